This design comes from an exercise in tuning for small area on the open sky130 flow, not from production work.
The RTL was checked by simulation tests, not by an equivalence proof against the original design.
Runs are listed by start time; runs that overlapped did not see each other's results, and the first one shown may already differ from the original design.
Not every run is shown, and edits may drop behaviour that the tests do not exercise.
Power is estimated from default activity; no workload was simulated.

===== design/flow/run.sh =====
#!/bin/bash
# synth_recipe.tcl (not shown) runs the flow's synth.tcl, then flattens the netlist and writes it again
# the make line also repeats each setting of config.mk as NAME=value (left out here)
make -C /OpenROAD-flow-scripts/flow DESIGN_CONFIG=/design/flow/config.mk WORK_HOME=/design/flow/orfs CLKGATE_MAP_FILE= SYNTH_SCRIPT=/design/flow/synth_recipe.tcl finish

===== design/flow/config.mk =====
export PLATFORM = sky130hd
export DESIGN_NAME = id_stage
export DESIGN_NICKNAME = id_stage
export VERILOG_FILES = /design/flow/design.v
export SDC_FILE = /design/flow/constraint.sdc
export NUM_CORES = 4
export LEC_CHECK = 0
export CAP_MARGIN = 20
export CORE_MARGIN = 2
export CORE_UTILIZATION = 40
export SETUP_SLACK_MARGIN = 0.3
export SLEW_MARGIN = 20
export SYNTH_HIERARCHICAL = 1

===== design/flow/constraint.sdc =====
create_clock -name core_clock -period 8.0 [get_ports {clk_i}]
set_input_delay 1.6000 -clock core_clock [delete_from_list [all_inputs] [get_ports {clk_i}]]
set_output_delay 1.6000 -clock core_clock [all_outputs]
set_load 0.01 [all_outputs]

===== design/flow/design.v =====
package id_pkg;
  typedef logic [31:0] word_t;
  typedef logic [4:0]  reg_addr_t;
  typedef logic [1:0]  mem_size_t;
  localparam logic [6:0] OPC_OP     = 7'h33;
  localparam logic [6:0] OPC_OP_IMM = 7'h13;
  localparam logic [6:0] OPC_LUI    = 7'h37;
  localparam logic [6:0] OPC_AUIPC  = 7'h17;
  localparam logic [6:0] OPC_LOAD   = 7'h03;
  localparam logic [6:0] OPC_STORE  = 7'h23;
  localparam logic [6:0] OPC_BRANCH = 7'h63;
  localparam logic [6:0] OPC_JAL    = 7'h6f;
  localparam word_t PC_INCR = 32'd4;
  typedef enum logic [4:0] {
    ALU_ADD, ALU_SUB, ALU_XOR, ALU_OR, ALU_AND,
    ALU_SLL, ALU_SRL, ALU_SRA, ALU_SLT, ALU_SLTU,
    ALU_EQ, ALU_NE, ALU_LT, ALU_GE, ALU_LTU, ALU_GEU
  } alu_op_e;
  typedef enum logic [1:0] {OP_A_REG, OP_A_PC, OP_A_ZERO} op_a_sel_e;
  typedef enum logic {OP_B_REG, OP_B_IMM} op_b_sel_e;
  typedef enum logic [2:0] {IMM_I, IMM_S, IMM_B, IMM_U, IMM_J, IMM_INCR} imm_b_sel_e;
  typedef enum logic {RF_WD_EX, RF_WD_LSU} rf_wd_sel_e;
  typedef enum logic {IDLE, WAIT_MULTICYCLE} id_fsm_e;
  typedef struct packed {
    word_t instr;
    word_t pc;
  } fetch_t;
  typedef struct packed {
    logic       rf_we;
    rf_wd_sel_e rf_wd_sel;
    reg_addr_t  raddr_a;
    reg_addr_t  raddr_b;
    reg_addr_t  waddr;
    alu_op_e    alu_op;
    op_a_sel_e  op_a_sel;
    op_b_sel_e  op_b_sel;
    imm_b_sel_e imm_b_sel;
    logic       data_req;
    logic       data_we;
    mem_size_t  data_size;
    logic       data_sign_ext;
    logic       branch;
    logic       jump;
    logic       illegal;
  } dec_ctrl_t;
  typedef struct packed {
    word_t i;
    word_t s;
    word_t b;
    word_t u;
    word_t j;
  } imm_set_t;
  typedef struct packed {
    alu_op_e alu_op;
    word_t   operand_a;
    word_t   operand_b;
  } ex_req_t;
  typedef struct packed {
    logic      req;
    logic      we;
    mem_size_t size;
    logic      sign_ext;
    word_t     wdata;
  } lsu_req_t;
endpackage
`timescale 1ns/1ns
module id_rf_aoi222 (
  input  logic a0, b0, a1, b1, a2, b2,
  output logic y
);
  assign y = ~((a0 & b0) | (a1 & b1) | (a2 & b2));
endmodule
module id_rf_aoi22 (
  input  logic a0, b0, a1, b1,
  output logic y
);
  assign y = ~((a0 & b0) | (a1 & b1));
endmodule
module id_rf_nand2 (
  input  logic a, b,
  output logic y
);
  assign y = ~(a & b);
endmodule
module id_rf_nand3 (
  input  logic a, b, c,
  output logic y
);
  assign y = ~(a & b & c);
endmodule
module id_rf_nand4 (
  input  logic a, b, c, d,
  output logic y
);
  assign y = ~(a & b & c & d);
endmodule
module id_rf_or3 (
  input  logic a, b, c,
  output logic y
);
  assign y = a | b | c;
endmodule
module id_rf_column (
  input  logic [31:0] sel_i,
  input  logic [31:0] data_i,
  output logic        y_o
);
  logic [10:0] t;
  for (genvar g = 0; g < 10; g++) begin : g_aoi
    id_rf_aoi222 u_aoi (
      .a0 (sel_i[3*g+1]), .b0 (data_i[3*g+1]),
      .a1 (sel_i[3*g+2]), .b1 (data_i[3*g+2]),
      .a2 (sel_i[3*g+3]), .b2 (data_i[3*g+3]),
      .y  (t[g])
    );
  end
  id_rf_aoi22 u_aoi_last (
    .a0 (sel_i[31]), .b0 (data_i[31]),
    .a1 (sel_i[0]),  .b1 (data_i[0]),
    .y  (t[10])
  );
  logic [2:0] p;
  id_rf_nand4 u_nand_0 (.a(t[0]), .b(t[1]), .c(t[2]), .d(t[3]), .y(p[0]));
  id_rf_nand4 u_nand_1 (.a(t[4]), .b(t[5]), .c(t[6]), .d(t[7]), .y(p[1]));
  id_rf_nand3 u_nand_2 (.a(t[8]), .b(t[9]), .c(t[10]), .y(p[2]));
  id_rf_or3   u_or     (.a(p[0]), .b(p[1]), .c(p[2]), .y(y_o));
endmodule
`timescale 1ns/1ns
module id_stage (
  input  logic        clk_i,
  input  logic        rst_ni,
  input  logic [31:0] fetch_instr_i,
  input  logic [31:0] fetch_pc_i,
  input  logic        instr_new_i,
  input  logic        branch_decision_i,
  input  logic        ex_valid_i,
  input  logic        lsu_valid_i,
  input  logic        lsu_load_err_i,
  input  logic [31:0] regfile_wdata_ex_i,
  input  logic [31:0] regfile_wdata_lsu_i,
  output logic [4:0]  ex_alu_op_o,
  output logic [31:0] ex_operand_a_o,
  output logic [31:0] ex_operand_b_o,
  output logic        lsu_req_o,
  output logic        lsu_we_o,
  output logic [1:0]  lsu_size_o,
  output logic        lsu_sign_ext_o,
  output logic [31:0] lsu_wdata_o,
  output logic        id_ready_o,
  output logic        pc_set_o,
  output logic        instr_ret_o,
  output logic        illegal_insn_o
);
  id_pkg::dec_ctrl_t ctrl;
  id_pkg::imm_set_t  imm;
  logic [6:0]        opcode;
  logic [2:0]        funct3;
  logic [6:0]        funct7;
  id_pkg::reg_addr_t rs1;
  id_pkg::reg_addr_t rs2;
  id_pkg::reg_addr_t rd;
  assign opcode = fetch_instr_i[6:0];
  assign rd     = fetch_instr_i[11:7];
  assign funct3 = fetch_instr_i[14:12];
  assign rs1    = fetch_instr_i[19:15];
  assign rs2    = fetch_instr_i[24:20];
  assign funct7 = fetch_instr_i[31:25];
  always_comb begin
    imm.i = {{20{fetch_instr_i[31]}}, fetch_instr_i[31:20]};
    imm.s = {{20{fetch_instr_i[31]}}, fetch_instr_i[31:25], fetch_instr_i[11:7]};
    imm.b = {{19{fetch_instr_i[31]}}, fetch_instr_i[31], fetch_instr_i[7], fetch_instr_i[30:25],
               fetch_instr_i[11:8], 1'b0};
    imm.u = {fetch_instr_i[31:12], 12'b0};
    imm.j = {{12{fetch_instr_i[31]}}, fetch_instr_i[19:12], fetch_instr_i[20], fetch_instr_i[30:21], 1'b0};
  end
  always_comb begin
    ctrl.rf_we         = 1'b0;
    ctrl.rf_wd_sel     = id_pkg::RF_WD_EX;
    ctrl.raddr_a       = rs1;
    ctrl.raddr_b       = rs2;
    ctrl.waddr         = rd;
    ctrl.alu_op        = id_pkg::ALU_ADD;
    ctrl.op_a_sel      = id_pkg::OP_A_REG;
    ctrl.op_b_sel      = id_pkg::OP_B_IMM;
    ctrl.imm_b_sel     = id_pkg::IMM_I;
    ctrl.data_req      = 1'b0;
    ctrl.data_we       = 1'b0;
    ctrl.data_size     = funct3[1:0];
    ctrl.data_sign_ext = ~funct3[2];
    ctrl.branch        = 1'b0;
    ctrl.jump          = 1'b0;
    ctrl.illegal       = 1'b0;
    case (opcode)
      id_pkg::OPC_OP_IMM: begin
        ctrl.rf_we = 1'b1;
        case (funct3)
          3'b000: ctrl.alu_op = id_pkg::ALU_ADD;
          3'b010: ctrl.alu_op = id_pkg::ALU_SLT;
          3'b011: ctrl.alu_op = id_pkg::ALU_SLTU;
          3'b100: ctrl.alu_op = id_pkg::ALU_XOR;
          3'b110: ctrl.alu_op = id_pkg::ALU_OR;
          3'b111: ctrl.alu_op = id_pkg::ALU_AND;
          3'b001: begin
            ctrl.alu_op  = id_pkg::ALU_SLL;
            ctrl.illegal = (funct7 != 7'b0000000);
          end
          default: begin
            ctrl.alu_op  = funct7[5] ? id_pkg::ALU_SRA : id_pkg::ALU_SRL;
            ctrl.illegal = ({funct7[6], funct7[4:0]} != 6'b0);
          end
        endcase
      end
      id_pkg::OPC_OP: begin
        ctrl.rf_we    = 1'b1;
        ctrl.op_b_sel = id_pkg::OP_B_REG;
        case ({funct7, funct3})
          {7'b0000000, 3'b000}: ctrl.alu_op = id_pkg::ALU_ADD;
          {7'b0100000, 3'b000}: ctrl.alu_op = id_pkg::ALU_SUB;
          {7'b0000000, 3'b001}: ctrl.alu_op = id_pkg::ALU_SLL;
          {7'b0000000, 3'b010}: ctrl.alu_op = id_pkg::ALU_SLT;
          {7'b0000000, 3'b011}: ctrl.alu_op = id_pkg::ALU_SLTU;
          {7'b0000000, 3'b100}: ctrl.alu_op = id_pkg::ALU_XOR;
          {7'b0000000, 3'b101}: ctrl.alu_op = id_pkg::ALU_SRL;
          {7'b0100000, 3'b101}: ctrl.alu_op = id_pkg::ALU_SRA;
          {7'b0000000, 3'b110}: ctrl.alu_op = id_pkg::ALU_OR;
          {7'b0000000, 3'b111}: ctrl.alu_op = id_pkg::ALU_AND;
          default:              ctrl.illegal = 1'b1;
        endcase
      end
      id_pkg::OPC_LUI: begin
        ctrl.rf_we     = 1'b1;
        ctrl.op_a_sel  = id_pkg::OP_A_ZERO;
        ctrl.imm_b_sel = id_pkg::IMM_U;
      end
      id_pkg::OPC_AUIPC: begin
        ctrl.rf_we     = 1'b1;
        ctrl.op_a_sel  = id_pkg::OP_A_PC;
        ctrl.imm_b_sel = id_pkg::IMM_U;
      end
      id_pkg::OPC_LOAD: begin
        ctrl.rf_we     = 1'b1;
        ctrl.rf_wd_sel = id_pkg::RF_WD_LSU;
        ctrl.data_req  = 1'b1;
        ctrl.illegal   = (funct3[1:0] == 2'b11) || (funct3 == 3'b110);
      end
      id_pkg::OPC_STORE: begin
        ctrl.data_req  = 1'b1;
        ctrl.data_we   = 1'b1;
        ctrl.imm_b_sel = id_pkg::IMM_S;
        ctrl.illegal   = funct3[2] || (funct3[1:0] == 2'b11);
      end
      id_pkg::OPC_BRANCH: begin
        ctrl.branch    = 1'b1;
        ctrl.op_b_sel  = id_pkg::OP_B_REG;
        ctrl.imm_b_sel = id_pkg::IMM_B;
        case (funct3)
          3'b000:  ctrl.alu_op = id_pkg::ALU_EQ;
          3'b001:  ctrl.alu_op = id_pkg::ALU_NE;
          3'b100:  ctrl.alu_op = id_pkg::ALU_LT;
          3'b101:  ctrl.alu_op = id_pkg::ALU_GE;
          3'b110:  ctrl.alu_op = id_pkg::ALU_LTU;
          3'b111:  ctrl.alu_op = id_pkg::ALU_GEU;
          default: ctrl.illegal = 1'b1;
        endcase
      end
      id_pkg::OPC_JAL: begin
        ctrl.jump      = 1'b1;
        ctrl.rf_we     = 1'b1;
        ctrl.op_a_sel  = id_pkg::OP_A_PC;
        ctrl.imm_b_sel = id_pkg::IMM_INCR;
      end
      default: ctrl.illegal = 1'b1;
    endcase
    if (ctrl.illegal) begin
      ctrl.rf_we    = 1'b0;
      ctrl.data_req = 1'b0;
      ctrl.data_we  = 1'b0;
      ctrl.branch   = 1'b0;
      ctrl.jump     = 1'b0;
    end
  end
  logic wait_q, wait_d;
  logic branch_set_q, branch_set_d;
  logic jump_set;
  logic multicycle;
  logic stall;
  logic complete;
  logic executing;
  logic regfile_we;
  assign multicycle = ctrl.data_req | ctrl.branch | ctrl.jump;
  assign executing  = instr_new_i | (multicycle & wait_q);
  always_ff @(posedge clk_i or negedge rst_ni) begin
    if (!rst_ni) begin
      wait_q       <= 1'b0;
      branch_set_q <= 1'b0;
    end else begin
      wait_q       <= wait_d;
      branch_set_q <= branch_set_d;
    end
  end
  always_comb begin
    wait_d       = wait_q;
    branch_set_d = 1'b0;
    jump_set     = 1'b0;
    stall        = 1'b0;
    complete     = 1'b0;
    instr_ret_o  = 1'b0;
    if (!wait_q) begin
      if (instr_new_i) begin
        if (ctrl.data_req) begin
          wait_d = 1'b1;
          stall  = 1'b1;
        end else if (ctrl.branch) begin
          wait_d       = branch_decision_i;
          stall        = branch_decision_i;
          branch_set_d = branch_decision_i;
          instr_ret_o  = ~branch_decision_i;
        end else if (ctrl.jump) begin
          wait_d   = 1'b1;
          stall    = 1'b1;
          jump_set = 1'b1;
        end else begin
          instr_ret_o = ~ctrl.illegal;
        end
      end
    end else begin
      if (ctrl.data_req ? lsu_valid_i : (ex_valid_i & ~branch_set_q)) begin
        wait_d      = 1'b0;
        complete    = 1'b1;
        instr_ret_o = 1'b1;
      end else begin
        stall = 1'b1;
      end
    end
  end
  always_comb begin
    if (!executing || ctrl.illegal) begin
      regfile_we = 1'b0;
    end else if (ctrl.data_req || ctrl.jump) begin
      regfile_we = complete & ctrl.rf_we & ~(ctrl.data_req & lsu_load_err_i);
    end else begin
      regfile_we = ctrl.rf_we;
    end
  end
  assign id_ready_o = ~stall;
  assign pc_set_o   = branch_set_q | jump_set;
  id_pkg::word_t regfile_wdata;
  logic [31:1]   valid_q;
  logic [31:1]   we_dec;
  logic [31:0]   sel_a;
  logic [31:0]   sel_b;
  logic [31:0]   rf_bit [32];   
  assign regfile_wdata = (ctrl.rf_wd_sel == id_pkg::RF_WD_LSU) ? regfile_wdata_lsu_i
                                                               : regfile_wdata_ex_i;
  always_comb begin
    we_dec = '0;
    sel_a  = '0;
    sel_b  = '0;
    for (int i = 1; i < 32; i++) begin
      we_dec[i] = regfile_we && (ctrl.waddr == i[4:0]);
      sel_a[i]  = valid_q[i] && (ctrl.raddr_a == i[4:0]) &&
                  (ctrl.op_a_sel == id_pkg::OP_A_REG);
      sel_b[i]  = valid_q[i] && (ctrl.raddr_b == i[4:0]);
    end
    sel_a[0] = (ctrl.op_a_sel == id_pkg::OP_A_PC);
  end
  always_ff @(posedge clk_i or negedge rst_ni) begin
    if (!rst_ni) begin
      valid_q <= '0;
    end else begin
      valid_q <= valid_q | we_dec;
    end
  end
  for (genvar i = 1; i < 32; i++) begin : g_reg
    id_pkg::word_t q;
    always_ff @(posedge clk_i) begin
      if (we_dec[i]) begin
        q <= regfile_wdata;
      end
    end
    for (genvar b = 0; b < 32; b++) begin : g_bit
      assign rf_bit[b][i] = q[b];
    end
  end
  id_pkg::word_t rdata_b;
  id_pkg::word_t imm_b;
  for (genvar b = 0; b < 32; b++) begin : g_col
    id_rf_column u_col_a (
      .sel_i  (sel_a),
      .data_i ({rf_bit[b][31:1], fetch_pc_i[b]}),
      .y_o    (ex_operand_a_o[b])
    );
    id_rf_column u_col_b (
      .sel_i  (sel_b),
      .data_i ({rf_bit[b][31:1], 1'b0}),
      .y_o    (rdata_b[b])
    );
  end
  always_comb begin
    case (ctrl.imm_b_sel)
      id_pkg::IMM_I:    imm_b = imm.i;
      id_pkg::IMM_S:    imm_b = imm.s;
      id_pkg::IMM_B:    imm_b = imm.b;
      id_pkg::IMM_U:    imm_b = imm.u;
      id_pkg::IMM_J:    imm_b = imm.j;
      id_pkg::IMM_INCR: imm_b = id_pkg::PC_INCR;
      default:          imm_b = '0;
    endcase
  end
  assign ex_alu_op_o    = ctrl.alu_op;
  assign ex_operand_b_o = (ctrl.op_b_sel == id_pkg::OP_B_IMM) ? imm_b : rdata_b;
  assign lsu_req_o      = ctrl.data_req & executing;
  assign lsu_we_o       = ctrl.data_we;
  assign lsu_size_o     = ctrl.data_size;
  assign lsu_sign_ext_o = ctrl.data_sign_ext;
  assign lsu_wdata_o    = rdata_b;
  assign illegal_insn_o = ctrl.illegal;
endmodule

==> run notes, run 1 <==
result of the run timing/DRC/antenna clean; Fin Clk Skew roughly 0.026 ns; Synth Instances about 2400; clk buf depth 3; most numerous cell on the critical path sky130_fd_sc_hd__clkdlybuf4s50_1; largest fanout of any net on the critical path 10; count of flip-flops with a built-in enable after synthesis slightly below 1000; via count around 34000; post-route setup TNS 0 ns; router iterations before antenna repair 13; Top Ports approximately 250; depth of the worst register-to-register path 8; part of the cycle the worst path needs about 98%; ranking of synthesized cells by area sky130_fd_sc_hd__edfxtp_1, sky130_fd_sc_hd__a222oi_1, sky130_fd_sc_hd__dfrtp_1; actual transition at the worst max-transition pin roughly 1.2 ns; worst-path cell chain clkdlybuf4s50_1 -> nor2b_1 -> and3_1 -> buf_4 -> a222oi_1 -> nand4_1 -> or3_1 -> a221o_1 -> clkdlybuf4s50_1; post-synthesis area per instance about 17 µm²; Clock Sink Count 1025; wire length of the first global-routing pass around 250000 µm; worst-case hold path end point valid_q[13]$_DFF_PN0_; slowest cell on the critical path sky130_fd_sc_hd__and3_1; synthesis-stage register bit count ~1000; I/O Buffers approximately 240; global-route total usage across every layer 32.8%; DP Worst Slack around 0.38 ns; kind of critical path in2out; final number of max-transition violations 0; area of the core region 0.105 mm²; average wire per standard cell 41.3 µm; reported max-cap violation count 0; total power consumption of the routed design 11.2 mW; register-to-register setup slack about 4.6 ns; GRT Max-Usage Layer met2; cell taking the most area after synthesis sky130_fd_sc_hd__edfxtp_1; Min-Delay Path Depth 1; clock latency on the worst-skew pair 0.70 ns; Syn-to-layout area delta 21.5%; maximum clock rate ~130 MHz; predominant post-synthesis flop cell sky130_fd_sc_hd__edfxtp_1; endpoint type of the worst setup path output port; final weighted congestion in routability-driven placement 0.923; GRT met1 Usage about two fifths; area share of the leading cell type in the synthesized netlist 70.3%; Crit path arrival time approximately 6.2 ns; layout cell share with drive strength beyond 1 15.3%; maximum level of the CTS H-tree 3; mapped cell area ~0.042 mm²; endpoint required time on the critical path about 6.4 ns; buffering stage count on the worst path with inverters included 3; category of the worst setup path launch point input pin; worst max-slew margin expressed relative to the limit between 10% and 20%; TritonCTS clock tree done; PD cells 217 mW/mm²; vias in the first global route approximately 32000; fraction of registers with async set or reset after synthesis 3.22%; hold buffers post-CTS 0; effective utilization at floorplan between 40% and 50%; Final ANT Viol Nets 0; Reg clk slew, reported paths about 0.060 ns; reg2reg end g_reg[24].q[28]$_DFFE_PP_; final instance count without filler cells about 4400; GRT met3 Usage between 10% and 20%; minimum clock period between 7 and 8 ns; Die X between 300 and 400 µm; net total in the final layout 3100; number of distinct library cells after synthesis 65; GR Layer Usage met2 around 49%; estimated wirelength of the detail-placed design 112000 µm; Clock Root Buffer sky130_fd_sc_hd__clkbuf_16; final wirelength around 180000 µm; antenna violations before repair 28; vertical die dimension around 330 µm; TritonCTS buffer count roughly 110; maximum number of pins on one net before global-route repair 36; final hold violations 0; sequential cell area fraction in the yosys report 72.2%; DP Cell Count 4245; global route total overflow 0; Setup Viol. Count Final 0; reg2reg start branch_set_q$_DFF_PN0_; number of rows created at floorplan approximately 120; Crit path max-delay family simple AND/OR/NAND/NOR gates; starting DRC count in detailed routing 9192; die footprint 0.109 mm²; worst hold path class reg2reg; detailed-route vias per instance between 7 and 8; detailed-route DRC error count 0; Min-Delay Startpoint valid_q[13]$_DFF_PN0_; Final Core Density 49.0%; largest incremental delay on the critical path 0.95 ns; setup repair after global routing missed its margin false; number of warnings reported in the yosys synthesis log 8; smallest setup slack after layout approximately 0.16 ns; maximum vdd ir drop between 0.15 and 0.2 mV; LEAKAGE 16.8 nW
-- where the power goes --
part	leakage, nW	internal [mW]	switching (mW)
clock	1.63	2.72	2.16
sequential	9.37	5.89	0.000557
combinational	5.82	0.140	0.251
-- what timing repair did --
action                     CTS  global route
setup endpoints to repair    0             1
gates resized for setup      0             1
setup buffers                0             0
-- registers in the layout (all words and copies together) (netlist names) --
signal and cells:
valid_q 31, wait_q 1, branch_set_q 1, g.q 992
-- synth_stat cells, types with 12 or more instances --
library cell,n
sky130_fd_sc_hd__and3_1,74
sky130_fd_sc_hd__nor3_1,12
sky130_fd_sc_hd__nor2_1,27
sky130_fd_sc_hd__or3_1,66
sky130_fd_sc_hd__dfrtp_1,33
sky130_fd_sc_hd__a222oi_1,641
sky130_fd_sc_hd__a21o_1,15
sky130_fd_sc_hd__edfxtp_1,992
sky130_fd_sc_hd__nand2_1,42
sky130_fd_sc_hd__clkbuf_1,17
sky130_fd_sc_hd__nand3_1,77
sky130_fd_sc_hd__mux2_2,32
sky130_fd_sc_hd__a22oi_2,64
sky130_fd_sc_hd__a221o_1,19
sky130_fd_sc_hd__or2_1,14
sky130_fd_sc_hd__nor2b_1,23
sky130_fd_sc_hd__nor4_2,15
sky130_fd_sc_hd__nand4_1,131
-- routing by layer --
layer | wire (µm) | vias up | part of all wire, %
met5 | 326 | - | 0.18
met4 | 10800 | 24 | 5.9
met3 | 30200 | 640 | 16
met2 | 79600 | 3414 | 43
met1 | 62700 | 16700 | 34
li1 | - | 12800 | -
-- worst max path at each step --
stage                      start  slack, ns            endpoint  depth (start not counted)
6_report       fetch_instr_i[24]       0.16  ex_operand_b_o[23]                          9
5_1_grt        fetch_instr_i[23]       0.38  ex_operand_b_o[23]                         10
4_1_cts        fetch_instr_i[24]       0.37  ex_operand_b_o[28]                          8
3_5_place_dp   fetch_instr_i[24]       0.38  ex_operand_b_o[28]                          8
3_3_place_gp   fetch_instr_i[24]       0.36  ex_operand_b_o[28]                          8
2_1_floorplan   fetch_instr_i[2]       0.47   ex_operand_a_o[0]                          9
-- worst reg2reg max path: stages, from the launching register on --
cell	delay, ns
sky130_fd_sc_hd__dfrtp_1	0.39
sky130_fd_sc_hd__nor2b_1	0.19
sky130_fd_sc_hd__nand4_1	0.13
sky130_fd_sc_hd__a222oi_1	0.46
sky130_fd_sc_hd__o311ai_4	0.16
sky130_fd_sc_hd__buf_4	0.36
sky130_fd_sc_hd__or4b_1	0.63
sky130_fd_sc_hd__nor2_4	0.10
sky130_fd_sc_hd__buf_4	0.59
-- modules after synthesis (local to each module, per instance), a selection --
module / cells inside / area [µm²] / flops+latches
id_rf_aoi22: 1 / 12.5 / 0
id_rf_aoi222: 1 / 10.0 / 0
id_rf_nand3: 1 / 5.00 / 0
id_rf_nand4: 1 / 6.26 / 0
id_rf_or3: 1 / 6.26 / 0
id_stage: 1471 / 33700 / 1025
-- placed cells by master (no fill, tap or decap), types with 64 or more instances in the layout --
master	instances
sky130_fd_sc_hd__clkbuf_16	105
sky130_fd_sc_hd__or3_1	66
sky130_fd_sc_hd__buf_4	150
sky130_fd_sc_hd__a22oi_2	64
sky130_fd_sc_hd__nand3_1	77
sky130_fd_sc_hd__a222oi_1	641
sky130_fd_sc_hd__edfxtp_1	992
sky130_fd_sc_hd__conb_1	65
sky130_fd_sc_hd__clkdlybuf4s50_1	243
sky130_fd_sc_hd__nand4_1	131
-- final cells by class --
class / count / area [µm²]
Clock inverter: 66 / 657
Inverter: 10 / 37.5
Multi-Input combinational cell: 1420 / 12000
Fill cell: 8840 / 53600
Timing Repair Buffer: 399 / 3680
Antenna cell: 7 / 17.5
Clock buffer: 129 / 2720
Sequential cell: 1025 / 30600
Tap cell: 1391 / 1740
-- cell families after synthesis --
family / synth area share (%)
AOI/OAI and AO/OA: 18.6
xor gates and xnor gates: 0.0207
adders and majority gates: 0.142
buffers and inverters: 0.584
DFF: 72.2
muxes: 0.992
other: 0.00885
and+or+nand+nor: 7.42
-- per-stage QoR --
step	hold WS [ns]	area, µm²
4_1_cts	0.476	51500
6_report	0.482	51500
2_1_floorplan	0.433	42600
3_5_place_dp	0.464	48100
3_3_place_gp	0.462	48100
5_1_grt	0.503	51500
==> run 2: changes to the inputs <==
--- a/design/flow/design.v
+++ b/design/flow/design.v
@@ -70,12 +70,6 @@
 );
   assign y = ~((a0 & b0) | (a1 & b1) | (a2 & b2));
 endmodule
-module id_rf_aoi22 (
-  input  logic a0, b0, a1, b1,
-  output logic y
-);
-  assign y = ~((a0 & b0) | (a1 & b1));
-endmodule
 module id_rf_nand2 (
   input  logic a, b,
   output logic y
@@ -94,6 +88,12 @@
 );
   assign y = ~(a & b & c & d);
 endmodule
+module id_rf_ao2111 (
+  input  logic a0, b0, c, d, e,
+  output logic y
+);
+  assign y = (a0 & b0) | c | d | e;
+endmodule
 module id_rf_or3 (
   input  logic a, b, c,
   output logic y
@@ -101,11 +101,36 @@
   assign y = a | b | c;
 endmodule
 module id_rf_column (
-  input  logic [31:0] sel_i,
-  input  logic [31:0] data_i,
+  input  logic [31:1] sel_i,
+  input  logic [31:1] data_i,
+  input  logic        extra_sel_i,
+  input  logic        extra_i,
+  output logic        y_o
+);
+  logic [10:0] t;
+  logic [2:0]  p;
+  for (genvar g = 0; g < 10; g++) begin : g_aoi
+    id_rf_aoi222 u_aoi (
+      .a0 (sel_i[3*g+1]), .b0 (data_i[3*g+1]),
+      .a1 (sel_i[3*g+2]), .b1 (data_i[3*g+2]),
+      .a2 (sel_i[3*g+3]), .b2 (data_i[3*g+3]),
+      .y  (t[g])
+    );
+  end
+  id_rf_nand2 u_nand_31 (.a(sel_i[31]), .b(data_i[31]), .y(t[10]));
+  id_rf_nand4  u_nand_0 (.a(t[0]), .b(t[1]), .c(t[2]), .d(t[3]), .y(p[0]));
+  id_rf_nand4  u_nand_1 (.a(t[4]), .b(t[5]), .c(t[6]), .d(t[7]), .y(p[1]));
+  id_rf_nand3  u_nand_2 (.a(t[8]), .b(t[9]), .c(t[10]), .y(p[2]));
+  id_rf_ao2111 u_or     (.a0(extra_sel_i), .b0(extra_i), .c(p[0]), .d(p[1]), .e(p[2]),
+                         .y(y_o));
+endmodule
+module id_rf_column31 (
+  input  logic [31:1] sel_i,
+  input  logic [31:1] data_i,
   output logic        y_o
 );
   logic [10:0] t;
+  logic [2:0]  p;
   for (genvar g = 0; g < 10; g++) begin : g_aoi
     id_rf_aoi222 u_aoi (
       .a0 (sel_i[3*g+1]), .b0 (data_i[3*g+1]),
@@ -114,12 +139,7 @@
       .y  (t[g])
     );
   end
-  id_rf_aoi22 u_aoi_last (
-    .a0 (sel_i[31]), .b0 (data_i[31]),
-    .a1 (sel_i[0]),  .b1 (data_i[0]),
-    .y  (t[10])
-  );
-  logic [2:0] p;
+  id_rf_nand2 u_nand_31 (.a(sel_i[31]), .b(data_i[31]), .y(t[10]));
   id_rf_nand4 u_nand_0 (.a(t[0]), .b(t[1]), .c(t[2]), .d(t[3]), .y(p[0]));
   id_rf_nand4 u_nand_1 (.a(t[4]), .b(t[5]), .c(t[6]), .d(t[7]), .y(p[1]));
   id_rf_nand3 u_nand_2 (.a(t[8]), .b(t[9]), .c(t[10]), .y(p[2]));
@@ -386,13 +406,15 @@
   id_pkg::word_t imm_b;
   for (genvar b = 0; b < 32; b++) begin : g_col
     id_rf_column u_col_a (
-      .sel_i  (sel_a),
-      .data_i ({rf_bit[b][31:1], fetch_pc_i[b]}),
-      .y_o    (ex_operand_a_o[b])
+      .sel_i       (sel_a[31:1]),
+      .data_i      (rf_bit[b][31:1]),
+      .extra_sel_i (sel_a[0]),
+      .extra_i     (fetch_pc_i[b]),
+      .y_o         (ex_operand_a_o[b])
     );
-    id_rf_column u_col_b (
-      .sel_i  (sel_b),
-      .data_i ({rf_bit[b][31:1], 1'b0}),
+    id_rf_column31 u_col_b (
+      .sel_i  (sel_b[31:1]),
+      .data_i (rf_bit[b][31:1]),
       .y_o    (rdata_b[b])
     );
   end
==> design/flow/flow/run.sh (new file) <==
#!/bin/bash
# Standard ORFS layout with three changes:
#  - port buffers are buf_1 instead of the default buffer cell,
#  - nets with a fanout of 20 or more get one buf_2 before repair_design,
#  - CTS uses clkbuf_8 with larger sink clusters and no dummy loads.
set -euo pipefail
W=$(pwd)
cat >> config.mk <<EOM
export PRE_RESIZE_TCL = $W/flow/pre_resize.tcl
export BUFFER_PORTS_ARGS = -buffer_cell sky130_fd_sc_hd__buf_1
export CTS_ARGS = -sink_clustering_enable -repair_clock_nets -buf_list sky130_fd_sc_hd__clkbuf_8 -sink_clustering_size 16 -sink_clustering_max_diameter 50 -dont_use_dummy_load
EOM
bash standard.sh finish > standard.log 2>&1
==> design/flow/flow/pre_resize.tcl (new file) <==
# Give every high-fanout signal net one buffer next to its driver, so that
# repair_design does not build a tree of large buffers for it.
set fo_min 20
set n_buf 0
foreach net [get_nets *] {
  set name [get_property $net name]
  if { $name == "clk_i" } { continue }
  set loads [get_pins -of_objects $net -filter "direction==input"]
  set drv [get_pins -of_objects $net -filter "direction==output"]
  if { [llength $loads] >= $fo_min && [llength $drv] == 1 } {
    set loc [[[sta::sta_to_db_pin $drv] getInst] getLocation]
    insert_buffer -buffer_cell sky130_fd_sc_hd__buf_2 -net $name \
      -location [list [expr {[lindex $loc 0] / 1000.0}] [expr {[lindex $loc 1] / 1000.0}]]
    incr n_buf
  }
}
puts "pre_resize: buffered $n_buf high-fanout nets"
==> design/flow/standard.sh (new file) <==
#!/bin/bash
# synth_recipe.tcl (not shown) runs the flow's synth.tcl, then flattens the netlist and writes it again
# the make line also repeats each setting of config.mk as NAME=value (left out here)
make -C /OpenROAD-flow-scripts/flow DESIGN_CONFIG=/design/flow/config.mk WORK_HOME=/design/flow/orfs CLKGATE_MAP_FILE= SYNTH_SCRIPT=/design/flow/synth_recipe.tcl "${@:-finish}"
--- a/design/flow/config.mk
+++ b/design/flow/config.mk
@@ -7,7 +7,11 @@
 export LEC_CHECK = 0
 export CAP_MARGIN = 20
 export CORE_MARGIN = 2
-export CORE_UTILIZATION = 40
+export CORE_UTILIZATION = 65
+export GPL_TIMING_DRIVEN = 0
 export SETUP_SLACK_MARGIN = 0.3
 export SLEW_MARGIN = 20
 export SYNTH_HIERARCHICAL = 1
+export PRE_RESIZE_TCL = /design/flow/flow/pre_resize.tcl
+export BUFFER_PORTS_ARGS = -buffer_cell sky130_fd_sc_hd__buf_1
+export CTS_ARGS = -sink_clustering_enable -repair_clock_nets -buf_list sky130_fd_sc_hd__clkbuf_8 -sink_clustering_size 16 -sink_clustering_max_diameter 50 -dont_use_dummy_load
removed: design/flow/run.sh
==> run notes, run 2 <==
clock latency on the worst-skew pair 0.76 ns (+0.06 ns); final wirelength 154000 µm (-16%); worst-case hold path end point valid_q[23]$_DFF_PN0_; area of the core region 0.0641 mm² (-39%); wire length of the first global-routing pass 213000 µm (-14%); minimum clock period 7.32 ns (-0.525 ns); effective utilization at floorplan 65.5% (+25 points); Top Ports 245 (unchanged); commonest cells in the netlist sky130_fd_sc_hd__edfxtp_1, sky130_fd_sc_hd__a222oi_1, sky130_fd_sc_hd__nand4_1; worst max-slew margin expressed relative to the limit 15.2% (-2.9 points); sequential cell area fraction in the yosys report 72.9% (+0.69 points); Crit path arrival time 5.72 ns (-0.52 ns); buffer count from post-CTS setup fixing 0 (unchanged); commonest cells after routing, fill and taps aside sky130_fd_sc_hd__edfxtp_1, sky130_fd_sc_hd__a222oi_1, sky130_fd_sc_hd__buf_1; layout cell share with drive strength beyond 1 10.3% (-4.9 points); most frequent cell after synthesis sky130_fd_sc_hd__edfxtp_1; maximum clock rate 137 MHz (+7.2%); smallest setup slack after layout 0.684 ns (+0.525 ns); Final Instance Area 0.0459 mm² (-11%); reg2reg end g_reg[4].q[19]$_DFFE_PP_; Post-Route Hold Slack 0.475 ns (-0.00683 ns); vias in the first global route 30900 (-3.9%); detailed-route DRC error count 0 (unchanged); average wire per standard cell 41.2 µm (-0.25%); largest fanout of any net on the critical path 32 (+22); mapped cell area 0.0420 mm² (-0.94%); ranking of synthesized cells by area sky130_fd_sc_hd__edfxtp_1, sky130_fd_sc_hd__a222oi_1, sky130_fd_sc_hd__dfrtp_1; instance area at placement 0.0446 mm² (-7.3%); area share of the leading cell type in the synthesized netlist 71.0% (+0.67 points); post-route setup TNS 0 ns (unchanged); total stage count of the critical path 13 (+4); estimated wirelength of the detail-placed design 88700 µm (-21%); starting DRC count in detailed routing 9462 (+2.9%); part of the cycle the worst path needs 91.4% (-6.6 points); actual transition at the worst max-transition pin 1.27 ns (+0.0442 ns); number of warnings reported in the yosys synthesis log 9 (+1); I/O Buffers 236 (-2.9%); Crit path max-delay family simple AND/OR/NAND/NOR gates; vertical die dimension 258 µm (-22%); Clock Sink Count 1025 (unchanged); setup repair after global routing missed its margin false; die footprint 0.0666 mm² (-39%); number of rows created at floorplan 93 (-22%); number of distinct library cells after synthesis 65 (unchanged); via count 32600 (-2.8%); maximum number of pins on one net before global-route repair 34 (-5.6%); Fin Clk Skew 0.0666 ns (+0.0403 ns); category of the worst setup path launch point input pin; DP Cell Count 3650 (-14%); detailed-route vias per instance 8.72 (+15%); Regs by FF count g.q x992, valid_q x31; most frequent standard cell in the layout excluding fill and tap cells sky130_fd_sc_hd__edfxtp_1; worst hold path class reg2reg; router iterations before antenna repair 13 (unchanged); largest incremental delay on the critical path 0.56 ns (-0.39 ns); top register by number of flip-flops g.q; final hold violations 0 (unchanged); final instance count without filler cells 3744 (-16%); maximum level of the CTS H-tree 3 (unchanged); Clock Root Buffer sky130_fd_sc_hd__clkbuf_8; count of flip-flops with a built-in enable after synthesis 992 (unchanged); register-to-register setup slack 4.28 ns (-0.27 ns); slowest cell on the critical path sky130_fd_sc_hd__a2111o_1; global route total overflow 0 (unchanged); kind of critical path in2out; Reg clk slew, reported paths 0.06 ns (about the same); number of flip-flops in the largest register 992 (unchanged); depth of the worst register-to-register path 8 (unchanged); Setup Viol. Count Final 0 (unchanged); endpoint required time on the critical path 6.40 ns (about the same); Resized Gates After CTS 0 (unchanged); worst-path cell chain buf_1 -> and3b_1 -> buf_2 -> a22o_1 -> nand2_1 -> clkbuf_1 -> and3_1 -> and3_1 -> buf_2 -> a222oi_1 -> nand4_1 -> a2111o_1 -> buf_1; total power consumption of the routed design 8.79 mW (-21%); Final ANT Viol Nets 0 (unchanged); predominant post-synthesis flop cell sky130_fd_sc_hd__edfxtp_1; endpoint type of the worst setup path output port; final number of max-transition violations 0 (unchanged); cell taking the most area after synthesis sky130_fd_sc_hd__edfxtp_1; net total in the final layout 3028 (-2.3%); hold buffers post-CTS 0 (unchanged); Final Core Density 71.6% (+23 points); Die X 258 µm (-22%); Syn-to-layout area delta 9.28%; TritonCTS clock tree done; buffering stage count on the worst path with inverters included 5 (+2); LEAKAGE 15.0 nW (-11%); clk buf depth 3 (unchanged); post-synthesis area per instance 17.3 µm² (-0.94%); fill cell instance count of the final layout 4139 (-53%); Synth Instances 2431 (unchanged); reported max-cap violation count 0 (unchanged); maximum vdd ir drop 0.199 mV (+7.4%); PD cells 192 mW/mm² (-12%); fraction of registers with async set or reset after synthesis 3.22% (unchanged); synthesis-stage register bit count 1025 (unchanged); Min-Delay Startpoint valid_q[23]$_DFF_PN0_; antenna violations before repair 6 (-79%); reg2reg start branch_set_q$_DFF_PN0_; DP Worst Slack 0.926 ns (+0.545 ns); TritonCTS buffer count 92 (-12%); Min-Delay Path Depth 1 (unchanged); global-route total usage across every layer 45.2% (+12 points); result of the run timing/DRC/antenna clean; final weighted congestion in routability-driven placement 1.04 (+13%)
-- run 2: layout make-up --
class	count	area, µm²	share of cell area, %
Sequential cell	1025	30600	66.7
Multi-Input combinational cell	1356	11100	24.2
Timing Repair Buffer	364	1550	3.39
Clock buffer	92	1270	2.76
Tap cell	855	1070	2.33
Buffer	40	210	0.458
Inverter	10	37.5	0.0818
Antenna cell	2	5.00	0.0109
-- run 2: cell families (layout without fill, tap and decap cells) --
group,after synthesis,count (layout),synth area share [%]
flip-flops,1025,1025,72.9
buffers and inverters,50,506,0.590
AO/OA/AOI/OAI,756,756,17.7
AND/OR/NAND/NOR,555,555,7.59
other,1,3,0.00893
XOR/XNOR,1,1,0.0209
multiplexers,38,38,1.00
adder cells (fa/ha/maj),5,5,0.143
-- run 2: worst max-delay path by stage --
stage	start	to	slack (ns)
after floorplan	fetch_instr_i[14]	g_reg[14].q[0]$_DFFE_PP_	0.83
after global placement	fetch_instr_i[14]	g_reg[14].q[9]$_DFFE_PP_	-3.86
after detailed placement	fetch_instr_i[6]	ex_operand_a_o[30]	0.93
after CTS	fetch_instr_i[6]	ex_operand_a_o[30]	0.91
after global routing	fetch_instr_i[6]	ex_operand_a_o[25]	0.64
final	fetch_instr_i[6]	ex_operand_a_o[25]	0.68
-- run 2: Yosys stat by module (local to each module, per instance), a selection --
module | cells | copies in the design | flip-flops and latches | area [µm²]
id_rf_nand4 | 1 | 128 | 0 | 6.26
id_stage | 1471 | 1 | 1025 | 33700
id_rf_aoi222 | 1 | 640 | 0 | 10.0
id_rf_nand2 | 1 | 64 | 0 | 3.75
id_rf_or3 | 1 | 32 | 0 | 6.26
id_rf_nand3 | 1 | 64 | 0 | 5.00
id_rf_ao2111 | 1 | 32 | 0 | 11.3
-- run 2: metal layers --
metal	share of wire (%)	vias to the layer above	GRT usage, %
met5	0.11	-	1.78
met4	7.5	10	28.0
met3	19	633	15.8
met2	43	3864	66.5
met1	30	15600	58.1
li1	-	12600	-
-- run 2: report_power, final --
| part | internal [mW] | leakage, nW | total [mW] | switching [mW] |
|---|---|---|---|---|
| combinational | 0.0603 | 4.94 | 0.257 | 0.196 |
| clock | 1.02 | 0.661 | 2.65 | 1.63 |
| sequential | 5.88 | 9.37 | 5.88 | 0.000448 |
| total | 6.96 | 15.0 | 8.79 | 1.82 |
==> run 3: changes to the inputs <==
--- a/design/flow/design.v
+++ b/design/flow/design.v
@@ -70,6 +70,24 @@
 );
   assign y = ~((a0 & b0) | (a1 & b1) | (a2 & b2));
 endmodule
+module id_rf_and2 (
+  input  logic a, b,
+  output logic y
+);
+  assign y = a & b;
+endmodule
+module id_rf_and3 (
+  input  logic a, b, c,
+  output logic y
+);
+  assign y = a & b & c;
+endmodule
+module id_rf_ao22 (
+  input  logic a0, b0, a1, b1,
+  output logic y
+);
+  assign y = (a0 & b0) | (a1 & b1);
+endmodule
 module id_rf_nand2 (
   input  logic a, b,
   output logic y
@@ -370,19 +388,36 @@
   logic [31:0]   sel_a;
   logic [31:0]   sel_b;
   logic [31:0]   rf_bit [32];   
-  assign regfile_wdata = (ctrl.rf_wd_sel == id_pkg::RF_WD_LSU) ? regfile_wdata_lsu_i
-                                                               : regfile_wdata_ex_i;
+  logic wd_lsu, wd_ex;
+  assign wd_lsu = (ctrl.rf_wd_sel == id_pkg::RF_WD_LSU);
+  assign wd_ex  = ~wd_lsu;
+  for (genvar b = 0; b < 32; b++) begin : g_wdata
+    id_rf_ao22 u_wd (
+      .a0 (wd_lsu), .b0 (regfile_wdata_lsu_i[b]),
+      .a1 (wd_ex),  .b1 (regfile_wdata_ex_i[b]),
+      .y  (regfile_wdata[b])
+    );
+  end
+  logic [7:0] w_hi, a_hi, b_hi;
+  logic [3:0] w_lo, a_lo, b_lo;
   always_comb begin
-    we_dec = '0;
-    sel_a  = '0;
-    sel_b  = '0;
-    for (int i = 1; i < 32; i++) begin
-      we_dec[i] = regfile_we && (ctrl.waddr == i[4:0]);
-      sel_a[i]  = valid_q[i] && (ctrl.raddr_a == i[4:0]) &&
-                  (ctrl.op_a_sel == id_pkg::OP_A_REG);
-      sel_b[i]  = valid_q[i] && (ctrl.raddr_b == i[4:0]);
+    for (int j = 0; j < 8; j++) begin
+      w_hi[j] = regfile_we && (ctrl.waddr[4:2] == j[2:0]);
+      a_hi[j] = (ctrl.op_a_sel == id_pkg::OP_A_REG) && (ctrl.raddr_a[4:2] == j[2:0]);
+      b_hi[j] = (ctrl.raddr_b[4:2] == j[2:0]);
+    end
+    for (int k = 0; k < 4; k++) begin
+      w_lo[k] = (ctrl.waddr[1:0] == k[1:0]);
+      a_lo[k] = (ctrl.raddr_a[1:0] == k[1:0]);
+      b_lo[k] = (ctrl.raddr_b[1:0] == k[1:0]);
     end
-    sel_a[0] = (ctrl.op_a_sel == id_pkg::OP_A_PC);
+  end
+  assign sel_a[0] = (ctrl.op_a_sel == id_pkg::OP_A_PC);
+  assign sel_b[0] = 1'b0;
+  for (genvar i = 1; i < 32; i++) begin : g_dec
+    id_rf_and2 u_we (.a(w_hi[i/4]), .b(w_lo[i%4]), .y(we_dec[i]));
+    id_rf_and3 u_sel_a (.a(a_hi[i/4]), .b(a_lo[i%4]), .c(valid_q[i]), .y(sel_a[i]));
+    id_rf_and3 u_sel_b (.a(b_hi[i/4]), .b(b_lo[i%4]), .c(valid_q[i]), .y(sel_b[i]));
   end
   always_ff @(posedge clk_i or negedge rst_ni) begin
     if (!rst_ni) begin
==> design/flow/flow/run.sh (replaced) <==
#!/bin/bash
# Standard ORFS layout with these changes:
#  - port buffers are buf_1 instead of the default buffer cell,
#  - nets with a fanout of 20 or more get an x2 AND-type driver or one buf_2
#    before repair_design,
#  - CTS uses clkbuf_8 with larger sink clusters and no dummy loads,
#  - synthesis buffers are removed at floorplan.
set -euo pipefail
W=$(pwd)
cat >> config.mk <<EOM
export PRE_RESIZE_TCL = $W/flow/pre_resize.tcl
export BUFFER_PORTS_ARGS = -buffer_cell sky130_fd_sc_hd__buf_1
export CTS_ARGS = -sink_clustering_enable -repair_clock_nets -buf_list sky130_fd_sc_hd__clkbuf_8 -sink_clustering_size 16 -sink_clustering_max_diameter 50 -dont_use_dummy_load
export REMOVE_ABC_BUFFERS = 1
EOM
bash standard.sh finish > standard.log 2>&1
==> design/flow/flow/pre_resize.tcl (replaced) <==
# High-fanout signal nets: an AND-type driver is swapped for its x2 size;
# any other driver gets one buf_2 next to it. This keeps repair_design from
# building trees of large buffers for these nets.
set fo_min 20
set upsize {and2_1 and2_2 and3_1 and3_2 a22o_1 a22o_2 a21o_1 a21o_2 or2_1 or2_2 or3_1 or3_2}
set n_up 0
set n_buf 0
foreach net [get_nets *] {
  set name [get_property $net name]
  if { $name == "clk_i" } { continue }
  set loads [get_pins -of_objects $net -filter "direction==input"]
  set drv [get_pins -of_objects $net -filter "direction==output"]
  if { [llength $loads] < $fo_min || [llength $drv] != 1 } { continue }
  set inst [[sta::sta_to_db_pin $drv] getInst]
  set master [string map {sky130_fd_sc_hd__ ""} [[$inst getMaster] getName]]
  set i [lsearch -exact $upsize $master]
  if { $i >= 0 && $i % 2 == 0 } {
    replace_cell [$inst getName] sky130_fd_sc_hd__[lindex $upsize [expr {$i + 1}]]
    incr n_up
  } else {
    set loc [$inst getLocation]
    insert_buffer -buffer_cell sky130_fd_sc_hd__buf_2 -net $name \
      -location [list [expr {[lindex $loc 0] / 1000.0}] [expr {[lindex $loc 1] / 1000.0}]]
    incr n_buf
  }
}
puts "pre_resize: upsized $n_up and buffered $n_buf high-fanout nets"
--- a/design/flow/config.mk
+++ b/design/flow/config.mk
@@ -7,7 +7,7 @@
 export LEC_CHECK = 0
 export CAP_MARGIN = 20
 export CORE_MARGIN = 2
-export CORE_UTILIZATION = 65
+export CORE_UTILIZATION = 72
 export GPL_TIMING_DRIVEN = 0
 export SETUP_SLACK_MARGIN = 0.3
 export SLEW_MARGIN = 20
@@ -15,3 +15,4 @@
 export PRE_RESIZE_TCL = /design/flow/flow/pre_resize.tcl
 export BUFFER_PORTS_ARGS = -buffer_cell sky130_fd_sc_hd__buf_1
 export CTS_ARGS = -sink_clustering_enable -repair_clock_nets -buf_list sky130_fd_sc_hd__clkbuf_8 -sink_clustering_size 16 -sink_clustering_max_diameter 50 -dont_use_dummy_load
+export REMOVE_ABC_BUFFERS = 1
==> run notes, run 3 <==
Switching Share 20.6% (-0.20 points); Syn-to-layout area delta 7.67%; clock share of power 29.3% (-0.8 points); Crit path arrival time 5.73 ns (about the same); layout cell share with drive strength beyond 1 9.67% (-0.65 points); starting DRC count in detailed routing 10200 (+7.6%); switching pwr 1.78 mW (-2.1%); Regs by FF count g.q x992, valid_q x31; number of distinct library cells after synthesis 57 (-12%); antenna violations before repair 7 (+1); fraction of registers with async set or reset after synthesis 3.22% (unchanged); depth of the worst register-to-register path 4 (-4); clk buf depth 3 (unchanged); Setup Viol. Count Final 0 (unchanged); detailed-route vias per instance 9.29 (+6.6%); area share of the leading cell type in the synthesized netlist 71.8% (+0.87 points); instance area at placement 0.0434 mm² (-2.7%); global route total overflow 0 (unchanged); endpoint type of the worst setup path output port; ranking of synthesized cells by area sky130_fd_sc_hd__edfxtp_1, sky130_fd_sc_hd__a222oi_1, sky130_fd_sc_hd__dfrtp_1; estimated wirelength of the detail-placed design 83200 µm (-6.3%); internal power 6.90 mW (-0.92%); actual transition at the worst max-transition pin 1.30 ns (+0.0248 ns); TritonCTS clock tree done; top register by number of flip-flops g.q; post-synthesis area per instance 17.4 µm² (+0.69%); LEAKAGE 14.2 nW (-5.2%); Top Ports 245 (unchanged); Min-Delay Startpoint valid_q[6]$_DFF_PN0_; reg2reg start wait_q$_DFF_PN0_; Final Core Density 78.7% (+7.2 points); endpoint required time on the critical path 6.40 ns (about the same); router iterations before antenna repair 13 (unchanged); Post-Route Hold Slack 0.481 ns (+0.00588 ns); commonest cells after routing, fill and taps aside sky130_fd_sc_hd__edfxtp_1, sky130_fd_sc_hd__a222oi_1, sky130_fd_sc_hd__buf_1; worst-case hold path end point valid_q[6]$_DFF_PN0_; worst max-slew margin expressed relative to the limit 13.5% (-1.7 points); predominant post-synthesis flop cell sky130_fd_sc_hd__edfxtp_1; Reg power frac 67.8% (+0.9 points); part of the cycle the worst path needs 91.6% (+0.18 points); number of rows created at floorplan 87 (-6.5%); maximum clock rate 136 MHz (-0.20%); I/O Buffers 243 (+3.0%); largest fanout of any net on the critical path 32 (unchanged); global-route total usage across every layer 48.3% (+3.1 points); Final Instance Area 0.0447 mm² (-2.7%); final wirelength 147000 µm (-4.6%); clock latency on the worst-skew pair 0.73 ns (-0.03 ns); result of the run timing/DRC/antenna clean; final number of max-transition violations 0 (unchanged); vertical die dimension 244 µm (-5.5%); vias in the first global route 30400 (-1.5%); mapped cell area 0.0415 mm² (-1.2%); worst hold path class reg2reg; number of flip-flops in the largest register 992 (unchanged); Die X 244 µm (-5.5%); maximum number of pins on one net before global-route repair 45 (+32%); Synth Instances 2385 (-1.9%); most frequent standard cell in the layout excluding fill and tap cells sky130_fd_sc_hd__edfxtp_1; final weighted congestion in routability-driven placement 0.978 (-6.3%); synthesis-stage register bit count 1025 (unchanged); most frequent cell after synthesis sky130_fd_sc_hd__edfxtp_1; net total in the final layout 2835 (-6.4%); DP Worst Slack 0.563 ns (-0.363 ns); area of the core region 0.0567 mm² (-12%); average wire per standard cell 42.5 µm (+3.2%); TritonCTS buffer count 86 (-6.5%); hold buffers post-CTS 0 (unchanged); final hold violations 0 (unchanged); setup repair after global routing missed its margin false; maximum vdd ir drop 0.185 mV (-6.8%); sequential cell area fraction in the yosys report 73.8% (+0.90 points); count of flip-flops with a built-in enable after synthesis 992 (unchanged); Reg clk slew, reported paths 0.06 ns (about the same); fraction of power consumed by combinational cells 2.9% (about the same); reported max-cap violation count 0 (unchanged); smallest setup slack after layout 0.670 ns (-0.0144 ns); Min-Delay Path Depth 1 (unchanged); die footprint 0.0595 mm² (-11%); wire length of the first global-routing pass 204000 µm (-4.2%); PD cells 194 mW/mm² (+1.5%); kind of critical path in2out; Fin Clk Skew 0.0608 ns (-0.00576 ns); register-to-register setup slack 4.25 ns (-0.03 ns); via count 32200 (-1.4%); reg2reg end g_reg[6].q[11]$_DFFE_PP_; Clock Root Buffer sky130_fd_sc_hd__clkbuf_8; Clock Sink Count 1025 (unchanged); maximum level of the CTS H-tree 3 (unchanged); cell taking the most area after synthesis sky130_fd_sc_hd__edfxtp_1; minimum clock period 7.33 ns (+0.0144 ns); effective utilization at floorplan 73.1% (+7.6 points); Final ANT Viol Nets 0 (unchanged); category of the worst setup path launch point input pin; commonest cells in the netlist sky130_fd_sc_hd__edfxtp_1, sky130_fd_sc_hd__a222oi_1, sky130_fd_sc_hd__nand4_1; number of warnings reported in the yosys synthesis log 9 (unchanged); detailed-route DRC error count 0 (unchanged); post-route setup TNS 0 ns (unchanged)
==> run 3: critical path, cell delays in order <==
cell and delay (ns):
sky130_fd_sc_hd__buf_1 0.53, sky130_fd_sc_hd__nor2b_1 0.89, sky130_fd_sc_hd__and3_2 1.04, sky130_fd_sc_hd__a222oi_1 0.26, sky130_fd_sc_hd__nand4_1 0.27, sky130_fd_sc_hd__or3_1 0.47
sky130_fd_sc_hd__nand2_1 0.10, sky130_fd_sc_hd__o21ai_0 0.28, sky130_fd_sc_hd__buf_1 0.21
==> run 3: per-stage QoR <==
step	std cells	total power, mW
3_3_place_gp	3358	6.24
6_report	3462	8.68
3_5_place_dp	3365	6.24
4_1_cts	3451	8.63
2_1_floorplan	2359	6.11
5_1_grt	3456	8.84
==> run 3: cell families (layout without fill, tap and decap cells) <==
group / Yosys count / in the layout / synth area share (%)
AO/OA/AOI/OAI: 781 / 781 / 18.4
XOR/XNOR: 2 / 2 / 0.0422
buffers and inverters: 34 / 347 / 0.368
flip-flops: 1025 / 1025 / 73.8
multiplexers: 1 / 1 / 0.0241
other: 1 / 9 / 0.00904
AND/OR/NAND/NOR: 541 / 541 / 7.34
==> run 3: routing by layer <==
metal	vias to the layer above	share of wire (%)	GRT usage [%]
met5	-	0.029	0
met4	6	8.9	33.6
met3	789	21	17.4
met2	4260	42	69.6
met1	15000	28	62.0
li1	12100	-	-
==> run 3: power by group through the flow <==
stage                     combinational [mW]  sequential [mW]  clock, mW
after CTS                              0.237             5.89       2.51
after floorplan                        0.106             6.01          0
after global routing                   0.260             5.89       2.69
after global placement                 0.226             6.01          0
after detailed placement               0.236             6.01          0
final                                  0.251             5.89       2.54
==> run 3: Yosys stat by module (local to each module, per instance), excerpt <==
module	cells inside	flip-flops and latches
id_stage	1300	1025
id_rf_ao2111	1	0
id_rf_aoi222	1	0
id_rf_ao22	1	0
id_rf_and2	1	0
id_rf_and3	1	0
id_rf_nand4	1	0
id_rf_or3	1	0
id_rf_nand3	1	0
id_rf_nand2	1	0
==> run 3: how the worst max path moves through the flow <==
stage                      start                 end  slack, ns  cells after the start
2_1_floorplan   fetch_instr_i[6]  ex_operand_b_o[12]       1.73                      4
3_3_place_gp    fetch_instr_i[6]  ex_operand_b_o[16]      -3.36                      6
3_5_place_dp    fetch_instr_i[5]  ex_operand_a_o[17]       0.56                     11
4_1_cts         fetch_instr_i[5]  ex_operand_a_o[17]       0.54                     11
5_1_grt         fetch_instr_i[6]  ex_operand_a_o[18]       0.74                     10
6_report       fetch_instr_i[20]   ex_operand_b_o[1]       0.67                      9
==> run 3: timing repair <==
| action | 4_1_cts | 5_1_grt |
|---|---|---|
| setup buffers | 0 | 1 |
| endpoints found under the setup margin | 0 | 16 |
| resized for setup | 0 | 0 |
==> run 3: layout make-up <==
type | instances | area, µm²
flip-flops and latches | 1025 | 30600
fillers | 3100 | 12100
multi-input cells | 1326 | 10900
clock buffers | 86 | 1180
repair buffers | 253 | 982
well taps | 756 | 946
inverters | 8 | 30.0
diodes | 8 | 20.0
==> run 4: changes to the inputs <==
==> design/flow/flow/run.sh (replaced) <==
#!/bin/bash
# Standard ORFS layout with these changes:
#  - port buffers are buf_1 instead of the default buffer cell,
#  - nets with a fanout of 20 or more get an x2 AND-type driver or one buf_2
#    before repair_design,
#  - CTS uses clkbuf_4 with larger sink clusters and no dummy loads,
#  - synthesis buffers are removed at floorplan.
set -euo pipefail
W=$(pwd)
cat >> config.mk <<EOM
export PRE_RESIZE_TCL = $W/flow/pre_resize.tcl
export BUFFER_PORTS_ARGS = -buffer_cell sky130_fd_sc_hd__buf_1
export CTS_ARGS = -sink_clustering_enable -repair_clock_nets -buf_list sky130_fd_sc_hd__clkbuf_4 -sink_clustering_size 10 -sink_clustering_max_diameter 35 -dont_use_dummy_load
export REMOVE_ABC_BUFFERS = 1
EOM
bash standard.sh finish > standard.log 2>&1
--- a/design/flow/config.mk
+++ b/design/flow/config.mk
@@ -14,5 +14,5 @@
 export SYNTH_HIERARCHICAL = 1
 export PRE_RESIZE_TCL = /design/flow/flow/pre_resize.tcl
 export BUFFER_PORTS_ARGS = -buffer_cell sky130_fd_sc_hd__buf_1
-export CTS_ARGS = -sink_clustering_enable -repair_clock_nets -buf_list sky130_fd_sc_hd__clkbuf_8 -sink_clustering_size 16 -sink_clustering_max_diameter 50 -dont_use_dummy_load
+export CTS_ARGS = -sink_clustering_enable -repair_clock_nets -buf_list sky130_fd_sc_hd__clkbuf_4 -sink_clustering_size 10 -sink_clustering_max_diameter 35 -dont_use_dummy_load
 export REMOVE_ABC_BUFFERS = 1
==> run notes, run 4 <==
result of the run timing/DRC/antenna clean; Synth Instances 2385 (unchanged); TritonCTS buffer count 140 (+63%); launching instance or port of the critical path fetch_instr_i[6]; DP Cell Count 3365 (unchanged); kind of critical path in2out; ranking of synthesized cells by area sky130_fd_sc_hd__edfxtp_1, sky130_fd_sc_hd__a222oi_1, sky130_fd_sc_hd__dfrtp_1; antenna violations before repair 6 (-1); worst max-slew margin expressed relative to the limit 16.9% (+3.3 points); part of the cycle the worst path needs 91.6% (about the same); worst-path cell chain buf_1 -> nand2b_1 -> mux2i_1 -> and4_1 -> nor3_1 -> and3_2 -> a222oi_1 -> nand4_1 -> a2111o_1 -> buf_1; most frequent standard cell in the layout excluding fill and tap cells sky130_fd_sc_hd__edfxtp_1; sequential cell area fraction in the yosys report 73.8% (unchanged); Die X 244 µm (unchanged); clk buf depth 3 (unchanged); Min-Delay Startpoint valid_q[17]$_DFF_PN0_; actual transition at the worst max-transition pin 1.25 ns (-0.0500 ns); clock latency on the worst-skew pair 1.06 ns (+0.33 ns); hold buffers post-CTS 0 (unchanged); global-route total usage across every layer 48.7% (+0.32 points); most numerous cell on the critical path sky130_fd_sc_hd__buf_1; DP Worst Slack 0.563 ns (unchanged); maximum level of the CTS H-tree 4 (+1); count of flip-flops with a built-in enable after synthesis 992 (unchanged); post-synthesis area per instance 17.4 µm² (unchanged); slowest cell on the critical path sky130_fd_sc_hd__and3_2; commonest cells in the netlist sky130_fd_sc_hd__edfxtp_1, sky130_fd_sc_hd__a222oi_1, sky130_fd_sc_hd__nand4_1; router iterations before antenna repair 12 (-1); commonest cells after routing, fill and taps aside sky130_fd_sc_hd__edfxtp_1, sky130_fd_sc_hd__a222oi_1, sky130_fd_sc_hd__buf_1; number of rows created at floorplan 87 (unchanged); largest incremental delay on the critical path 1.03 ns (about the same); final weighted congestion in routability-driven placement 0.978 (unchanged); vias in the first global route 30900 (+1.6%); maximum number of pins on one net before global-route repair 45 (unchanged); fraction of registers with async set or reset after synthesis 3.22% (unchanged); area share of the leading cell type in the synthesized netlist 71.8% (unchanged); net total in the final layout 2887 (+1.8%); effective utilization at floorplan 73.1% (unchanged); worst hold path class reg2reg; area of the core region 0.0567 mm² (unchanged); Clock Root Buffer sky130_fd_sc_hd__clkbuf_4; Final ANT Viol Nets 0 (unchanged); maximum vdd ir drop 0.163 mV (-12%); mapped cell area 0.0415 mm² (unchanged); Reg clk slew, reported paths 0.05 ns (about the same); Resized Gates After CTS 0 (unchanged); I/O Buffers 243 (unchanged); detailed-route vias per instance 9.25 (-0.44%); Setup Viol. Count Final 0 (unchanged); setup repair after global routing missed its margin false; Top Ports 245 (unchanged); number of warnings reported in the yosys synthesis log 9 (unchanged); average wire per standard cell 42.0 µm (-1.2%); Fin Clk Skew 0.105 ns (+0.0439 ns); detailed-route DRC error count 0 (unchanged); cell taking the most area after synthesis sky130_fd_sc_hd__edfxtp_1; starting DRC count in detailed routing 9948 (-2.3%); LEAKAGE 14.2 nW (about the same); largest fanout of any net on the critical path 32 (unchanged); number of distinct library cells after synthesis 57 (unchanged); endpoint type of the worst setup path output port; wire length of the first global-routing pass 204000 µm (+0.15%); layout cell share with drive strength beyond 1 11.4% (+1.7 points); Regs by FF count g.q x992, valid_q x31; number of flip-flops in the largest register 992 (unchanged); final instance count without filler cells 3513 (+1.5%); minimum clock period 7.32 ns (-0.00592 ns); vertical die dimension 244 µm (unchanged); final hold violations 0 (unchanged); top register by number of flip-flops g.q; smallest setup slack after layout 0.676 ns (+0.00592 ns); fill cell instance count of the final layout 3169 (+2.2%); via count 32500 (+1.0%); synthesis-stage register bit count 1025 (unchanged); final number of max-transition violations 0 (unchanged); Crit path arrival time 5.72 ns (about the same); estimated wirelength of the detail-placed design 83200 µm (unchanged); final wirelength 148000 µm (+0.26%); global route total overflow 0 (unchanged); reg2reg start wait_q$_DFF_PN0_; most frequent cell after synthesis sky130_fd_sc_hd__edfxtp_1; Syn-to-layout area delta 7.29%; TritonCTS clock tree done; category of the worst setup path launch point input pin; Clock Sink Count 1025 (unchanged); endpoint required time on the critical path 6.40 ns (about the same); reported max-cap violation count 0 (unchanged); die footprint 0.0595 mm² (unchanged); Post-Route Hold Slack 0.489 ns (+0.00797 ns); PD cells 192 mW/mm² (-1.1%); maximum clock rate 137 MHz (about the same); predominant post-synthesis flop cell sky130_fd_sc_hd__edfxtp_1
## run 4: cell count changes in the layout (fill, tap and decap cells not counted), sizes merged
| cell | previous run | this run |
|---|---|---|
| diode | 8 | 7 |
| clkbuf | 87 | 140 |
| buf | 252 | 251 |
## run 4: area by class of cell
| class | count | area (µm²) | area share, % |
|---|---|---|---|
| antenna | 7 | 17.5 | 0.0394 |
| clock buffer | 140 | 1050 | 2.36 |
| inverter | 8 | 30.0 | 0.0675 |
| tap | 756 | 946 | 2.13 |
| timing repair buffer | 251 | 957 | 2.15 |
| multi-input combinational | 1326 | 10900 | 24.5 |
| sequential | 1025 | 30600 | 68.8 |
## run 4: logic make-up after synthesis
group                  count (synthesis)  share of synthesized area (%)
AO/OA/AOI/OAI                        781                           18.4
XOR/XNOR                               2                         0.0422
buffers and inverters                 34                          0.368
flip-flops                          1025                           73.8
multiplexers                           1                         0.0241
other                                  1                        0.00904
AND/OR/NAND/NOR                      541                           7.34
## run 4: final timing paths
check / endpoint / slack, ns / cells past startpoint
worst max-delay path: ex_operand_a_o[22] / 0.68 / 10
worst min-delay path: valid_q[17]$_DFF_PN0_ / 0.49 / 1
worst max register to register: g_reg[10].q[18]$_DFFE_PP_ / 4.32 / 4
worst min register to register: valid_q[17]$_DFF_PN0_ / 0.49 / 1
max in group asynchronous: valid_q[30]$_DFF_PN0_ / 6.58 / 2
min in group asynchronous: valid_q[5]$_DFF_PN0_ / 0.76 / 2
## run 4: repair_timing
action	in CTS	in global routing
setup buffers	0	1
endpoints found under the hold margin	0	0
endpoints found under the setup margin	0	18
## run 4: worst max-delay path, delay by kind of cell
family | cells | cell delay [ns]
and+or+nand+nor | 5 | 2.61
buffers and inverters | 2 | 0.69
AOI/OAI and AO/OA | 2 | 0.60
muxes | 1 | 0.19
## run 4: where the power goes
group	switching, mW	total (mW)	internal [mW]
clock	1.62	2.42	0.805
combinational	0.197	0.252	0.0552
sequential	0.00374	5.89	5.88
## run 4: metal layers
metal  up-vias  global-route usage, %  wire length (µm)
met1     15100                   61.3             42000
met4        10                   33.4             12800
met5         -                      0               231
met3       802                   19.2             30100
li1      12300                      -                 -
met2      4283                   70.1             62400
## run 4: through the flow
stage / TNS (ns) / utilization (%) / total power [mW] / instance area [µm²]
finish: 0 / 78.5 / 8.56 / 44500
global route: 0 / 78.4 / 8.73 / 44500
CTS: 0 / 78.4 / 8.51 / 44500
detailed placement: 0 / 76.5 / 6.24 / 43400
global placement: -124.26 / 76.2 / 6.24 / 43200
floorplan: 0 / - / 6.11 / 41400
## run 4: modules after synthesis, one instance, submodules excluded, a selection
module	copies in the design	area, µm²
id_stage	1	32300
id_rf_ao22	32	8.76
id_rf_nand4	128	6.26
id_rf_aoi222	640	10.0
id_rf_ao2111	32	11.3
id_rf_and3	62	6.26
id_rf_and2	31	6.26
id_rf_nand3	64	5.00
id_rf_nand2	64	3.75
id_rf_or3	32	6.26
==> run 5: changes to the inputs <==
--- a/design/flow/config.mk
+++ b/design/flow/config.mk
@@ -7,7 +7,7 @@
 export LEC_CHECK = 0
 export CAP_MARGIN = 20
 export CORE_MARGIN = 2
-export CORE_UTILIZATION = 72
+export CORE_UTILIZATION = 78
 export GPL_TIMING_DRIVEN = 0
 export SETUP_SLACK_MARGIN = 0.3
 export SLEW_MARGIN = 20
==> run notes, run 5 <==
result of the run timing/DRC/antenna clean; vertical die dimension 235 µm (-3.9%); final wirelength 154000 µm (+4.4%); most frequent cell after synthesis sky130_fd_sc_hd__edfxtp_1; via count 33900 (+4.3%); commonest cells in the netlist sky130_fd_sc_hd__edfxtp_1, sky130_fd_sc_hd__a222oi_1, sky130_fd_sc_hd__nand4_1; Regs by FF count g.q x992, valid_q x31; Top Ports 245 (unchanged); wire length of the first global-routing pass 213000 µm (+4.4%); reported max-cap violation count 0 (unchanged); Crit path arrival time 6.05 ns (+0.33 ns); worst max-slew margin expressed relative to the limit 14.0% (-2.9 points); endpoint required time on the critical path 6.40 ns (about the same); DP Worst Slack 0.548 ns (-0.0150 ns); Min-Delay Path Depth 1 (unchanged); count of flip-flops with a built-in enable after synthesis 992 (unchanged); reg2reg end g_reg[12].q[11]$_DFFE_PP_; fraction of registers with async set or reset after synthesis 3.22% (unchanged); part of the cycle the worst path needs 95.6% (+4.0 points); router iterations before antenna repair 17 (+5); reg2reg start wait_q$_DFF_PN0_; Clock Root Buffer sky130_fd_sc_hd__clkbuf_4; TritonCTS clock tree done; register-to-register setup slack 4.39 ns (+0.07 ns); maximum vdd ir drop 0.175 mV (+7.0%); ranking of synthesized cells by area sky130_fd_sc_hd__edfxtp_1, sky130_fd_sc_hd__a222oi_1, sky130_fd_sc_hd__dfrtp_1; PD cells 192 mW/mm² (about the same); die footprint 0.0550 mm² (-7.6%); layout cell share with drive strength beyond 1 11.4% (unchanged); Resized Gates After CTS 0 (unchanged); detailed-route DRC error count 0 (unchanged); starting DRC count in detailed routing 12800 (+28%); largest fanout of any net on the critical path 32 (unchanged); global-route total usage across every layer 55.9% (+7.2 points); area of the core region 0.0526 mm² (-7.3%); actual transition at the worst max-transition pin 1.29 ns (+0.0433 ns); worst hold path class reg2reg; Final Instance Area 0.0444 mm² (-0.15%); area share of the leading cell type in the synthesized netlist 71.8% (unchanged); Fin Clk Skew 0.0747 ns (-0.0301 ns); antenna violations before repair 14 (+8); total power consumption of the routed design 8.55 mW (-0.12%); cell taking the most area after synthesis sky130_fd_sc_hd__edfxtp_1; average wire per standard cell 44.7 µm (+6.4%); maximum level of the CTS H-tree 4 (unchanged); estimated wirelength of the detail-placed design 86400 µm (+3.9%); detailed-route vias per instance 9.83 (+6.2%); mapped cell area 0.0415 mm² (unchanged); final number of max-transition violations 0 (unchanged); maximum clock rate 131 MHz (-4.2%); Final ANT Viol Nets 0 (unchanged); minimum clock period 7.65 ns (+0.323 ns); fill cell instance count of the final layout 2443 (-23%); number of flip-flops in the largest register 992 (unchanged); Die X 235 µm (-3.9%); hold buffers post-CTS 0 (unchanged); final hold violations 0 (unchanged); top register by number of flip-flops g.q; Synth Instances 2385 (unchanged); Clock Sink Count 1025 (unchanged); effective utilization at floorplan 78.9% (+5.8 points); predominant post-synthesis flop cell sky130_fd_sc_hd__edfxtp_1; Setup Viol. Count Final 0 (unchanged); instance area at placement 0.0433 mm² (-0.20%); category of the worst setup path launch point input pin; maximum number of pins on one net before global-route repair 45 (unchanged); number of rows created at floorplan 84 (-3.4%); number of distinct library cells after synthesis 57 (unchanged); most frequent standard cell in the layout excluding fill and tap cells sky130_fd_sc_hd__edfxtp_1; vias in the first global route 31800 (+3.0%); post-synthesis area per instance 17.4 µm² (unchanged); clock latency on the worst-skew pair 1.07 ns (about the same); setup repair after global routing missed its margin false; synthesis-stage register bit count 1025 (unchanged); sequential cell area fraction in the yosys report 73.8% (unchanged); TritonCTS buffer count 138 (-1.4%); endpoint type of the worst setup path output port; depth of the worst register-to-register path 4 (unchanged); net total in the final layout 2887 (unchanged); Syn-to-layout area delta 7.13%; I/O Buffers 243 (unchanged); Final Core Density 84.6% (+6.1 points); commonest cells after routing, fill and taps aside sky130_fd_sc_hd__edfxtp_1, sky130_fd_sc_hd__a222oi_1, sky130_fd_sc_hd__buf_1; Reg clk slew, reported paths 0.04 ns (about the same); number of warnings reported in the yosys synthesis log 9 (unchanged); Min-Delay Startpoint valid_q[24]$_DFF_PN0_; global route total overflow 0 (unchanged); worst-case hold path end point valid_q[24]$_DFF_PN0_; kind of critical path in2out; post-route setup TNS 0 ns (unchanged); clk buf depth 3 (unchanged); smallest setup slack after layout 0.352 ns (-0.323 ns); LEAKAGE 14.2 nW (about the same); final weighted congestion in routability-driven placement 1.02 (+3.8%)
[run 5: how the worst max path moves through the flow]
stage | cells after the start | start | slack (ns) | end
after floorplan | 4 | fetch_instr_i[6] | 1.73 | ex_operand_b_o[12]
after global placement | 6 | fetch_instr_i[6] | -5.32 | ex_operand_b_o[22]
after detailed placement | 11 | fetch_instr_i[6] | 0.55 | ex_operand_a_o[27]
after CTS | 11 | fetch_instr_i[6] | 0.49 | ex_operand_a_o[15]
after global routing | 10 | fetch_instr_i[6] | 0.48 | ex_operand_a_o[17]
final | 10 | fetch_instr_i[6] | 0.35 | ex_operand_a_o[17]
[run 5: per-layer routing]
layer	part of all wire (%)	GRT usage (%)	wire length [µm]
met1	26	66.6	39900
met2	40	77.1	62000
met3	23	29.5	34900
met4	11	41.9	17100
met5	0.11	2.05	172
[run 5: report_power, final]
part | total, mW | switching, mW | internal (mW)
logic | 0.262 | 0.206 | 0.0554
clock network | 2.40 | 1.61 | 0.794
registers | 5.89 | 0.00363 | 5.88
[run 5: cell families (layout without fill, tap and decap cells)]
group	count (synthesis)	after routing	share of synthesized area (%)
mux	1	1	0.0241
compound gates	781	781	18.4
flops	1025	1025	73.8
buf+inv	34	399	0.368
xor+xnor	2	2	0.0422
simple gates	541	541	7.34
other cells	1	12	0.00904
[run 5: layout make-up]
class                           instances  area, µm²  area share [%]
Sequential cell                      1025      30600            68.9
Multi-Input combinational cell       1326      10900            24.5
Clock buffer                          138       1040            2.33
Timing Repair Buffer                  253        985            2.22
Tap cell                              688        861            1.94
Inverter                                8       30.0          0.0676
Antenna cell                           11       27.5          0.0620
[run 5: critical path, cell delays in order]
cell and delay (ns):
sky130_fd_sc_hd__buf_1 0.55, sky130_fd_sc_hd__nand3b_4 0.24, sky130_fd_sc_hd__mux2i_1 0.30, sky130_fd_sc_hd__and4_1 0.40
sky130_fd_sc_hd__nor3_1 0.17, sky130_fd_sc_hd__and3_2 0.59, sky130_fd_sc_hd__a222oi_1 0.52, sky130_fd_sc_hd__nand4_1 0.79
sky130_fd_sc_hd__a2111o_1 0.69, sky130_fd_sc_hd__buf_1 0.15
[run 5: modules after synthesis (local to each module, per instance), a selection]
module	flip-flops and latches	cell area (µm²)
id_stage	1025	32300
id_rf_aoi222	0	10.0
id_rf_and2	0	6.26
id_rf_ao22	0	8.76
id_rf_nand4	0	6.26
id_rf_and3	0	6.26
id_rf_ao2111	0	11.3
id_rf_nand3	0	5.00
id_rf_or3	0	6.26
id_rf_nand2	0	3.75
[run 5: per-stage QoR]
stage / hold WS [ns] / cells
2_1_floorplan: 0.445 / 2359
3_3_place_gp: 0.458 / 3290
3_5_place_dp: 0.459 / 3297
4_1_cts: 0.481 / 3435
5_1_grt: 0.503 / 3441
6_report: 0.487 / 3449
[run 5: repair_timing]
| item | CTS | global route |
|---|---|---|
| hold endpoints to repair | 0 | 0 |
| setup buffers | 0 | 2 |
| endpoints found under the setup margin | 0 | 22 |
==> run 6: changes to the inputs <==
==> design/flow/flow/run.sh (replaced) <==
#!/bin/bash
# Standard ORFS layout with these changes:
#  - port buffers are buf_1 instead of the default buffer cell,
#  - nets with a fanout of 20 or more get an x2 AND-type driver or one buf_2
#    before repair_design,
#  - CTS uses clkbuf_8 with larger sink clusters and no dummy loads,
#  - synthesis buffers are removed at floorplan.
set -euo pipefail
W=$(pwd)
cat >> config.mk <<EOM
export PRE_RESIZE_TCL = $W/flow/pre_resize.tcl
export BUFFER_PORTS_ARGS = -buffer_cell sky130_fd_sc_hd__buf_1
export CTS_ARGS = -sink_clustering_enable -repair_clock_nets -buf_list sky130_fd_sc_hd__clkbuf_8 -sink_clustering_size 14 -sink_clustering_max_diameter 60 -dont_use_dummy_load
export REMOVE_ABC_BUFFERS = 1
EOM
bash standard.sh finish > standard.log 2>&1
==> design/flow/config.mk (replaced) <==
export PLATFORM = sky130hd
export DESIGN_NAME = id_stage
export DESIGN_NICKNAME = id_stage
export VERILOG_FILES = /design/flow/design.v
export SDC_FILE = /design/flow/constraint.sdc
export NUM_CORES = 4
export LEC_CHECK = 0
export CAP_MARGIN = 20
export CORE_MARGIN = 2
export CORE_UTILIZATION = 72
export GPL_TIMING_DRIVEN = 0
export SETUP_SLACK_MARGIN = 0.3
export SLEW_MARGIN = 20
export SYNTH_HIERARCHICAL = 1
export PRE_RESIZE_TCL = /design/flow/flow/pre_resize.tcl
export BUFFER_PORTS_ARGS = -buffer_cell sky130_fd_sc_hd__buf_1
export CTS_ARGS = -sink_clustering_enable -repair_clock_nets -buf_list sky130_fd_sc_hd__clkbuf_8 -sink_clustering_size 14 -sink_clustering_max_diameter 60 -dont_use_dummy_load
export REMOVE_ABC_BUFFERS = 1
==> run notes, run 6 <==
hold buffers post-CTS 0 (unchanged); worst hold path class reg2reg; ranking of synthesized cells by area sky130_fd_sc_hd__edfxtp_1, sky130_fd_sc_hd__a222oi_1, sky130_fd_sc_hd__dfrtp_1; area share of the leading cell type in the synthesized netlist 71.8% (unchanged); Final ANT Viol Nets 0 (unchanged); kind of critical path in2out; via count 32000 (-5.7%); maximum number of pins on one net before global-route repair 45 (unchanged); TritonCTS clock tree done; Regs by FF count g.q x992, valid_q x31; fraction of synthesized area in multiplexers 0.0241% (unchanged); endpoint required time on the critical path 6.40 ns (about the same); I/O Buffers 243 (unchanged); post-route setup TNS 0 ns (unchanged); reg2reg end g_reg[6].q[0]$_DFFE_PP_; maximum vdd ir drop 0.198 mV (+13%); detailed-route vias per instance 9.24 (-5.9%); global-route total usage across every layer 48.3% (-7.5 points); cell taking the most area after synthesis sky130_fd_sc_hd__edfxtp_1; TritonCTS buffer count 84 (-39%); number of warnings reported in the yosys synthesis log 9 (unchanged); count of flip-flops with a built-in enable after synthesis 992 (unchanged); sequential cell area fraction in the yosys report 73.8% (unchanged); wire length of the first global-routing pass 204000 µm (-4.4%); maximum level of the CTS H-tree 3 (-1); endpoint type of the worst setup path output port; fraction of the mapped netlist area in adder cells 0% (unchanged); global route total overflow 0 (unchanged); worst max-slew margin expressed relative to the limit 14.1% (+0.14 points); routed length on met1 41900 µm (+5.0%); net total in the final layout 2831 (-1.9%); reg2reg start wait_q$_DFF_PN0_; Syn-to-layout area delta 7.54%; routed wire length on met3 29800 µm (-15%); final hold violations 0 (unchanged); category of the worst setup path launch point input pin; clock latency on the worst-skew pair 0.74 ns (-0.33 ns); launching instance or port of the critical path fetch_instr_i[6]; fraction of registers with async set or reset after synthesis 3.22% (unchanged); reported max-cap violation count 0 (unchanged); main combinational cell family by area after synthesis compound AO/OA/AOI/OAI gates; post-synthesis compound-gate area fraction 18.4% (unchanged); final weighted congestion in routability-driven placement 0.978 (-3.6%); Setup Viol. Count Final 0 (unchanged); Synth Instances 2385 (unchanged); synthesis-stage register bit count 1025 (unchanged); antenna violations before repair 4 (-10); starting DRC count in detailed routing 10100 (-21%); termination of the worst setup path ex_operand_a_o[2]; Top Ports 245 (unchanged); router iterations before antenna repair 15 (-2); die footprint 0.0595 mm² (+8.2%); layout cell share with drive strength beyond 1 9.54% (-1.8 points); LEAKAGE 14.2 nW (-0.30%); uppermost metal layer occupied by signal nets met5; part of the cycle the worst path needs 91.0% (-4.6 points); Fin Clk Skew 0.0542 ns (-0.0204 ns); average wire per standard cell 42.5 µm (-4.8%); Clock Sink Count 1025 (unchanged); basic-gate share of the synthesized area counting and, or, nand and nor cells 7.34% (unchanged); estimated wirelength of the detail-placed design 83200 µm (-3.7%); area of the core region 0.0567 mm² (+7.9%); actual transition at the worst max-transition pin 1.29 ns (-0.00217 ns); Reg clk slew, reported paths 0.07 ns (+0.03 ns); detailed-route DRC error count 0 (unchanged); clk buf depth 3 (unchanged); Met2 Routed Length 62200 µm (+0.32%); Resized Gates After CTS 0 (unchanged); commonest cells after routing, fill and taps aside sky130_fd_sc_hd__edfxtp_1, sky130_fd_sc_hd__a222oi_1, sky130_fd_sc_hd__buf_1; maximum clock rate 137 MHz (+5.0%); xor/xnor cell area share of the yosys netlist 0.0422% (unchanged); final number of max-transition violations 0 (unchanged); effective utilization at floorplan 73.1% (-5.8 points); most frequent standard cell in the layout excluding fill and tap cells sky130_fd_sc_hd__edfxtp_1; most frequent cell after synthesis sky130_fd_sc_hd__edfxtp_1; setup repair after global routing missed its margin false; number of flip-flops in the largest register 992 (unchanged); number of distinct library cells after synthesis 57 (unchanged); smallest setup slack after layout 0.719 ns (+0.367 ns); largest fanout of any net on the critical path 32 (unchanged); final wirelength 147000 µm (-4.6%); vertical die dimension 244 µm (+4.0%); register-to-register setup slack 4.29 ns (-0.10 ns); Die X 244 µm (+4.0%); predominant post-synthesis flop cell sky130_fd_sc_hd__edfxtp_1; vias in the first global route 30200 (-5.0%); PD cells 195 mW/mm² (+1.1%); Crit path arrival time 5.68 ns (-0.37 ns); top register by number of flip-flops g.q; result of the run timing/DRC/antenna clean; mapped cell area 0.0415 mm² (unchanged); number of rows created at floorplan 87 (+3.6%); depth of the worst register-to-register path 4 (unchanged); commonest cells in the netlist sky130_fd_sc_hd__edfxtp_1, sky130_fd_sc_hd__a222oi_1, sky130_fd_sc_hd__nand4_1; post-synthesis area per instance 17.4 µm² (unchanged); DP Worst Slack 0.563 ns (+0.0150 ns); Clock Root Buffer sky130_fd_sc_hd__clkbuf_8; minimum clock period 7.28 ns (-0.367 ns)
run 6: modules after synthesis (local to each module, per instance), a selection:
module	copies in the design	cells
id_rf_nand4	128	1
id_rf_ao22	32	1
id_rf_nand2	64	1
id_rf_ao2111	32	1
id_rf_or3	32	1
id_rf_and3	62	1
run 6: worst min path at each step:
stage	start	endpoint	slack [ns]	depth (start not counted)
final	valid_q[17]$_DFF_PN0_	valid_q[17]$_DFF_PN0_	0.49	1
after global routing	valid_q[16]$_DFF_PN0_	valid_q[16]$_DFF_PN0_	0.50	1
after floorplan	valid_q[10]$_DFF_PN0_	valid_q[10]$_DFF_PN0_	0.45	1
after CTS	valid_q[6]$_DFF_PN0_	valid_q[6]$_DFF_PN0_	0.48	1
after global placement	valid_q[11]$_DFF_PN0_	valid_q[11]$_DFF_PN0_	0.46	1
after detailed placement	valid_q[6]$_DFF_PN0_	valid_q[6]$_DFF_PN0_	0.46	1
run 6: kinds of logic (layout without fill, tap and decap cells):
family,after synthesis,in the layout
and+or+nand+nor,541,541
AOI/OAI and AO/OA,781,781
muxes,1,1
buffers and inverters,34,343
xor gates and xnor gates,2,2
other,1,9
DFF,1025,1025
run 6: metrics by stage:
step                      cells  util (%)  instance area, µm²  hold WS (ns)  total power, mW
after floorplan            2359         -               41400         0.445             6.11
after global placement     3358      76.2               43200         0.459             6.24
after detailed placement   3365      76.5               43400         0.462             6.24
after CTS                  3449      78.6               44600         0.483             8.62
after global routing       3452      78.6               44600         0.505             8.82
final                      3458      78.6               44600         0.493             8.68
run 6: layer usage:
| layer | GRT usage, % | vias up |
|---|---|---|
| met4 | 33.1 | 2 |
| met2 | 69.8 | 4150 |
| li1 | - | 12100 |
| met1 | 62.3 | 14900 |
| met3 | 17.1 | 786 |
| met5 | 0 | - |
run 6: final cells by class:
cell class | count | area [µm²]
Antenna cell | 8 | 20.0
Clock buffer | 84 | 1160
Fill cell | 3103 | 12100
Inverter | 8 | 30.0
Multi-Input combinational cell | 1326 | 10900
Sequential cell | 1025 | 30600
Tap cell | 756 | 946
Timing Repair Buffer | 251 | 957
run 6: what timing repair did:
| action | in CTS | in global routing |
|---|---|---|
| hold endpoints to repair | 0 | 0 |
| endpoints found under the setup margin | 0 | 18 |
| setup buffers | 0 | 1 |
run 6: worst max-delay path, stage by stage:
cell	delay, ns
sky130_fd_sc_hd__buf_1	0.50
sky130_fd_sc_hd__nand2b_1	0.38
sky130_fd_sc_hd__mux2i_1	0.20
sky130_fd_sc_hd__and4_1	0.35
sky130_fd_sc_hd__nor3_1	0.53
sky130_fd_sc_hd__and3_2	0.97
sky130_fd_sc_hd__a222oi_1	0.30
sky130_fd_sc_hd__nand4_1	0.39
sky130_fd_sc_hd__a2111o_1	0.17
sky130_fd_sc_hd__buf_1	0.26
run 6: power breakdown:
group	switching, mW	internal, mW	total, mW
clock	1.60	0.938	2.54
combinational	0.196	0.0552	0.251
sequential	0.00369	5.88	5.89

[static timing again, ports no longer ideal]
The flow's constraints put no driver on any port. The routed layouts listed below were extracted and timed again, unchanged, in two steps. Step 1 assumes that a clkbuf_16 drives the clock port and a buf_2 every other input. Step 2 times the ports against the registers' clock, not the clock port: input delays grow and output delays shrink by t, the midpoint of the rising clock arrivals with the driver on. Slacks: no drivers / after step 1 / after step 2; pairs: no drivers / after step 1.
run | shift t [ns] | slack for setup (ns) | latest minus earliest clock arrival (ns) | worst data-port slew with drivers (ns) | cell pins on the clock port's net
run 1 | 0.768 | 0.159 / -0.042 / -0.042 | 0.042 / 0.043 | 0.20 | 1
run 2 | 0.766 | 0.684 / 0.661 / 0.661 | 0.115 / 0.115 | 0.08 | 1
run 3 | 0.757 | 0.670 / 0.567 / 0.567 | 0.079 / 0.080 | 0.13 | 1
run 4 | 1.063 | 0.676 / 0.600 / 0.600 | 0.117 / 0.118 | 0.12 | 1
run 5 | 1.077 | 0.352 / 0.319 / 0.319 | 0.107 / 0.106 | 0.17 | 1
run 6 | 0.766 | 0.719 / 0.627 / 0.627 | 0.073 / 0.074 | 0.12 | 1
Met with ideal ports but missed after step 2: setup timing in run 1. The setup slack of run 1, which loses most, moves by -0.201 ns with the drivers and by -0.201 ns with both steps.
